What follows belongs to an exercise in optimizing a design on an open flow for small area, a short achievable clock period and few clock cycles per item; a production flow would make more cautious choices.
Function was checked by simulation only, so behaviour that the tests miss may differ from the original.
Runs are listed by start time; runs that overlapped did not see each other's results, and the first one shown may already differ from the original design.
Not every run is shown, and edits may drop behaviour that the tests do not exercise.
No activity file was given, so power comes from the tool's default toggle rates.

==> design/flow/design.v <==
package blist_pkg;
    localparam logic [2:0] CMD_INS_FRONT = 3'd0;
    localparam logic [2:0] CMD_INS_BACK  = 3'd1;
    localparam logic [2:0] CMD_INS_AT    = 3'd2;
    localparam logic [2:0] CMD_RM_FRONT  = 3'd3;
    localparam logic [2:0] CMD_RM_BACK   = 3'd4;
    localparam logic [1:0] ST_OK    = 2'd0;
    localparam logic [1:0] ST_RANGE = 2'd1;
    localparam logic [1:0] ST_EMPTY = 2'd2;
    localparam logic [1:0] ST_FULL  = 2'd3;
    typedef struct packed {
        logic load;
        logic init;
        logic step_wr;
        logic final_upd;
        logic result_load;
    } blist_ctl_t;
    typedef struct packed {
        logic act;
        logic more;
    } blist_sts_t;
endpackage
import blist_pkg::*;
module blist_ctrl
(
    input  logic       clk,
    input  logic       rst_n,
    input  logic       in_valid,
    output logic       in_ready,
    output logic       out_valid,
    input  logic       out_ready,
    input  blist_pkg::blist_sts_t sts,
    output blist_pkg::blist_ctl_t ctl
);
    typedef enum logic [5:0] {
        S_IDLE  = 6'b000001,
        S_INIT  = 6'b000010,
        S_STEP  = 6'b000100,
        S_WRITE = 6'b001000,
        S_FINAL = 6'b010000,
        S_DONE  = 6'b100000
    } state_t;
    state_t state_reg, state_next;
    logic   out_valid_reg, out_valid_next;
    logic   slot_free;
    assign in_ready  = (state_reg == S_IDLE);
    assign out_valid = out_valid_reg;
    assign slot_free = !out_valid_reg || out_ready;
    always_comb
    begin
        state_next = state_reg;
        ctl        = '0;
        case (state_reg)
            S_IDLE:
            begin
                if (in_valid)
                begin
                    ctl.load   = 1'b1;
                    state_next = S_INIT;
                end
            end
            S_INIT:
            begin
                ctl.init   = 1'b1;
                state_next = S_STEP;
            end
            S_STEP:
            begin
                if (sts.act && sts.more)
                    state_next = S_WRITE;
                else
                    state_next = S_FINAL;
            end
            S_WRITE:
            begin
                ctl.step_wr = 1'b1;
                state_next  = S_STEP;
            end
            S_FINAL:
            begin
                ctl.final_upd = 1'b1;
                state_next    = S_DONE;
            end
            S_DONE:
            begin
                if (slot_free)
                begin
                    ctl.result_load = 1'b1;
                    state_next      = S_IDLE;
                end
            end
            default:
            begin
                state_next = S_IDLE;
            end
        endcase
    end
    always_comb
    begin
        out_valid_next = out_valid_reg;
        if (ctl.result_load)
            out_valid_next = 1'b1;
        else if (out_ready)
            out_valid_next = 1'b0;
    end
    always_ff @(posedge clk or negedge rst_n)
    begin
        if (!rst_n)
        begin
            state_reg     <= S_IDLE;
            out_valid_reg <= 1'b0;
        end
        else
        begin
            state_reg     <= state_next;
            out_valid_reg <= out_valid_next;
        end
    end
endmodule
import blist_pkg::*;
module blist_dp
#(
    parameter int DEPTH      = 16,
    parameter int DATA_WIDTH = 32
)
(
    input  logic               clk,
    input  logic               rst_n,
    input  blist_pkg::blist_ctl_t ctl,
    output blist_pkg::blist_sts_t sts,
    input  logic [2:0]         command,
    input  logic signed [31:0] value,
    input  logic [4:0]         position,
    output logic [1:0]         status,
    output logic [4:0]         size,
    output logic               is_empty,
    output logic signed [31:0] front_value,
    output logic signed [31:0] back_value
);
    localparam int CntW = $clog2(DEPTH + 1);
    localparam int AddrW = $clog2(DEPTH);
    localparam int PosW = (CntW > 5) ? CntW : 5;
    localparam int ExtW = (DATA_WIDTH > 32) ? DATA_WIDTH : 32;
    logic [DATA_WIDTH-1:0] mem [DEPTH];
    logic [DATA_WIDTH-1:0] rdata_reg;
    logic [2:0]            cmd_reg;
    logic [DATA_WIDTH-1:0] word_reg;
    logic [4:0]            pos_reg;
    logic [CntW-1:0]       idx_reg, idx_next;
    logic [CntW-1:0]       count_reg, count_next;
    logic [DATA_WIDTH-1:0] front_reg, back_reg;
    logic [1:0]            st_reg;
    logic [1:0]            status_reg;
    logic [4:0]            size_reg;
    logic                  empty_reg;
    logic [31:0]           front_out_reg, back_out_reg;
    logic                  is_ins, is_rmf, is_rmb;
    logic                  full, range_bad, count_zero;
    logic [1:0]            status_code;
    logic [CntW-1:0]       p_eff;
    logic [CntW-1:0]       rd_idx;
    logic [CntW:0]         idx_plus1;
    logic                  mem_we;
    logic [AddrW-1:0]      waddr;
    logic [DATA_WIDTH-1:0] wdata;
    logic [ExtW-1:0]       value_ext, front_ext, back_ext;
    logic [PosW-1:0]       cnt_wide, pos_wide;
    assign is_ins = (cmd_reg == CMD_INS_FRONT) || (cmd_reg == CMD_INS_BACK)
                 || (cmd_reg == CMD_INS_AT);
    assign is_rmf = (cmd_reg == CMD_RM_FRONT);
    assign is_rmb = (cmd_reg == CMD_RM_BACK);
    assign count_zero = (count_reg == '0);
    assign full       = (count_reg == CntW'(DEPTH));
    assign cnt_wide   = PosW'(count_reg);
    assign pos_wide   = PosW'(pos_reg);
    assign range_bad  = (cmd_reg == CMD_INS_AT) && (pos_wide > cnt_wide);
    always_comb
    begin
        status_code = ST_OK;
        if (is_ins)
        begin
            if (range_bad)
                status_code = ST_RANGE;
            else if (full)
                status_code = ST_FULL;
        end
        else if (is_rmf || is_rmb)
        begin
            if (count_zero)
                status_code = ST_EMPTY;
        end
    end
    always_comb
    begin
        case (cmd_reg)
            CMD_INS_FRONT: p_eff = '0;
            CMD_INS_BACK:  p_eff = count_reg;
            default:       p_eff = CntW'(pos_reg);
        endcase
    end
    assign idx_plus1 = {1'b0, idx_reg} + (CntW + 1)'(1);
    always_comb
    begin
        sts.act  = (status_code == ST_OK) && (is_ins || is_rmf || is_rmb);
        sts.more = 1'b0;
        rd_idx   = idx_reg - CntW'(1);
        if (is_ins)
            sts.more = (idx_reg > p_eff);
        else if (is_rmf)
        begin
            sts.more = (idx_plus1 < {1'b0, count_reg});
            rd_idx   = idx_plus1[CntW-1:0];
        end
        else if (is_rmb)
        begin
            sts.more = (count_reg >= CntW'(2)) && (idx_reg == count_reg);
            rd_idx   = idx_reg - CntW'(2);
        end
    end
    assign mem_we = (ctl.step_wr && (is_ins || is_rmf))
                 || (ctl.final_upd && sts.act && is_ins);
    assign waddr  = ctl.step_wr ? idx_reg[AddrW-1:0] : p_eff[AddrW-1:0];
    assign wdata  = ctl.step_wr ? rdata_reg : word_reg;
    always_ff @(posedge clk)
    begin
        if (mem_we)
            mem[waddr] <= wdata;
        rdata_reg <= mem[rd_idx[AddrW-1:0]];
    end
    assign value_ext = ExtW'(value);
    always_comb
    begin
        idx_next = idx_reg;
        if (ctl.init)
            idx_next = is_rmf ? '0 : count_reg;
        else if (ctl.step_wr)
            idx_next = is_rmf ? idx_plus1[CntW-1:0] : idx_reg - CntW'(1);
    end
    always_comb
    begin
        count_next = count_reg;
        if (ctl.final_upd && sts.act)
            count_next = is_ins ? count_reg + CntW'(1) : count_reg - CntW'(1);
    end
    always_ff @(posedge clk or negedge rst_n)
    begin
        if (!rst_n)
            count_reg <= '0;
        else
            count_reg <= count_next;
    end
    always_ff @(posedge clk)
    begin
        idx_reg <= idx_next;
        if (ctl.load)
        begin
            cmd_reg  <= command;
            word_reg <= value_ext[DATA_WIDTH-1:0];
            pos_reg  <= position;
        end
        if (ctl.step_wr && is_rmf && (idx_reg == '0))
            front_reg <= rdata_reg;
        if (ctl.step_wr && is_rmb)
            back_reg <= rdata_reg;
        if (ctl.final_upd)
        begin
            st_reg <= status_code;
            if (sts.act && is_ins)
            begin
                if (p_eff == '0)
                    front_reg <= word_reg;
                if (p_eff == count_reg)
                    back_reg <= word_reg;
            end
        end
    end
    assign front_ext = ExtW'($signed(front_reg));
    assign back_ext  = ExtW'($signed(back_reg));
    always_ff @(posedge clk)
    begin
        if (ctl.result_load)
        begin
            status_reg    <= st_reg;
            size_reg      <= cnt_wide[4:0];
            empty_reg     <= count_zero;
            front_out_reg <= count_zero ? '0 : front_ext[31:0];
            back_out_reg  <= count_zero ? '0 : back_ext[31:0];
        end
    end
    assign status      = status_reg;
    assign size        = size_reg;
    assign is_empty    = empty_reg;
    assign front_value = front_out_reg;
    assign back_value  = back_out_reg;
endmodule
import blist_pkg::*;
module bounded_ordered_list
#(
    parameter int DEPTH      = 16,
    parameter int DATA_WIDTH = 32
)
(
    input  logic               clk,
    input  logic               rst_n,
    input  logic               in_valid,
    output logic               in_ready,
    input  logic [2:0]         command,
    input  logic signed [31:0] value,
    input  logic [4:0]         position,
    output logic               out_valid,
    input  logic               out_ready,
    output logic [1:0]         status,
    output logic [4:0]         size,
    output logic               is_empty,
    output logic signed [31:0] front_value,
    output logic signed [31:0] back_value
);
    blist_pkg::blist_ctl_t ctl;
    blist_pkg::blist_sts_t sts;
    blist_ctrl u_ctrl (
        .clk       (clk),
        .rst_n     (rst_n),
        .in_valid  (in_valid),
        .in_ready  (in_ready),
        .out_valid (out_valid),
        .out_ready (out_ready),
        .sts       (sts),
        .ctl       (ctl)
    );
    blist_dp #(
        .DEPTH      (DEPTH),
        .DATA_WIDTH (DATA_WIDTH)
    ) u_dp (
        .clk         (clk),
        .rst_n       (rst_n),
        .ctl         (ctl),
        .sts         (sts),
        .command     (command),
        .value       (value),
        .position    (position),
        .status      (status),
        .size        (size),
        .is_empty    (is_empty),
        .front_value (front_value),
        .back_value  (back_value)
    );
endmodule
==> design/flow/run.sh <==
#!/bin/bash
# synth_recipe.tcl (not shown) runs the flow's synth.tcl, then flattens the netlist and writes it again
# the make line also repeats each setting of config.mk as NAME=value (left out here)
make -C /OpenROAD-flow-scripts/flow DESIGN_CONFIG=/design/flow/config.mk WORK_HOME=/design/flow/orfs CLKGATE_MAP_FILE= SYNTH_SCRIPT=/design/flow/synth_recipe.tcl finish
==> design/flow/config.mk <==
export PLATFORM = sky130hd
export DESIGN_NAME = bounded_ordered_list
export DESIGN_NICKNAME = bounded_ordered_list
export VERILOG_FILES = /design/flow/design.v
export SDC_FILE = /design/flow/constraint.sdc
export NUM_CORES = 4
export LEC_CHECK = 0
export CAP_MARGIN = 20
export CORE_MARGIN = 2
export CORE_UTILIZATION = 40
export SLEW_MARGIN = 20
==> design/flow/constraint.sdc <==
create_clock -name core_clock -period 5.0 [get_ports {clk}]
set_input_delay 1.0000 -clock core_clock [delete_from_list [all_inputs] [get_ports {clk}]]
set_output_delay 1.0000 -clock core_clock [all_outputs]
set_load 0.01 [all_outputs]
==> results of run 1 <==
==> through the flow <==
| step | instances | hold slack (ps) | util (%) |
|---|---|---|---|
| global placement | 2671 | 413.6 | 43.87 |
| detailed placement | 2671 | 406.1 | 43.87 |
| finish | 2809 | 419.1 | 47.32 |
| global route | 2809 | 427.9 | 47.32 |
| CTS | 2809 | 419.0 | 47.32 |
| floorplan | 1647 | 400.3 | - |
==> how the worst min path moves through the flow <==
stage / slack, ps / to / start / depth (start not counted)
floorplan: 400 / u_dp.status_reg[0] / u_dp.st_reg[0] / 0
global placement: 410 / u_dp.status_reg[0] / u_dp.st_reg[0] / 0
detailed placement: 410 / u_dp.status_reg[1] / u_dp.st_reg[1] / 0
CTS: 420 / u_dp.status_reg[1] / u_dp.st_reg[1] / 0
global route: 430 / u_dp.status_reg[1] / u_dp.st_reg[1] / 0
finish: 420 / u_dp.status_reg[1] / u_dp.st_reg[1] / 0
==> cell usage after synthesis, types with 5 or more instances <==
cell / instances / area (um^2)
sky130_fd_sc_hd__nor3_1: 5 / 25.02
sky130_fd_sc_hd__a21o_1: 5 / 37.54
sky130_fd_sc_hd__buf_2: 34 / 170.2
sky130_fd_sc_hd__a21oi_1: 73 / 365.4
sky130_fd_sc_hd__nand3b_1: 5 / 37.54
sky130_fd_sc_hd__o21a_1: 5 / 37.54
sky130_fd_sc_hd__nor2b_1: 68 / 425.4
sky130_fd_sc_hd__clkbuf_1: 47 / 176.4
sky130_fd_sc_hd__a22oi_1: 64 / 480.5
sky130_fd_sc_hd__dfxtp_1: 96 / 1922
sky130_fd_sc_hd__nor2_1: 88 / 330.3
sky130_fd_sc_hd__nand2_1: 154 / 578.1
sky130_fd_sc_hd__nand3_1: 11 / 55.05
sky130_fd_sc_hd__o21ai_0: 20 / 100.1
sky130_fd_sc_hd__dfrtp_1: 11 / 275.3
sky130_fd_sc_hd__xnor2_1: 17 / 148.9
sky130_fd_sc_hd__a21boi_0: 6 / 45.04
sky130_fd_sc_hd__mux4_2: 126 / 2838
sky130_fd_sc_hd__ha_1: 23 / 287.8
sky130_fd_sc_hd__buf_1: 7 / 26.28
sky130_fd_sc_hd__nand2b_1: 5 / 31.28
sky130_fd_sc_hd__inv_1: 18 / 67.56
sky130_fd_sc_hd__mux2i_1: 71 / 710.7
sky130_fd_sc_hd__edfxtp_1: 631 / 18950
==> power by group <==
group	total (uW)	internal, uW	switching [uW]
clock network	5580	3270	2310
registers	7580	7220	361
logic	3120	1170	1950
==> worst register-to-register path: stages, from the launching register on <==
cell	delay [ps]
sky130_fd_sc_hd__dfrtp_1	510
sky130_fd_sc_hd__inv_1	180
sky130_fd_sc_hd__ha_1	330
sky130_fd_sc_hd__a21o_1	160
sky130_fd_sc_hd__a21o_1	180
sky130_fd_sc_hd__a221o_1	330
sky130_fd_sc_hd__a211oi_1	450
sky130_fd_sc_hd__o21bai_1	240
sky130_fd_sc_hd__o21ai_1	320
sky130_fd_sc_hd__nor2_4	610
sky130_fd_sc_hd__buf_4	360
==> area by class of cell <==
| cell class | count | area [um^2] |
|---|---|---|
| Multi-Input combinational cell | 802 | 7149 |
| Inverter | 18 | 67.56 |
| Tap cell | 950 | 1189 |
| Clock inverter | 33 | 380.4 |
| Timing Repair Buffer | 162 | 1622 |
| Fill cell | 5984 | 37470 |
| Sequential cell | 739 | 21170 |
| Clock buffer | 105 | 2071 |
==> cells in the final DEF, fill, tap and decap left out, drive strengths merged, types with 6 or more instances in the layout <==
| cell type | n |
|---|---|
| clkinv | 19 |
| nand3 | 11 |
| xnor2 | 17 |
| dfrtp | 11 |
| a22oi | 64 |
| mux4 | 126 |
| dfxtp | 96 |
| o21ai | 22 |
| edfxtp | 631 |
| clkbuf | 105 |
| a21oi | 73 |
| inv | 22 |
| buf | 45 |
| clkdlybuf4s50 | 117 |
| nor2b | 68 |
| nor2 | 88 |
| bufinv | 7 |
| nand2 | 154 |
| ha | 23 |
| mux2i | 71 |
| a21boi | 6 |
==> cell families after synthesis <==
logic type | share of synthesized area (%)
buffers and inverters | 1.540
xor gates and xnor gates | 0.5512
AOI/OAI and AO/OA | 4.405
DFF | 74.02
muxes | 12.45
and+or+nand+nor | 5.958
adders and majority gates | 1.076
==> layer usage <==
layer / global-route usage, % / share of wire, % / wire length (um) / up-vias
li1: - / - / - / 6711
met1: 26.04 / 45 / 29370 / 7748
met2: 27.97 / 47 / 30700 / 519
met3: 3.034 / 6.4 / 4171 / 71
met4: 4.468 / 1.4 / 917 / 0
met5: 0 / 0 / 0 / -
==> run notes, run 1 <==
Critical Path Sink Type=flip-flop; Port Buffers=117; antenna diode count=0; min setup slack post-route=1014 ps; hold violation count in the final report=0; fin crit share=79.73%; pre-CTS setup slack=773.3 ps; global routing usage summed across all routing layers=17.84%; Yosys warning total=2; Post-synth EDFFs=631; logic depth of the worst register-to-register path=10; capturing element of the worst setup path=u_dp.mem[5][27]; Register-to-Register Setup Slack=1010 ps; number of slew-limit violations in the final report=0; clock period minus worst slack=3986 ps; Synth Instances=1647; sort of element at the start of the critical path=flip-flop; path category of the worst min-delay check=flip-flop to flip-flop; post-layout net count=1866; slowest stage cell, crit path=sky130_fd_sc_hd__nor2_4; fraction of final layout cells with drive strength greater than 1=16.73%; Worst Setup SP=u_dp.count_reg[2]; die span in x=271.4 um; upper clock frequency limit=250.9 MHz; cell chosen for the clock root=sky130_fd_sc_hd__clkbuf_16; max-slew headroom at the worst pin=29.12%; slew of the pin with the lowest slew margin=1058 ps; IO Pins=118; delay contributed by the slowest stage of the critical path=610 ps; Post-synth ARST share=1.624%; height of the die=271.4 um; wire per inst=23.20 um; Synth-to-Final Area Change=17.65%; Yosys cell types=56; aggregate negative setup slack=0 ps; arrival time at the worst endpoint=4290 ps; clock-pin slew reported for the worst setup and hold paths after clock tree synthesis=60 ps; placed wire-length estimate after detailed placement=41620 um; reg2reg start=u_dp.count_reg[2]; First-pass DRT Iterations=5; status=finished clean; DRT iter0 DRCs=1471; maximum clock insertion buffer count=3; number of flip-flops under the largest register name=512; via count of the first global-routing pass=15310; Initial Util=40.22%; maximum number of pins on one net before global-route repair=72; via density per instance=5.357; data required time at the worst endpoint=5300 ps; initial antenna violation count=0; post-place instance area=31200 um^2; clock tree from TritonCTS=built; Worst Clk Skew=19.92 ps; Buf+Inv Stages, Crit Path=2; Yosys reg bits=739; static leakage=0.01149 uW; global-route wire length before repair=98580 um; number of sinks handled by clock tree synthesis=739; critical path's top delay family=compound AO/OA/AOI/OAI gates; leading register cell type out of synthesis=sky130_fd_sc_hd__edfxtp_1; row count=98; Design Area, Final=33650 um^2; Max H-tree Level=3; total of cells resized after clock tree synthesis=0; total clock buffers created by CTS=75; power density over the cells=484.1 nW/um^2; DRT antenna net count=0; overall power of the completed layout=16290 uW; Max FO, Critical Path=20; total wire length after detailed routing=65160 um; crit path kind=flip-flop to flip-flop; worst vdd rail ir drop=0.3650 mV; clock latency on the worst-skew pair=610 ps; capture instance of the worst register-to-register path=u_dp.mem[5][27]; hold buffer count at CTS=0; setup repair after global routing missed its margin=no; Setup violations, final=0; WP depth=10; register with the most flip-flops=u_dp.mem; total gr overflow=0; number of maximum-capacitance constraint violations=0; crit-path most repeated cell=sky130_fd_sc_hd__a21o_1; syn avg cell area=17.37 um^2; Syn Std Cell Area=28600 um^2; placer's final routability congestion estimate=0.8804; share of synthesized area occupied by flip-flops and latches=74.02%; core area=71120 um^2; via total after detailed routing=15050; area of the die=73660 um^2; worst-path cell chain=inv_1, ha_1, a21o_1, a21o_1, a221o_1, a211oi_1, o21bai_1, o21ai_1, nor2_4, buf_4; detailed-route DRC error count=0; setup repair bufs after CTS=0
Testbench counts, summed over its fixed seeds: cycles 160,594, items 16,000.
==> run 2, diff against run 1 <==
==> design/flow/design.v (replaced) <==
package blist_pkg;
    localparam logic [2:0] CMD_INS_FRONT = 3'd0;
    localparam logic [2:0] CMD_INS_BACK  = 3'd1;
    localparam logic [2:0] CMD_INS_AT    = 3'd2;
    localparam logic [2:0] CMD_RM_FRONT  = 3'd3;
    localparam logic [2:0] CMD_RM_BACK   = 3'd4;
    localparam logic [1:0] ST_OK    = 2'd0;
    localparam logic [1:0] ST_RANGE = 2'd1;
    localparam logic [1:0] ST_EMPTY = 2'd2;
    localparam logic [1:0] ST_FULL  = 2'd3;
endpackage
module blist_ctrl
(
    input  logic clk,
    input  logic rst_n,
    input  logic in_valid,
    output logic in_ready,
    output logic out_valid,
    input  logic out_ready,
    output logic go         
);
    logic out_valid_reg;
    assign in_ready  = !out_valid_reg || out_ready;
    assign go        = in_valid && in_ready;
    assign out_valid = out_valid_reg;
    always_ff @(posedge clk or negedge rst_n)
    begin
        if (!rst_n)
            out_valid_reg <= 1'b0;
        else if (in_ready)
            out_valid_reg <= in_valid;
    end
endmodule
import blist_pkg::*;
module blist_dp
(
    input  logic               clk,
    input  logic               rst_n,
    input  logic               go,
    input  logic [2:0]         command,
    input  logic signed [31:0] value,
    input  logic [4:0]         position,
    output logic [1:0]         status,
    output logic [4:0]         size,
    output logic               is_empty,
    output logic signed [31:0] front_value,
    output logic signed [31:0] back_value
);
    logic [31:0] ent [16];
    logic [31:0] back_reg;
    logic [4:0]  count_reg;
    logic        empty_reg;    
    logic        one_reg;      
    logic        full_reg;     
    logic [1:0]  status_reg;
    logic is_if, is_ib, is_ia, is_rf, is_rb, is_ins, is_rm;
    logic range_bad, ins_ok, rm_ok, new_empty;
    logic [4:0] count_next;
    logic [15:0] cnt_eq;       
    logic [15:0] pos_eq;       
    logic [15:0] pos_lt;       
    assign is_if  = (command == CMD_INS_FRONT);
    assign is_ib  = (command == CMD_INS_BACK);
    assign is_ia  = (command == CMD_INS_AT);
    assign is_rf  = (command == CMD_RM_FRONT);
    assign is_rb  = (command == CMD_RM_BACK);
    assign is_ins = is_if || is_ib || is_ia;
    assign is_rm  = is_rf || is_rb;
    always_comb
    begin
        for (int i = 0; i < 16; i++)
        begin
            cnt_eq[i] = (count_reg == 5'(i));
            pos_eq[i] = (position == 5'(i));
            pos_lt[i] = (position < 5'(i));
        end
    end
    assign range_bad = is_ia && (position > count_reg);
    assign ins_ok    = is_ins && !range_bad && !full_reg;
    assign rm_ok     = is_rm && !empty_reg;
    always_comb
    begin
        count_next = count_reg;
        if (ins_ok)
            count_next = count_reg + 5'd1;
        else if (rm_ok)
            count_next = count_reg - 5'd1;
    end
    assign new_empty = (empty_reg && !(is_if || is_ib || (is_ia && pos_eq[0])))
                    || (one_reg && is_rm);
    logic [15:0] sel_r, sel_l, sel_v, sel_h;
    always_comb
    begin
        for (int i = 0; i < 16; i++)
        begin
            sel_r[i] = go && (i > 0) && !full_reg && (is_if || (is_ia && pos_lt[i]));
            sel_v[i] = go && !full_reg && ((is_if && (i == 0)) || (is_ib && cnt_eq[i])
                                           || (is_ia && pos_eq[i]));
            sel_l[i] = go && (i < 15) && is_rf && !((i == 0) && new_empty);
            sel_h[i] = !(sel_r[i] || sel_v[i] || sel_l[i] || ((i == 0) && go && new_empty));
        end
    end
    always_ff @(posedge clk)
    begin
        for (int i = 0; i < 16; i++)
            ent[i] <= ({32{sel_r[i]}} & ent[(i + 15) % 16])
                    | ({32{sel_l[i]}} & ent[(i + 1) % 16])
                    | ({32{sel_v[i]}} & value)
                    | ({32{sel_h[i]}} & ent[i]);
    end
    logic [31:0] second_last;
    logic        bk_v, bk_m, bk_h;
    always_comb
    begin
        second_last = '0;
        for (int i = 0; i < 14; i++)
            second_last = second_last | ({32{cnt_eq[i + 2]}} & ent[i]);
        second_last = second_last | ({32{full_reg}} & ent[14]);
    end
    assign bk_v = go && !full_reg && (is_ib || (is_if && empty_reg)
                                      || (is_ia && (position == count_reg)));
    assign bk_m = go && is_rb && !empty_reg && !one_reg;
    assign bk_h = !(bk_v || bk_m || (go && new_empty));
    always_ff @(posedge clk)
    begin
        back_reg <= ({32{bk_v}} & value)
                  | ({32{bk_m}} & second_last)
                  | ({32{bk_h}} & back_reg);
        if (go)
            status_reg <= range_bad ? ST_RANGE
                        : (is_ins && full_reg) ? ST_FULL
                        : (is_rm && empty_reg) ? ST_EMPTY : ST_OK;
    end
    always_ff @(posedge clk or negedge rst_n)
    begin
        if (!rst_n)
        begin
            count_reg <= '0;
            empty_reg <= 1'b1;
            one_reg   <= 1'b0;
            full_reg  <= 1'b0;
        end
        else if (go)
        begin
            count_reg <= count_next;
            empty_reg <= new_empty;
            one_reg   <= (count_next == 5'd1);
            full_reg  <= (count_next == 5'd16);
        end
    end
    assign status      = status_reg;
    assign size        = count_reg;
    assign is_empty    = empty_reg;
    assign front_value = ent[0];
    assign back_value  = back_reg;
endmodule
module bounded_ordered_list
(
    input  logic               clk,
    input  logic               rst_n,
    input  logic               in_valid,
    output logic               in_ready,
    input  logic [2:0]         command,
    input  logic signed [31:0] value,
    input  logic [4:0]         position,
    output logic               out_valid,
    input  logic               out_ready,
    output logic [1:0]         status,
    output logic [4:0]         size,
    output logic               is_empty,
    output logic signed [31:0] front_value,
    output logic signed [31:0] back_value
);
    logic go;
    blist_ctrl u_ctrl (
        .clk       (clk),
        .rst_n     (rst_n),
        .in_valid  (in_valid),
        .in_ready  (in_ready),
        .out_valid (out_valid),
        .out_ready (out_ready),
        .go        (go)
    );
    blist_dp u_dp (
        .clk         (clk),
        .rst_n       (rst_n),
        .go          (go),
        .command     (command),
        .value       (value),
        .position    (position),
        .status      (status),
        .size        (size),
        .is_empty    (is_empty),
        .front_value (front_value),
        .back_value  (back_value)
    );
endmodule
==> run notes, run 2 <==
status=finished clean (unchanged); arrival time at the worst endpoint=4360 ps (was 4290 ps); IO Pins=118 (unchanged); initial antenna violation count=8 (was 0); DRT antenna net count=0 (unchanged); path category of the worst min-delay check=flip-flop to flip-flop (unchanged); total wire length after detailed routing=127800 um (was 65160 um); placed wire-length estimate after detailed placement=74420 um (was 41620 um); Filler Cell Count=6032 (was 5984); delay contributed by the slowest stage of the critical path=1000 ps (was 610 ps); wire per inst=33.32 um (was 23.20 um); Register-to-Register Setup Slack=1290 ps (was 1010 ps); capture instance of the worst register-to-register path=u_dp.back_reg[1] (was u_dp.mem[5][27]); static leakage=0.01213 uW (was 0.01149 uW); Max FO, Critical Path=24 (was 20); via density per instance=7.372 (was 5.357); post-layout net count=2987 (was 1866); Critical Path Sink Type=flip-flop (unchanged); global routing usage summed across all routing layers=36.36% (was 17.84%); critical hold path startpoint=u_dp.ent[15][31] (was u_dp.st_reg[1]); total gr overflow=0 (unchanged); cell type with the largest total area after synthesis=sky130_fd_sc_hd__dfxtp_1 (was sky130_fd_sc_hd__edfxtp_1); most common cell in the synthesized netlist=sky130_fd_sc_hd__nand2_1 (was sky130_fd_sc_hd__edfxtp_1); Setup violations, final=0 (unchanged); placer's final routability congestion estimate=0.9460 (was 0.8804); number of flip-flops under the largest register name=512 (unchanged); Post-synth ARST share=1.622% (was 1.624%); First-pass DRT Iterations=11 (was 5); pre-CTS setup slack=781.9 ps (was 773.3 ps); logic depth of the worst register-to-register path=7 (was 10); Max H-tree Level=2 (was 3); Initial Util=40.51% (was 40.22%); maximum number of pins on one net before global-route repair=159 (was 72); height of the die=259.5 um (was 271.4 um); min setup slack post-route=1228 ps (was 1014 ps); Design Area, Final=30590 um^2 (was 33650 um^2); crit path kind=input pin to flip-flop (was flip-flop to flip-flop); via total after detailed routing=28280 (was 15050); reg2reg start=u_dp.count_reg[4] (was u_dp.count_reg[2]); post-place instance area=28610 um^2 (was 31200 um^2); slowest stage cell, crit path=sky130_fd_sc_hd__nor3b_2 (was sky130_fd_sc_hd__nor2_4); fraction of final layout cells with drive strength greater than 1=10.04% (was 16.73%); fin crit share=75.45% (was 79.73%); setup repair after global routing missed its margin=no (unchanged); cell chosen for the clock root=sky130_fd_sc_hd__clkbuf_16 (unchanged); global-route wire length before repair=181700 um (was 98580 um); clock tree from TritonCTS=built (unchanged); row count=93 (was 98); setup repair bufs after CTS=0 (unchanged); upper clock frequency limit=265.1 MHz (was 250.9 MHz); Yosys warning total=3 (was 2); aggregate negative setup slack=0 ps (unchanged); worst-path cell chain=clkdlybuf4s50_1, nor3b_2, a21oi_1, nor2_4, buf_4, a22o_1, a221o_1 (was inv_1, ha_1, a21o_1, a21o_1, a221o_1, a211oi_1, o21bai_1, o21ai_1, nor2_4, buf_4); hold buffer count at CTS=0 (unchanged); sort of element at the start of the critical path=input pin (was flip-flop); clock period minus worst slack=3772 ps (was 3986 ps); die span in x=259.5 um (was 271.4 um); top cell type's share of synthesized area=41.70% (was 66.25%); leading post-synthesis cells by cell area=sky130_fd_sc_hd__dfxtp_1 (42%), sky130_fd_sc_hd__a222oi_1 (15%), sky130_fd_sc_hd__nand2_1 (12%) (was sky130_fd_sc_hd__edfxtp_1 (66%), sky130_fd_sc_hd__mux4_2 (9.9%), sky130_fd_sc_hd__dfxtp_1 (6.7%)); via count of the first global-routing pass=26050 (was 15310); slew of the pin with the lowest slew margin=1237 ps (was 1058 ps); Post-synth EDFFs=2 (was 631); Hold Path Stages=2 (was 0); detailed-route DRC error count=0 (unchanged); worst vdd rail ir drop=0.2578 mV (was 0.3650 mV); clock-pin slew reported for the worst setup and hold paths after clock tree synthesis=60 ps (about the same); syn avg cell area=8.782 um^2 (was 17.37 um^2); Port Buffers=117 (unchanged); data required time at the worst endpoint=5590 ps (was 5300 ps); hold violation count in the final report=0 (unchanged); total clock buffers created by CTS=60 (was 75); share of synthesized area occupied by flip-flops and latches=42.79% (was 74.02%); most numerous cell types in the synthesized netlist=sky130_fd_sc_hd__nand2_1 (812), sky130_fd_sc_hd__dfxtp_1 (544), sky130_fd_sc_hd__a222oi_1 (390) (was sky130_fd_sc_hd__edfxtp_1 (631), sky130_fd_sc_hd__nand2_1 (154), sky130_fd_sc_hd__mux4_2 (126)); commonest cells after routing, fill and taps aside=sky130_fd_sc_hd__nand2_1 (812), sky130_fd_sc_hd__dfxtp_1 (544), sky130_fd_sc_hd__a222oi_1 (390), sky130_fd_sc_hd__a22o_1 (133) (was sky130_fd_sc_hd__edfxtp_1 (631), sky130_fd_sc_hd__nand2_1 (152), sky130_fd_sc_hd__mux4_2 (126), sky130_fd_sc_hd__clkdlybuf4s50_1 (117), sky130_fd_sc_hd__dfxtp_1 (96)); area of the die=67350 um^2 (was 73660 um^2); maximum clock insertion buffer count=3 (unchanged); number of sinks handled by clock tree synthesis=555 (was 739); total of cells resized after clock tree synthesis=0 (unchanged); Hold Path Sink=u_dp.ent[15][31] (was u_dp.status_reg[1]); Worst Clk Skew=27.53 ps (was 19.92 ps); DRT iter0 DRCs=7820 (was 1471); overall power of the completed layout=18230 uW (was 16290 uW); Synth Instances=2974 (was 1647); Yosys cell types=75 (was 56); Synth-to-Final Area Change=17.12% (was 17.65%); core area=64460 um^2 (was 71120 um^2); max-slew headroom at the worst pin=17.51% (was 29.12%); power density over the cells=596.1 nW/um^2 (was 484.1 nW/um^2); Yosys reg bits=555 (was 739); number of maximum-capacitance constraint violations=0 (unchanged); Syn Std Cell Area=26120 um^2 (was 28600 um^2); number of slew-limit violations in the final report=0 (unchanged); most common library cell in the layout ignoring fill and taps=sky130_fd_sc_hd__nand2_1 (was sky130_fd_sc_hd__edfxtp_1); leading register cell type out of synthesis=sky130_fd_sc_hd__dfxtp_1 (was sky130_fd_sc_hd__edfxtp_1); clock latency on the worst-skew pair=660 ps (was 610 ps)
## run 2: changes by cell type in the layout (fill, tap and decap cells not counted), sizes merged, moves of 28 or more
cell / previous run / this run
nand2: 154 / 812
a22o: 1 / 133
edfxtp: 631 / 2
mux2i: 71 / 39
nor2b: 68 / 8
o21ai: 22 / 57
a22oi: 64 / 129
inv: 22 / 50
a222oi: 1 / 390
nor2: 88 / 42
dfxtp: 96 / 544
buf: 45 / 124
mux4: 126 / 2
a221o: 3 / 129
## run 2: worst max-delay path: cells and delay by family
kind / cells / cell delay [ps]
buffers and inverters: 2 / 1330
AND/OR/NAND/NOR: 2 / 1430
AO/OA/AOI/OAI: 3 / 580
## run 2: cell families after synthesis
| kind of cell | count (synthesis) | synth area share [%] |
|---|---|---|
| XOR/XNOR | 4 | 0.1341 |
| buffers and inverters | 391 | 5.864 |
| flip-flops | 555 | 42.79 |
| AO/OA/AOI/OAI | 1014 | 33.96 |
| adder cells (fa/ha/maj) | 11 | 0.5270 |
| AND/OR/NAND/NOR | 955 | 14.93 |
| multiplexers | 44 | 1.796 |
## run 2: power by group
part           switching [uW]  leakage, uW  internal, uW
Clock                    1940     0.000965          2600
Combinational            3020      0.00660          2110
Sequential               2290      0.00457          6280
Total                    7240       0.0121         11000
## run 2: final cells by class
cell class              instances  area, um^2  area share [%]
diodes                          3       7.507         0.02454
clock buffers                  92        1783           5.829
clock inverters                16       176.4          0.5768
inverters                      46       172.7          0.5645
multi-input cells            2028       13940           45.56
flip-flops and latches        555       11180           36.56
well taps                     855        1070           3.497
repair buffers                241        2260           7.387
## run 2: metal layers
layer / up-vias / GRT usage [%] / share of wire [%]
li1: 11610 / - / -
met1: 13490 / 47.34 / 37
met2: 2611 / 52.01 / 41
met3: 557 / 12.85 / 16
met4: 10 / 20.42 / 6.3
met5: - / 0 / 0.078
## run 2: per-stage QoR
stage,utilization (%),hold slack (ps),instances
floorplan,-,422.1,2974
global placement,44.38,428.7,3724
detailed placement,44.38,435.5,3724
CTS,47.41,445.2,3832
global route,47.44,458.8,3834
finish,47.45,446.7,3836
## run 2: how the worst max path moves through the flow
stage	startpoint	slack (ps)	end	cells after the start
6_report	command[0]	1230	u_dp.ent[9][0]	7
5_1_grt	command[0]	1130	u_dp.ent[9][25]	7
4_1_cts	command[2]	1410	u_dp.back_reg[4]	6
3_5_place_dp	command[0]	780	u_dp.ent[9][14]	7
3_3_place_gp	command[2]	850	u_dp.back_reg[2]	6
2_1_floorplan	command[0]	2130	u_dp.ent[14][10]	9
Testbench counts for the RTL of run 2, summed over its fixed seeds: cycles 16,008, items 16,000.
==> run 3, diff against run 2 <==
--- a/design/flow/config.mk
+++ b/design/flow/config.mk
@@ -6,6 +6,10 @@
 export NUM_CORES = 4
 export LEC_CHECK = 0
 export CAP_MARGIN = 20
+export CELL_PAD_IN_SITES_DETAIL_PLACEMENT = 1
+export CELL_PAD_IN_SITES_GLOBAL_PLACEMENT = 1
 export CORE_MARGIN = 2
 export CORE_UTILIZATION = 40
+export SETUP_SLACK_MARGIN = 3.0
 export SLEW_MARGIN = 20
+export TNS_END_PERCENT = 100
==> run notes, run 3 <==
share of synthesized area occupied by flip-flops and latches=42.79% (unchanged); worst endpoint after global-route timing repair=u_dp.back_reg[28]$_DFF_P_/D; post-placement cell count=3732 (was 3724); placed wire-length estimate after detailed placement=82100 um (was 74420 um); number of sinks handled by clock tree synthesis=555 (unchanged); most common cell in the synthesized netlist=sky130_fd_sc_hd__nand2_1 (unchanged); Synth Instances=2974 (unchanged); Post-synth ARST share=1.622% (unchanged); most numerous cell types in the synthesized netlist=sky130_fd_sc_hd__nand2_1 (812), sky130_fd_sc_hd__dfxtp_1 (544), sky130_fd_sc_hd__a222oi_1 (390) (unchanged); Yosys warning total=3 (unchanged); total gr overflow=4; placer's final routability congestion estimate=0.8699 (was 0.9460); height of the die=259.5 um (unchanged); status=did not finish (was finished clean); Yosys cell types=75 (unchanged); initial antenna violation count=44; global routing usage summed across all routing layers=71.82%; die span in x=259.5 um (unchanged); hold buffer count at CTS=0 (unchanged); Max H-tree Level=2 (unchanged); cell chosen for the clock root=sky130_fd_sc_hd__clkbuf_16 (unchanged); IO Pins=118 (unchanged); total clock buffers created by CTS=61 (was 60); Initial Util=40.51% (unchanged); cell type with the largest total area after synthesis=sky130_fd_sc_hd__dfxtp_1 (unchanged); Yosys reg bits=555 (unchanged); Port Buffers=117 (unchanged); syn avg cell area=8.782 um^2 (unchanged); top cell type's share of synthesized area=41.70% (unchanged); Post-synth EDFFs=2 (unchanged); worst endpoint kind after the last repair=register input; leading register cell type out of synthesis=sky130_fd_sc_hd__dfxtp_1 (unchanged); maximum clock insertion buffer count=3 (unchanged); Syn Std Cell Area=26120 um^2 (unchanged); stage where the flow stopped=5_1_grt; leading post-synthesis cells by cell area=sky130_fd_sc_hd__dfxtp_1 (42%), sky130_fd_sc_hd__a222oi_1 (15%), sky130_fd_sc_hd__nand2_1 (12%) (unchanged); pre-CTS setup slack=650.0 ps (was 781.9 ps); first logged error message=[ERROR GRT-0232] Routing congestion too high. Check the congestion heatmap in the GUI.; row count=93 (unchanged); maximum number of pins on one net before global-route repair=107
run 3: cell families after synthesis:
family | count (synthesis) | share of synthesized area [%]
xor gates and xnor gates | 4 | 0.1341
adders and majority gates | 11 | 0.5270
AOI/OAI and AO/OA | 1014 | 33.96
DFF | 555 | 42.79
and+or+nand+nor | 955 | 14.93
buffers and inverters | 391 | 5.864
muxes | 44 | 1.796
run 3: what timing repair did:
| action | 4_1_cts |
|---|---|
| hold endpoints to repair | 0 |
| gates cloned | 92 |
| setup buffers | 314 |
| endpoints found under the setup margin | 628 |
| pin swaps | 353 |
| resized for setup | 1194 |
run 3: worst max-delay path by stage:
stage	endpoint	slack, ps	cells past startpoint
floorplan	u_dp.ent[14][10]	2290	9
global placement	u_dp.ent[1][31]	640	8
detailed placement	u_dp.ent[13][25]	650	7
CTS	u_dp.back_reg[1]	2290	9
run 3: through the flow:
step	hold WS [ps]	area (um^2)	power [uW]	util [%]
after floorplan	417.7	26830	10770	-
after global placement	434.0	28870	13580	44.78
after detailed placement	443.3	28890	13830	44.81
after CTS	454.2	39200	20990	60.81
run 3: routing by layer:
layer  GRT overflow  global-route usage, %
met3              0                  59.08
met2              1                  86.36
met5              0                  36.89
met4              3                  64.27
met1              0                  73.69
run 3: power groups by stage:
stage | sequential (uW) | combinational (uW) | clock, uW
floorplan | 7790 | 2970 | 0
CTS | 8460 | 7920 | 4600
detailed placement | 8540 | 5290 | 0
global placement | 8470 | 5110 | 0
==> run 4, diff against run 3 <==
--- a/design/flow/design.v
+++ b/design/flow/design.v
@@ -48,17 +48,16 @@
 );
     logic [31:0] ent [16];
     logic [31:0] back_reg;
-    logic [4:0]  count_reg;
-    logic        empty_reg;    
-    logic        one_reg;      
-    logic        full_reg;     
+    logic [16:0] cnt_oh;       
+    logic [4:0]  size_reg;
+    logic        empty_reg;
     logic [1:0]  status_reg;
     logic is_if, is_ib, is_ia, is_rf, is_rb, is_ins, is_rm;
-    logic range_bad, ins_ok, rm_ok, new_empty;
-    logic [4:0] count_next;
-    logic [15:0] cnt_eq;       
+    logic full, empty;
+    logic range_bad, ins_ok, rm_ok, new_empty, pos_at_cnt;
     logic [15:0] pos_eq;       
     logic [15:0] pos_lt;       
+    logic [16:0] pos_gt;       
     assign is_if  = (command == CMD_INS_FRONT);
     assign is_ib  = (command == CMD_INS_BACK);
     assign is_ia  = (command == CMD_INS_AT);
@@ -66,36 +65,74 @@
     assign is_rb  = (command == CMD_RM_BACK);
     assign is_ins = is_if || is_ib || is_ia;
     assign is_rm  = is_rf || is_rb;
+    assign empty = cnt_oh[0];
+    assign full  = cnt_oh[16];
     always_comb
     begin
         for (int i = 0; i < 16; i++)
         begin
-            cnt_eq[i] = (count_reg == 5'(i));
             pos_eq[i] = (position == 5'(i));
             pos_lt[i] = (position < 5'(i));
         end
-    end
-    assign range_bad = is_ia && (position > count_reg);
-    assign ins_ok    = is_ins && !range_bad && !full_reg;
-    assign rm_ok     = is_rm && !empty_reg;
-    always_comb
-    begin
-        count_next = count_reg;
-        if (ins_ok)
-            count_next = count_reg + 5'd1;
-        else if (rm_ok)
-            count_next = count_reg - 5'd1;
-    end
-    assign new_empty = (empty_reg && !(is_if || is_ib || (is_ia && pos_eq[0])))
-                    || (one_reg && is_rm);
+        for (int i = 0; i < 17; i++)
+            pos_gt[i] = (position > 5'(i));
+    end
+    assign range_bad  = is_ia && |(pos_gt & cnt_oh);
+    assign pos_at_cnt = |(pos_eq & cnt_oh[15:0]);
+    assign ins_ok     = is_ins && !range_bad && !full;
+    assign rm_ok      = is_rm && !empty;
+    assign new_empty = (empty && !(is_if || is_ib || (is_ia && pos_eq[0])))
+                    || (cnt_oh[1] && is_rm);
+    logic        cnt_up, cnt_dn, cnt_hold;
+    logic [16:0] cnt_next;
+    assign cnt_up   = go && ins_ok;
+    assign cnt_dn   = go && rm_ok;
+    assign cnt_hold = !(cnt_up || cnt_dn);
+    assign cnt_next = ({17{cnt_up}} & {cnt_oh[15:0], 1'b0})
+                    | ({17{cnt_dn}} & {1'b0, cnt_oh[16:1]})
+                    | ({17{cnt_hold}} & cnt_oh);
+    always_ff @(posedge clk or negedge rst_n)
+    begin
+        if (!rst_n)
+            cnt_oh <= 17'd1;
+        else
+            cnt_oh <= cnt_next;
+    end
+    logic [4:0] sz_same, sz_up, sz_dn;
+    always_comb
+    begin
+        sz_same = '0;
+        sz_up   = '0;
+        sz_dn   = '0;
+        for (int i = 0; i < 17; i++)
+        begin
+            sz_same = sz_same | ({5{cnt_oh[i]}} & 5'(i));
+            if (i < 16)
+                sz_up = sz_up | ({5{cnt_oh[i]}} & 5'(i + 1));
+            if (i > 0)
+                sz_dn = sz_dn | ({5{cnt_oh[i]}} & 5'(i - 1));
+        end
+    end
+    always_ff @(posedge clk)
+    begin
+        if (go)
+        begin
+            size_reg   <= ({5{cnt_up}} & sz_up) | ({5{cnt_dn}} & sz_dn)
+                        | ({5{cnt_hold}} & sz_same);
+            empty_reg  <= new_empty;
+            status_reg <= range_bad ? ST_RANGE
+                        : (is_ins && full) ? ST_FULL
+                        : (is_rm && empty) ? ST_EMPTY : ST_OK;
+        end
+    end
     logic [15:0] sel_r, sel_l, sel_v, sel_h;
     always_comb
     begin
         for (int i = 0; i < 16; i++)
         begin
-            sel_r[i] = go && (i > 0) && !full_reg && (is_if || (is_ia && pos_lt[i]));
-            sel_v[i] = go && !full_reg && ((is_if && (i == 0)) || (is_ib && cnt_eq[i])
-                                           || (is_ia && pos_eq[i]));
+            sel_r[i] = go && (i > 0) && !full && (is_if || (is_ia && pos_lt[i]));
+            sel_v[i] = go && !full && ((is_if && (i == 0)) || (is_ib && cnt_oh[i])
+                                       || (is_ia && pos_eq[i]));
             sel_l[i] = go && (i < 15) && is_rf && !((i == 0) && new_empty);
             sel_h[i] = !(sel_r[i] || sel_v[i] || sel_l[i] || ((i == 0) && go && new_empty));
         end
@@ -113,43 +150,18 @@
     always_comb
     begin
         second_last = '0;
-        for (int i = 0; i < 14; i++)
-            second_last = second_last | ({32{cnt_eq[i + 2]}} & ent[i]);
-        second_last = second_last | ({32{full_reg}} & ent[14]);
-    end
-    assign bk_v = go && !full_reg && (is_ib || (is_if && empty_reg)
-                                      || (is_ia && (position == count_reg)));
-    assign bk_m = go && is_rb && !empty_reg && !one_reg;
+        for (int i = 0; i < 15; i++)
+            second_last = second_last | ({32{cnt_oh[i + 2]}} & ent[i]);
+    end
+    assign bk_v = go && !full && (is_ib || (is_if && empty) || (is_ia && pos_at_cnt));
+    assign bk_m = go && is_rb && !empty && !cnt_oh[1];
     assign bk_h = !(bk_v || bk_m || (go && new_empty));
     always_ff @(posedge clk)
-    begin
         back_reg <= ({32{bk_v}} & value)
                   | ({32{bk_m}} & second_last)
                   | ({32{bk_h}} & back_reg);
-        if (go)
-            status_reg <= range_bad ? ST_RANGE
-                        : (is_ins && full_reg) ? ST_FULL
-                        : (is_rm && empty_reg) ? ST_EMPTY : ST_OK;
-    end
-    always_ff @(posedge clk or negedge rst_n)
-    begin
-        if (!rst_n)
-        begin
-            count_reg <= '0;
-            empty_reg <= 1'b1;
-            one_reg   <= 1'b0;
-            full_reg  <= 1'b0;
-        end
-        else if (go)
-        begin
-            count_reg <= count_next;
-            empty_reg <= new_empty;
-            one_reg   <= (count_next == 5'd1);
-            full_reg  <= (count_next == 5'd16);
-        end
-    end
     assign status      = status_reg;
-    assign size        = count_reg;
+    assign size        = size_reg;
     assign is_empty    = empty_reg;
     assign front_value = ent[0];
     assign back_value  = back_reg;
==> design/flow/flow/run.sh (new file) <==
#!/bin/bash
# Layout flow: the standard layout (standard.sh), with every input and
# output port buffered by sky130_fd_sc_hd__buf_4 instead of the buffer cell
# that buffer_ports picks on its own. Everything else is the standard flow.
set -euo pipefail
export BUFFER_PORTS_ARGS="-buffer_cell sky130_fd_sc_hd__buf_4"
bash standard.sh > standard_flow.log 2>&1
==> design/flow/standard.sh (new file) <==
#!/bin/bash
# synth_recipe.tcl (not shown) runs the flow's synth.tcl, then flattens the netlist and writes it again
# the make line also repeats each setting of config.mk as NAME=value (left out here)
make -C /OpenROAD-flow-scripts/flow DESIGN_CONFIG=/design/flow/config.mk WORK_HOME=/design/flow/orfs CLKGATE_MAP_FILE= SYNTH_SCRIPT=/design/flow/synth_recipe.tcl "${@:-finish}"
--- a/design/flow/config.mk
+++ b/design/flow/config.mk
@@ -10,6 +10,6 @@
 export CELL_PAD_IN_SITES_GLOBAL_PLACEMENT = 1
 export CORE_MARGIN = 2
 export CORE_UTILIZATION = 40
-export SETUP_SLACK_MARGIN = 3.0
+export SETUP_SLACK_MARGIN = 2.7
 export SLEW_MARGIN = 20
-export TNS_END_PERCENT = 100
+export TNS_END_PERCENT = 10
removed: design/flow/run.sh
==> run notes, run 4 <==
Syn Std Cell Area=26670 um^2 (was 26120 um^2); via total after detailed routing=30630; arrival time at the worst endpoint=3170 ps; IO Pins=118 (unchanged); worst-path cell chain=buf_12, buf_12, buf_4, a22oi_1, nor2_4, buf_6, a222oi_1, nand2_1; number of maximum-capacitance constraint violations=0; Max FO, Critical Path=25; maximum number of pins on one net before global-route repair=112; maximum clock insertion buffer count=3 (unchanged); net load switching power=5926 uW; Max H-tree Level=3 (was 2); Worst Clk Skew=28.16 ps; delay contributed by the slowest stage of the critical path=450 ps; crit-path most repeated cell=sky130_fd_sc_hd__buf_12; initial antenna violation count=10; Internal Power=10230 uW; leading post-synthesis cells by cell area=sky130_fd_sc_hd__dfxtp_1 (41%), sky130_fd_sc_hd__a222oi_1 (14%), sky130_fd_sc_hd__nand2_1 (13%) (was sky130_fd_sc_hd__dfxtp_1 (42%), sky130_fd_sc_hd__a222oi_1 (15%), sky130_fd_sc_hd__nand2_1 (12%)); total clock buffers created by CTS=69 (was 61); Port Buffers=117 (unchanged); capture instance of the worst register-to-register path=u_dp.ent[10][19]; clock-pin slew reported for the worst setup and hold paths after clock tree synthesis=60 ps; cell type with the largest total area after synthesis=sky130_fd_sc_hd__dfxtp_1 (unchanged); number of flip-flops under the largest register name=512; setup repair after global routing missed its margin=yes; status=finished clean (was did not finish); hold buffer count at CTS=0 (unchanged); fin crit share=51.91%; post-placement cell count=3820 (was 3732); total gr overflow=0; Critical Path Sink Type=flip-flop; logic depth of the worst register-to-register path=8; detailed-route DRC error count=0; upper clock frequency limit=385.3 MHz; leading register cell type out of synthesis=sky130_fd_sc_hd__dfxtp_1 (unchanged); slowest stage cell, crit path=sky130_fd_sc_hd__dfrtp_4; First-pass DRT Iterations=14; fraction of final layout cells with drive strength greater than 1=16.88%; share of synthesized area occupied by flip-flops and latches=43.42% (was 42.79%); clock tree from TritonCTS=built; static leakage=0.01337 uW; via count of the first global-routing pass=29840; Register-to-Register Setup Slack=2400 ps; die span in x=262.2 um (was 259.5 um); slew of the pin with the lowest slew margin=768.8 ps; syn avg cell area=8.577 um^2 (was 8.782 um^2); register share of total power=46.3%; Yosys reg bits=570 (was 555); clock latency on the worst-skew pair=640 ps; data required time at the worst endpoint=5570 ps; Synth Instances=3110 (was 2974); worst vdd rail ir drop=0.3068 mV; global routing usage summed across all routing layers=42.67%; crit path kind=flip-flop to flip-flop; number of sinks handled by clock tree synthesis=570 (was 555); placed wire-length estimate after detailed placement=78240 um (was 82100 um); power density over the cells=494.8 nW/um^2; via density per instance=7.539; power share of the clock group=31.1%; top cell type's share of synthesized area=40.83% (was 41.70%); DRT antenna net count=0; number of slew-limit violations in the final report=0; DRT iter0 DRCs=6861; most numerous cell types in the synthesized netlist=sky130_fd_sc_hd__nand2_1 (948), sky130_fd_sc_hd__dfxtp_1 (544), sky130_fd_sc_hd__a222oi_1 (384) (was sky130_fd_sc_hd__nand2_1 (812), sky130_fd_sc_hd__dfxtp_1 (544), sky130_fd_sc_hd__a222oi_1 (390)); post-layout net count=3192; Yosys cell types=71 (was 75); sort of element at the start of the critical path=flip-flop; cell chosen for the clock root=sky130_fd_sc_hd__clkbuf_16 (unchanged); reg2reg start=u_dp.cnt_oh[10]; hold violation count in the final report=0; commonest cells after routing, fill and taps aside=sky130_fd_sc_hd__nand2_1 (947), sky130_fd_sc_hd__dfxtp_1 (544), sky130_fd_sc_hd__a222oi_1 (384), sky130_fd_sc_hd__buf_4 (229), sky130_fd_sc_hd__a22oi_1 (143); total wire length after detailed routing=156000 um; Post-synth EDFFs=8 (was 2); Yosys warning total=3 (unchanged); path category of the worst min-delay check=input pin to async pin; max-slew headroom at the worst pin=48.74%; row count=94 (was 93); overall power of the completed layout=16150 uW; global-route wire length before repair=218100 um; aggregate negative setup slack=0 ps; Setup violations, final=0; most common cell in the synthesized netlist=sky130_fd_sc_hd__nand2_1 (unchanged); proportion of total power due to net switching=36.69%; Final Instance Count excl. Fillers=4063; combinational power share=22.6%; Synth-to-Final Area Change=22.39%; clock period minus worst slack=2596 ps; core area=65860 um^2; area of the die=68770 um^2; most common library cell in the layout ignoring fill and taps=sky130_fd_sc_hd__nand2_1; Post-synth ARST share=3.158% (was 1.622%); placer's final routability congestion estimate=0.8370 (was 0.8699); Initial Util=40.50% (was 40.51%); wire per inst=38.39 um; height of the die=262.2 um (was 259.5 um)
run 4: changes by cell type after synthesis, moves of 15 or more:
cell,delta
sky130_fd_sc_hd__nand2_1,+136
sky130_fd_sc_hd__nand3_1,+62
sky130_fd_sc_hd__a221oi_1,+44
sky130_fd_sc_hd__inv_1,-39
sky130_fd_sc_hd__mux2i_1,-38
sky130_fd_sc_hd__o21ai_1,+38
sky130_fd_sc_hd__a21oi_1,-37
sky130_fd_sc_hd__a22o_1,-34
sky130_fd_sc_hd__a21o_1,+32
sky130_fd_sc_hd__and3_1,+25
sky130_fd_sc_hd__o21ai_0,-20
sky130_fd_sc_hd__a22oi_1,+16
sky130_fd_sc_hd__a221o_1,-15
run 4: worst max-delay path, delay by kind of cell, from the launching register on:
kind,cells,cell delay (ps)
and+or+nand+nor,2,530
buffers and inverters,4,1120
AOI/OAI and AO/OA,2,420
DFF,1,450
run 4: worst max path at each step:
stage,endpoint,slack (ps),startpoint,cells after the start
floorplan,u_dp.ent[4][3],2210,command[1],8
global placement,u_dp.ent[3][22],970,command[2],8
detailed placement,u_dp.ent[3][27],920,command[2],8
CTS,u_dp.back_reg[8],2540,position[0],9
global route,u_dp.ent[0][12],2440,position[2],12
finish,u_dp.ent[10][19],2400,u_dp.cnt_oh[10],8
run 4: layout make-up:
| class | count | area, um^2 |
|---|---|---|
| inverter | 8 | 32.53 |
| antenna | 6 | 15.01 |
| multi-input combinational | 2171 | 14120 |
| fill | 7386 | 33220 |
| tap | 864 | 1081 |
| clock inverter | 7 | 60.06 |
| timing repair buffer | 328 | 3597 |
| sequential | 570 | 11620 |
| clock buffer | 109 | 2122 |
run 4: cells by family (layout without fill, tap and decap cells):
group           count (synthesis)  after routing  share of synthesized area [%]
simple gates                 1174           1175                          18.15
compound gates                992            992                          32.54
flops                         570            570                          43.42
buf+inv                       370            452                          5.676
mux                             4              4                         0.2064
other cells                     0              6                              0
run 4: repair_timing:
item / 4_1_cts / 5_1_grt
setup endpoints to repair: 571 / 559
cloned: 13 / 6
resized for setup: 135 / 43
hold endpoints to repair: 0 / 0
setup buffers: 82 / 20
pin swaps: 36 / 5
run 4: power by group through the flow:
| stage | Combinational (uW) | Sequential (uW) | Clock [uW] |
|---|---|---|---|
| floorplan | 1990 | 6840 | 0 |
| global placement | 3100 | 7420 | 0 |
| detailed placement | 3220 | 7460 | 0 |
| CTS | 3470 | 7370 | 5030 |
| global route | 3880 | 7560 | 5230 |
| finish | 3650 | 7480 | 5030 |
run 4: layer usage:
metal	part of all wire (%)	vias to the layer above	global-route usage, %	wire length, um
met5	0.040	-	0	63
met4	6.5	10	25.46	10130
met3	13	575	11.60	19700
met2	43	2509	64.08	67730
met1	37	15350	54.69	58370
li1	-	12190	-	-
run 4: stage by stage:
step	worst slack [ps]	cell area, um^2	util [%]	hold WS, ps
2_1_floorplan	2213	26750	-	422.0
3_3_place_gp	974.9	28320	43.00	429.3
3_5_place_dp	917.0	28320	43.00	434.7
4_1_cts	2540	32140	48.80	236.0
5_1_grt	2440	32640	49.56	226.9
6_report	2404	32650	49.57	238.5
Testbench counts for the RTL of run 4, summed over its fixed seeds: cycles 16,008, items 16,000.
==> run 5, diff against run 4 <==
--- a/design/flow/design.v
+++ b/design/flow/design.v
@@ -49,7 +49,7 @@
     logic [31:0] ent [16];
     logic [31:0] back_reg;
     logic [16:0] cnt_oh;       
-    logic [4:0]  size_reg;
+    logic [4:0]  size_reg;     
     logic        empty_reg;
     logic [1:0]  status_reg;
     logic is_if, is_ib, is_ia, is_rf, is_rb, is_ins, is_rm;
@@ -57,7 +57,6 @@
     logic range_bad, ins_ok, rm_ok, new_empty, pos_at_cnt;
     logic [15:0] pos_eq;       
     logic [15:0] pos_lt;       
-    logic [16:0] pos_gt;       
     assign is_if  = (command == CMD_INS_FRONT);
     assign is_ib  = (command == CMD_INS_BACK);
     assign is_ia  = (command == CMD_INS_AT);
@@ -74,11 +73,9 @@
             pos_eq[i] = (position == 5'(i));
             pos_lt[i] = (position < 5'(i));
         end
-        for (int i = 0; i < 17; i++)
-            pos_gt[i] = (position > 5'(i));
-    end
-    assign range_bad  = is_ia && |(pos_gt & cnt_oh);
-    assign pos_at_cnt = |(pos_eq & cnt_oh[15:0]);
+    end
+    assign range_bad  = is_ia && (position > size_reg);
+    assign pos_at_cnt = (position == size_reg);
     assign ins_ok     = is_ins && !range_bad && !full;
     assign rm_ok      = is_rm && !empty;
     assign new_empty = (empty && !(is_if || is_ib || (is_ia && pos_eq[0])))
@@ -113,12 +110,18 @@
                 sz_dn = sz_dn | ({5{cnt_oh[i]}} & 5'(i - 1));
         end
     end
+    always_ff @(posedge clk or negedge rst_n)
+    begin
+        if (!rst_n)
+            size_reg <= '0;
+        else if (go)
+            size_reg <= ({5{cnt_up}} & sz_up) | ({5{cnt_dn}} & sz_dn)
+                      | ({5{cnt_hold}} & sz_same);
+    end
     always_ff @(posedge clk)
     begin
         if (go)
         begin
-            size_reg   <= ({5{cnt_up}} & sz_up) | ({5{cnt_dn}} & sz_dn)
-                        | ({5{cnt_hold}} & sz_same);
             empty_reg  <= new_empty;
             status_reg <= range_bad ? ST_RANGE
                         : (is_ins && full) ? ST_FULL
--- a/design/flow/config.mk
+++ b/design/flow/config.mk
@@ -6,10 +6,9 @@
 export NUM_CORES = 4
 export LEC_CHECK = 0
 export CAP_MARGIN = 20
-export CELL_PAD_IN_SITES_DETAIL_PLACEMENT = 1
-export CELL_PAD_IN_SITES_GLOBAL_PLACEMENT = 1
 export CORE_MARGIN = 2
 export CORE_UTILIZATION = 40
+export PLACE_DENSITY = 0.75
 export SETUP_SLACK_MARGIN = 2.7
 export SLEW_MARGIN = 20
 export TNS_END_PERCENT = 10
==> run notes, run 5 <==
wire per inst=35.32 um (was 38.39 um); Post-synth ARST share=4.035% (was 3.158%); Syn Std Cell Area=26550 um^2 (was 26670 um^2); path category of the worst min-delay check=input pin to async pin (unchanged); DRT antenna net count=0 (unchanged); placed wire-length estimate after detailed placement=65260 um (was 78240 um); number of slew-limit violations in the final report=0 (unchanged); Yosys warning total=3 (unchanged); upper clock frequency limit=365.5 MHz (was 385.3 MHz); row count=94 (unchanged); power share of the clock group=22.4% (was 31.1%); setup repair after global routing missed its margin=yes (unchanged); Yosys cell types=66 (was 71); die span in x=261.6 um (was 262.2 um); most common library cell in the layout ignoring fill and taps=sky130_fd_sc_hd__dfxtp_1 (was sky130_fd_sc_hd__nand2_1); most numerous cell types in the synthesized netlist=sky130_fd_sc_hd__dfxtp_1 (544), sky130_fd_sc_hd__a221o_1 (463), sky130_fd_sc_hd__a22o_1 (320) (was sky130_fd_sc_hd__nand2_1 (948), sky130_fd_sc_hd__dfxtp_1 (544), sky130_fd_sc_hd__a222oi_1 (384)); final design utilization=48.33% (was 49.57%); min setup slack post-route=2264 ps (was 2404 ps); Critical Path Sink Type=flip-flop (unchanged); number of maximum-capacitance constraint violations=0 (unchanged); area of the die=68460 um^2 (was 68770 um^2); Synth-to-Final Area Change=19.68% (was 22.39%); fin crit share=54.71% (was 51.91%); most common cell in the synthesized netlist=sky130_fd_sc_hd__dfxtp_1 (was sky130_fd_sc_hd__nand2_1); status=finished clean (unchanged); Max FO, Critical Path=32 (was 25); Worst Clk Skew=16.28 ps (was 28.16 ps); worst vdd rail ir drop=0.3427 mV (was 0.3068 mV); net load switching power=7840 uW (was 5926 uW); leading post-synthesis cells by cell area=sky130_fd_sc_hd__dfxtp_1 (41%), sky130_fd_sc_hd__a221o_1 (17%), sky130_fd_sc_hd__a22o_1 (11%) (was sky130_fd_sc_hd__dfxtp_1 (41%), sky130_fd_sc_hd__a222oi_1 (14%), sky130_fd_sc_hd__nand2_1 (13%)); initial antenna violation count=6 (was 10); max-slew headroom at the worst pin=19.91% (was 48.74%); sort of element at the start of the critical path=flip-flop (unchanged); height of the die=261.6 um (was 262.2 um); placer's final routability congestion estimate=0.9218 (was 0.8370); static leakage=0.01184 uW (was 0.01337 uW); capture instance of the worst register-to-register path=u_dp.ent[6][17] (was u_dp.ent[10][19]); Internal Power=12040 uW (was 10230 uW); global-route wire length before repair=181600 um (was 218100 um); clock period minus worst slack=2736 ps (was 2596 ps); share of synthesized area occupied by flip-flops and latches=43.53% (was 43.42%); cell type with the largest total area after synthesis=sky130_fd_sc_hd__dfxtp_1 (unchanged); syn avg cell area=9.733 um^2 (was 8.577 um^2); number of sinks handled by clock tree synthesis=570 (unchanged); core area=65750 um^2 (was 65860 um^2); proportion of total power due to net switching=39.43% (was 36.69%); detailed-route DRC error count=0 (unchanged); pre-CTS setup slack=1138 ps (was 917.0 ps); Register-to-Register Setup Slack=2260 ps (was 2400 ps); IO Pins=118 (unchanged); clock-pin slew reported for the worst setup and hold paths after clock tree synthesis=70 ps (was 60 ps); Worst Setup SP=u_dp.cnt_oh[6] (was u_dp.cnt_oh[10]); Setup violations, final=0 (unchanged); commonest cells after routing, fill and taps aside=sky130_fd_sc_hd__dfxtp_1 (544), sky130_fd_sc_hd__a221o_1 (463), sky130_fd_sc_hd__a22o_1 (320), sky130_fd_sc_hd__nand2_1 (268), sky130_fd_sc_hd__buf_4 (190) (was sky130_fd_sc_hd__nand2_1 (947), sky130_fd_sc_hd__dfxtp_1 (544), sky130_fd_sc_hd__a222oi_1 (384), sky130_fd_sc_hd__buf_4 (229), sky130_fd_sc_hd__a22oi_1 (143)); register share of total power=48.1% (was 46.3%); leading register cell type out of synthesis=sky130_fd_sc_hd__dfxtp_1 (unchanged); aggregate negative setup slack=0 ps (unchanged); hold violation count in the final report=0 (unchanged); top cell type's share of synthesized area=41.02% (was 40.83%); Synth Instances=2728 (was 3110); combinational power share=29.5% (was 22.6%); First-pass DRT Iterations=11 (was 14); Yosys reg bits=570 (unchanged); global routing usage summed across all routing layers=35.22% (was 42.67%); Filler Cell Count=5815 (was 7386); total gr overflow=0 (unchanged); Max H-tree Level=2 (was 3); DRT iter0 DRCs=6660 (was 6861); logic depth of the worst register-to-register path=5 (was 8); maximum clock insertion buffer count=3 (unchanged); via total after detailed routing=29290 (was 30630); overall power of the completed layout=19880 uW (was 16150 uW); reg2reg start=u_dp.cnt_oh[6] (was u_dp.cnt_oh[10]); arrival time at the worst endpoint=3320 ps (was 3170 ps); post-layout net count=2784 (was 3192); Initial Util=40.39% (was 40.50%); crit path kind=flip-flop to flip-flop (unchanged); clock latency on the worst-skew pair=660 ps (was 640 ps); via density per instance=8.028 (was 7.539); Post-synth EDFFs=3 (was 8); data required time at the worst endpoint=5590 ps (was 5570 ps); cell chosen for the clock root=sky130_fd_sc_hd__clkbuf_16 (unchanged); Port Buffers=117 (unchanged); maximum number of pins on one net before global-route repair=162 (was 112); via count of the first global-routing pass=27420 (was 29840); total wire length after detailed routing=128900 um (was 156000 um); total clock buffers created by CTS=58 (was 69); slew of the pin with the lowest slew margin=1200 ps (was 768.8 ps); power density over the cells=625.7 nW/um^2 (was 494.8 nW/um^2); clock tree from TritonCTS=built (unchanged); number of flip-flops under the largest register name=512 (unchanged); fraction of final layout cells with drive strength greater than 1=16.81% (was 16.88%)
==> run 5: changes by cell type in the layout (fill, tap and decap cells not counted), moves of 14 or more <==
| cell | previous run | this run |
|---|---|---|
| sky130_fd_sc_hd__and2_1 | 14 | 0 |
| sky130_fd_sc_hd__o2bb2ai_1 | 1 | 32 |
| sky130_fd_sc_hd__inv_1 | 4 | 45 |
| sky130_fd_sc_hd__o221ai_1 | 0 | 32 |
| sky130_fd_sc_hd__o21ai_0 | 36 | 169 |
| sky130_fd_sc_hd__a221o_1 | 114 | 463 |
| sky130_fd_sc_hd__buf_4 | 229 | 190 |
| sky130_fd_sc_hd__a222oi_1 | 384 | 32 |
| sky130_fd_sc_hd__nand3_1 | 69 | 4 |
| sky130_fd_sc_hd__a22o_1 | 98 | 320 |
| sky130_fd_sc_hd__nand2_1 | 947 | 268 |
| sky130_fd_sc_hd__o21ai_1 | 35 | 1 |
==> run 5: kinds of logic after synthesis <==
logic type | synth area share (%)
buffers and inverters | 5.363
adders and majority gates | 0.2356
AOI/OAI and AO/OA | 43.97
DFF | 43.53
and+or+nand+nor | 6.904
==> run 5: stage by stage <==
step | hold slack, ps | instance area, um^2 | cells
5_1_grt | 264.3 | 31760 | 3643
2_1_floorplan | 422.7 | 26760 | 2728
6_report | 245.7 | 31780 | 3649
3_5_place_dp | 433.4 | 28470 | 3470
4_1_cts | 259.0 | 30960 | 3603
3_3_place_gp | 429.4 | 28470 | 3470
==> run 5: worst max-delay path by stage <==
stage                            to
finish              u_dp.ent[6][17]
CTS                 u_dp.ent[9][13]
global placement    u_dp.ent[0][15]
global route        u_dp.ent[1][13]
detailed placement   u_dp.ent[0][7]
floorplan            u_dp.cnt_oh[1]
==> run 5: worst max-delay path, stage by stage, from the launching register on <==
cell	delay [ps]
sky130_fd_sc_hd__dfrtp_2	720
sky130_fd_sc_hd__buf_4	590
sky130_fd_sc_hd__a22oi_1	250
sky130_fd_sc_hd__nor2_4	140
sky130_fd_sc_hd__buf_4	630
sky130_fd_sc_hd__a221o_1	280
==> run 5: power by group through the flow <==
stage / Sequential [uW] / Clock (uW) / Combinational (uW)
finish: 9560 / 4450 / 5870
global route: 9650 / 4600 / 6060
CTS: 9280 / 4410 / 5410
detailed placement: 9320 / 0 / 5320
global placement: 9230 / 0 / 5150
floorplan: 8480 / 0 / 3470
==> run 5: timing repair <==
| item | CTS | global route |
|---|---|---|
| hold buffers | 0 | 0 |
| cloned | 5 | 12 |
| gates resized for setup | 62 | 68 |
| pin swaps | 11 | 18 |
| setup buffers | 25 | 27 |
| setup endpoints to repair | 575 | 569 |
==> run 5: layer usage <==
metal / track usage (%) / vias up / share of wire (%) / wire, um
met5: 0.06944 / - / 0.11 / 145
met3: 13.66 / 929 / 18 / 23020
li1: - / 11270 / - / -
met2: 48.91 / 3296 / 39 / 50620
met4: 25.43 / 8 / 8.9 / 11430
met1: 44.24 / 13790 / 34 / 43680
==> run 5: cell type report <==
cell class | count | area [um^2] | area share, %
Clock inverter | 14 | 151.4 | 0.4764
Tap cell | 864 | 1081 | 3.402
Timing Repair Buffer | 264 | 2709 | 8.525
Clock buffer | 89 | 1760 | 5.540
Antenna cell | 7 | 17.52 | 0.05512
Multi-Input combinational cell | 1791 | 14280 | 44.95
Sequential cell | 570 | 11580 | 36.43
Inverter | 50 | 197.7 | 0.6221
Testbench counts for the RTL of run 5, summed over its fixed seeds: cycles 16,008, items 16,000.
==> run 6, diff against run 5 <==
==> design/flow/flow/run.sh (replaced) <==
#!/bin/bash
# Layout flow: the standard layout (standard.sh) with two changes:
# every input and output port is buffered by sky130_fd_sc_hd__buf_4 instead
# of the buffer cell buffer_ports picks on its own, and the buffers ABC
# inserted during synthesis are removed at floorplan (REMOVE_ABC_BUFFERS),
# leaving buffering to the resizer. Everything else is the standard flow.
set -euo pipefail
export BUFFER_PORTS_ARGS="-buffer_cell sky130_fd_sc_hd__buf_4"
export REMOVE_ABC_BUFFERS=1
bash standard.sh > standard_flow.log 2>&1
--- a/design/flow/config.mk
+++ b/design/flow/config.mk
@@ -8,6 +8,9 @@
 export CAP_MARGIN = 20
 export CORE_MARGIN = 2
 export CORE_UTILIZATION = 40
+export CTS_BUF_LIST = sky130_fd_sc_hd__clkbuf_16
+export CTS_CLUSTER_DIAMETER = 70
+export CTS_CLUSTER_SIZE = 20
 export PLACE_DENSITY = 0.75
 export SETUP_SLACK_MARGIN = 2.7
 export SLEW_MARGIN = 20
==> run notes, run 6 <==
status=finished clean (unchanged); Max FO, Critical Path=18 (was 32); clock-pin slew reported for the worst setup and hold paths after clock tree synthesis=90 ps (was 70 ps); Register-to-Register Setup Slack=2420 ps (was 2260 ps); post-placement cell count=3480 (was 3470); capture instance of the worst register-to-register path=u_dp.ent[8][16] (was u_dp.ent[6][17]); row count=94 (unchanged); First-pass DRT Iterations=12 (was 11); Setup violations, final=0 (unchanged); upper clock frequency limit=382.6 MHz (was 365.5 MHz); height of the die=261.6 um (unchanged); post-layout net count=2799 (was 2784); hold violation count in the final report=0 (unchanged); setup repair after global routing missed its margin=yes (unchanged); area of the die=68460 um^2 (unchanged); Worst Setup SP=out_ready (was u_dp.cnt_oh[6]); Synth Instances=2728 (unchanged); clock period minus worst slack=2614 ps (was 2736 ps); max-slew headroom at the worst pin=18.20% (was 19.91%); initial antenna violation count=3 (was 6); Worst Clk Skew=12.87 ps (was 16.28 ps); Yosys reg bits=570 (unchanged); path category of the worst min-delay check=input pin to async pin (unchanged); total wire length after detailed routing=131000 um (was 128900 um); via total after detailed routing=29510 (was 29290); DRT antenna net count=0 (unchanged); top cell type's share of synthesized area=41.02% (unchanged); most numerous cell types in the synthesized netlist=sky130_fd_sc_hd__dfxtp_1 (544), sky130_fd_sc_hd__a221o_1 (463), sky130_fd_sc_hd__a22o_1 (320) (unchanged); final design utilization=47.67% (was 48.33%); logic depth of the worst register-to-register path=7 (was 5); number of slew-limit violations in the final report=0 (unchanged); fin crit share=52.28% (was 54.71%); Synth-to-Final Area Change=18.05% (was 19.68%); number of flip-flops under the largest register name=512 (unchanged); commonest cells after routing, fill and taps aside=sky130_fd_sc_hd__dfxtp_1 (544), sky130_fd_sc_hd__a221o_1 (463), sky130_fd_sc_hd__a22o_1 (320), sky130_fd_sc_hd__nand2_1 (267), sky130_fd_sc_hd__buf_4 (211) (was sky130_fd_sc_hd__dfxtp_1 (544), sky130_fd_sc_hd__a221o_1 (463), sky130_fd_sc_hd__a22o_1 (320), sky130_fd_sc_hd__nand2_1 (268), sky130_fd_sc_hd__buf_4 (190)); reg2reg start=u_dp.cnt_oh[8] (was u_dp.cnt_oh[6]); leading register cell type out of synthesis=sky130_fd_sc_hd__dfxtp_1 (unchanged); global routing usage summed across all routing layers=35.93% (was 35.22%); leading post-synthesis cells by cell area=sky130_fd_sc_hd__dfxtp_1 (41%), sky130_fd_sc_hd__a221o_1 (17%), sky130_fd_sc_hd__a22o_1 (11%) (unchanged); crit path kind=input pin to flip-flop (was flip-flop to flip-flop); via count of the first global-routing pass=27900 (was 27420); DRT iter0 DRCs=7049 (was 6660); total clock buffers created by CTS=36 (was 58); Critical Path Sink Type=flip-flop (unchanged); total area of sequential cells=11580 um^2 (about the same); cell chosen for the clock root=sky130_fd_sc_hd__clkbuf_16 (unchanged); total area of multi-input combinational cells=14300 um^2 (was 14280 um^2); global-route wire length before repair=184800 um (was 181600 um); Filler Cell Count=5775 (was 5815); Initial Util=40.39% (unchanged); most common library cell in the layout ignoring fill and taps=sky130_fd_sc_hd__dfxtp_1 (unchanged); Max H-tree Level=2 (unchanged); wire per inst=36.08 um (was 35.32 um); total gr overflow=0 (unchanged); aggregate negative setup slack=0 ps (unchanged); Post-synth ARST share=4.035% (unchanged); share of synthesized area occupied by flip-flops and latches=43.53% (unchanged); data required time at the worst endpoint=5550 ps (was 5590 ps); clock latency on the worst-skew pair=610 ps (was 660 ps); number of maximum-capacitance constraint violations=0 (unchanged); die span in x=261.6 um (unchanged); cell type with the largest total area after synthesis=sky130_fd_sc_hd__dfxtp_1 (unchanged); detailed-route DRC error count=0 (unchanged); clock tree from TritonCTS=built (unchanged); placer's final routability congestion estimate=0.9203 (was 0.9218); power density over the cells=591.8 nW/um^2 (was 625.7 nW/um^2); slew of the pin with the lowest slew margin=1226 ps (was 1200 ps); maximum number of pins on one net before global-route repair=121 (was 162); number of sinks handled by clock tree synthesis=570 (unchanged); most common cell in the synthesized netlist=sky130_fd_sc_hd__dfxtp_1 (unchanged); maximum clock insertion buffer count=3 (unchanged); hold buffer count at CTS=0 (unchanged); core area=65750 um^2 (unchanged); static leakage=0.01168 uW (was 0.01184 uW); Yosys warning total=3 (unchanged); Final Instance Count excl. Fillers=3630 (was 3649); sort of element at the start of the critical path=input pin (was flip-flop); Post-synth EDFFs=3 (unchanged); syn avg cell area=9.733 um^2 (unchanged); fraction of final layout cells with drive strength greater than 1=16.79% (was 16.81%); arrival time at the worst endpoint=3160 ps (was 3320 ps); worst vdd rail ir drop=0.3611 mV (was 0.3427 mV); Syn Std Cell Area=26550 um^2 (unchanged); IO Pins=118 (unchanged); via density per instance=8.128 (was 8.028); Yosys cell types=66 (unchanged); placed wire-length estimate after detailed placement=64280 um (was 65260 um); Port Buffers=117 (unchanged)
==> run 6: where the power goes <==
| group | internal (uW) | leakage (uW) | total [uW] | switching, uW |
|---|---|---|---|---|
| Sequential | 6740 | 0.00477 | 9500 | 2770 |
| Clock | 1410 | 0.000521 | 3140 | 1730 |
| Combinational | 2800 | 0.00639 | 5910 | 3110 |
| Total | 10900 | 0.0117 | 18500 | 7600 |
==> run 6: worst max-delay path by stage <==
| stage | end | slack (ps) | depth (start not counted) |
|---|---|---|---|
| after floorplan | u_dp.ent[10][0] | -8640 | 5 |
| after global placement | u_dp.ent[10][7] | 1020 | 9 |
| after detailed placement | u_dp.ent[5][24] | 970 | 7 |
| after CTS | in_ready | 2490 | 4 |
| after global routing | u_dp.size_reg[3] | 2410 | 6 |
| final | u_dp.ent[4][26] | 2390 | 9 |
==> run 6: kinds of logic after synthesis <==
family	count (synthesis)	synth area share, %
and+or+nand+nor	406	6.904
adders and majority gates	5	0.2356
AOI/OAI and AO/OA	1375	43.97
buffers and inverters	372	5.363
DFF	570	43.53
==> run 6: what timing repair did <==
item                                    in CTS  in global routing
setup buffers                               53                 19
endpoints found under the hold margin        0                  0
pin swaps                                   18                 14
cloned                                      16                  8
endpoints found under the setup margin     568                570
gates resized for setup                    113                 55
==> run 6: routing by layer <==
metal / track usage (%) / vias up / routed length, um
met1: 44.06 / 13840 / 43790
met2: 49.96 / 3394 / 51800
li1: - / 11290 / -
met5: 0.7639 / - / 115
met4: 25.09 / 6 / 11650
met3: 15.98 / 980 / 23630
==> run 6: critical path, stage by stage <==
cell                      delay [ps]
sky130_fd_sc_hd__buf_6            60
sky130_fd_sc_hd__and2b_2         240
sky130_fd_sc_hd__inv_6            80
sky130_fd_sc_hd__nand3_4         130
sky130_fd_sc_hd__buf_4           230
sky130_fd_sc_hd__nor2_4          570
sky130_fd_sc_hd__buf_4           490
sky130_fd_sc_hd__a22o_1          200
sky130_fd_sc_hd__a221o_1         130
==> run 6: metrics by stage <==
stage	power (uW)	setup WS, ps	hold WS, ps	cell area (um^2)
global placement	14320	1023	429.9	28450
floorplan	11740	-8637	422.7	25320
detailed placement	14550	969.1	433.3	28450
finish	18550	2386	285.4	31340
CTS	17790	2495	293.4	30730
global route	18950	2410	313.4	31340
==> run 6: area by class of cell <==
type | instances | area share [%]
clock inverter | 14 | 0.3752
inverter | 50 | 0.6307
antenna | 3 | 0.02395
multi-input combinational | 1792 | 45.62
clock buffer | 37 | 2.954
sequential | 570 | 36.94
tap | 864 | 3.449
timing repair buffer | 300 | 10.01
==> run 7, diff against run 6 <==
--- a/design/flow/config.mk
+++ b/design/flow/config.mk
@@ -12,6 +12,6 @@
 export CTS_CLUSTER_DIAMETER = 70
 export CTS_CLUSTER_SIZE = 20
 export PLACE_DENSITY = 0.75
-export SETUP_SLACK_MARGIN = 2.7
+export SETUP_SLACK_MARGIN = 2.6
 export SLEW_MARGIN = 20
-export TNS_END_PERCENT = 10
+export TNS_END_PERCENT = 30
==> run notes, run 7 <==
maximum clock insertion buffer count=3 (unchanged); worst hold slack=277.8 ps (was 285.4 ps); via count of the first global-routing pass=28000 (was 27900); number of maximum-capacitance constraint violations=0 (unchanged); global routing usage summed across all routing layers=35.42% (was 35.93%); fraction of final layout cells with drive strength greater than 1=16.86% (was 16.79%); via density per instance=8.088 (was 8.128); leading post-synthesis cells by cell area=sky130_fd_sc_hd__dfxtp_1 (41%), sky130_fd_sc_hd__a221o_1 (17%), sky130_fd_sc_hd__a22o_1 (11%) (unchanged); die span in x=261.6 um (unchanged); upper clock frequency limit=377.1 MHz (was 382.6 MHz); Post-synth EDFFs=3 (unchanged); core area=65750 um^2 (unchanged); Max H-tree Level=2 (unchanged); static leakage=0.01170 uW (was 0.01168 uW); slew of the pin with the lowest slew margin=1395 ps (was 1226 ps); Yosys cell types=66 (unchanged); max-slew headroom at the worst pin=6.875% (was 18.20%); Critical Path Sink Type=flip-flop (unchanged); row count=94 (unchanged); hold violation count in the final report=0 (unchanged); maximum number of pins on one net before global-route repair=121 (unchanged); number of slew-limit violations in the final report=0 (unchanged); global-route wire length before repair=182900 um (was 184800 um); clock tree from TritonCTS=built (unchanged); most common library cell in the layout ignoring fill and taps=sky130_fd_sc_hd__dfxtp_1 (unchanged); Port Buffers=117 (unchanged); placer's final routability congestion estimate=0.9203 (unchanged); most common cell in the synthesized netlist=sky130_fd_sc_hd__dfxtp_1 (unchanged); Yosys warning total=3 (unchanged); reg2reg start=u_dp.cnt_oh[8] (unchanged); cell chosen for the clock root=sky130_fd_sc_hd__clkbuf_16 (unchanged); wire per inst=36.33 um (was 36.08 um); status=finished clean (unchanged); most numerous cell types in the synthesized netlist=sky130_fd_sc_hd__dfxtp_1 (544), sky130_fd_sc_hd__a221o_1 (463), sky130_fd_sc_hd__a22o_1 (320) (unchanged); logic depth of the worst register-to-register path=7 (unchanged); leading register cell type out of synthesis=sky130_fd_sc_hd__dfxtp_1 (unchanged); share of synthesized area occupied by flip-flops and latches=43.53% (unchanged); detailed-route DRC error count=0 (unchanged); crit path kind=input pin to flip-flop (unchanged); worst vdd rail ir drop=0.3553 mV (was 0.3611 mV); fin crit share=53.03% (was 52.28%); Syn Std Cell Area=26550 um^2 (unchanged); post-layout net count=2806 (was 2799); number of flip-flops under the largest register name=512 (unchanged); DRT antenna net count=0 (unchanged); First-pass DRT Iterations=13 (was 12); Post-synth ARST share=4.035% (unchanged); Max FO, Critical Path=15 (was 18); setup repair after global routing missed its margin=yes (unchanged); clock period minus worst slack=2652 ps (was 2614 ps); post-placement cell count=3480 (unchanged); height of the die=261.6 um (unchanged); top cell type's share of synthesized area=41.02% (unchanged); Synth Instances=2728 (unchanged); sort of element at the start of the critical path=input pin (unchanged); path category of the worst min-delay check=input pin to async pin (unchanged); total wire length after detailed routing=132000 um (was 131000 um); total gr overflow=0 (unchanged); hold buffer count at CTS=0 (unchanged); clock latency on the worst-skew pair=620 ps (was 610 ps); Yosys reg bits=570 (unchanged); capture instance of the worst register-to-register path=u_dp.ent[8][21] (was u_dp.ent[8][16]); Setup violations, final=0 (unchanged); Register-to-Register Setup Slack=2410 ps (was 2420 ps); total clock buffers created by CTS=36 (unchanged); power density over the cells=593.7 nW/um^2 (was 591.8 nW/um^2); data required time at the worst endpoint=5560 ps (was 5550 ps); Final Instance Count excl. Fillers=3634 (was 3630); IO Pins=118 (unchanged); Initial Util=40.39% (unchanged); placed wire-length estimate after detailed placement=64280 um (unchanged); syn avg cell area=9.733 um^2 (unchanged); initial antenna violation count=3 (unchanged); overall power of the completed layout=18590 uW (was 18550 uW); commonest cells after routing, fill and taps aside=sky130_fd_sc_hd__dfxtp_1 (544), sky130_fd_sc_hd__a221o_1 (463), sky130_fd_sc_hd__a22o_1 (320), sky130_fd_sc_hd__nand2_1 (267), sky130_fd_sc_hd__buf_4 (219) (was sky130_fd_sc_hd__dfxtp_1 (544), sky130_fd_sc_hd__a221o_1 (463), sky130_fd_sc_hd__a22o_1 (320), sky130_fd_sc_hd__nand2_1 (267), sky130_fd_sc_hd__buf_4 (211)); cell type with the largest total area after synthesis=sky130_fd_sc_hd__dfxtp_1 (unchanged); arrival time at the worst endpoint=3210 ps (was 3160 ps); Worst Clk Skew=18.65 ps (was 12.87 ps); DRT iter0 DRCs=7522 (was 7049); final design utilization=47.62% (was 47.67%); number of sinks handled by clock tree synthesis=570 (unchanged); clock-pin slew reported for the worst setup and hold paths after clock tree synthesis=90 ps (about the same); Synth-to-Final Area Change=17.93% (was 18.05%); area of the die=68460 um^2 (unchanged); antenna diode count=0 (was 3); via total after detailed routing=29390 (was 29510)
## run 7: timing repair
| action | CTS | global route |
|---|---|---|
| pin swaps | 17 | 13 |
| cloned | 10 | 13 |
| endpoints found under the setup margin | 565 | 552 |
| setup buffers | 46 | 34 |
| gates resized for setup | 79 | 73 |
## run 7: cell type report
type	instances	area, um^2
repair buffers	307	3174
flip-flops and latches	570	11570
well taps	864	1081
clock buffers	37	925.9
clock inverters	14	117.6
fillers	5784	34430
inverters	50	195.2
multi-input cells	1792	14240
## run 7: worst max path at each step
stage / from / to / cells past startpoint
floorplan: out_ready / u_dp.ent[10][0] / 5
global placement: out_ready / u_dp.ent[10][7] / 9
detailed placement: command[2] / u_dp.ent[5][24] / 7
CTS: command[0] / u_dp.ent[9][7] / 7
global route: command[2] / u_dp.ent[0][6] / 8
finish: command[2] / u_dp.ent[12][11] / 6
## run 7: kinds of logic (layout without fill, tap and decap cells)
kind of cell               Yosys count  count (layout)  synth area share, %
adders and majority gates            5               5               0.2356
DFF                                570             570                43.53
buffers and inverters              372             408                5.363
and+or+nand+nor                    406             411                6.904
AOI/OAI and AO/OA                 1375            1376                43.97
## run 7: through the flow
step	worst slack, ps	area, um^2	setup TNS [ps]
2_1_floorplan	-8637	25320	-3875290
3_3_place_gp	1023	28450	0
3_5_place_dp	969.1	28450	0
4_1_cts	2490	30410	0
5_1_grt	2446	31310	0
6_report	2348	31310	0
## run 7: worst max-delay path, cell delays in order
cell                      delay, ps
sky130_fd_sc_hd__buf_6          140
sky130_fd_sc_hd__nor2_2         250
sky130_fd_sc_hd__o21ai_2        270
sky130_fd_sc_hd__nor2_2        1130
sky130_fd_sc_hd__a22o_1         280
sky130_fd_sc_hd__a221o_1        120
## run 7: report_power, final
part,total (uW),switching (uW),internal (uW)
logic,5940,3120,2810
registers,9520,2780,6730
clock network,3130,1730,1410
## run 7: layer usage
layer | GRT usage [%] | part of all wire [%] | vias to the layer above
met5 | 0 | 0.15 | -
li1 | - | - | 11300
met1 | 43.48 | 33 | 13700
met2 | 50.03 | 40 | 3344
met3 | 15.24 | 18 | 1035
met4 | 23.96 | 8.9 | 11

## afterwards: timing with drivers on the ports
How much do the figures lean on ideal ports? The routed layouts below were timed once more, with nothing changed but the port constraints. Step 1 sets driving cells, clkbuf_16 on the clock port and buf_2 on the other inputs (assumed; they add their load-dependent delay and slew). Step 2 adds t to the input delays and takes it off the output delays; t is the mean of the earliest and latest rising clock arrival at the registers after step 1. Input paths then give back, and output paths get back, about the clock's delay inside the block. Three values: ideal, step 1, step 2; two values: the first two.
run	t, ns	setup WS [ns]	worst setup path at the end	latest minus earliest clock arrival (ns)	cell pins on the clock port's net
run 1	0.659	1.014 / 1.014 / 1.014	register to register	0.020 / 0.020	1
run 2	0.708	1.228 / 1.261 / 0.552	input to register	0.032 / 0.031	1
run 4	0.701	2.404 / 2.404 / 1.724	input to register	0.028 / 0.028	1
run 5	0.716	2.264 / 2.264 / 1.636	input to register	0.023 / 0.023	1
run 6	0.669	2.386 / 2.414 / 1.744	input to register	0.014 / 0.013	1
run 7	0.675	2.348 / 2.347 / 1.673	input to register	0.021 / 0.021	1
After both steps every run listed still meets setup and hold. The setup slack of run 4, which loses most, moves by 0.000 ns with the drivers and by -0.680 ns with both steps.
